What follows belongs to an exercise in optimizing a design on an open flow for small area and a short achievable clock period; a production flow would make more cautious choices. RTL that was checked went through simulation tests only; none was proved equivalent to the original. Runs are listed by start time; runs that overlapped did not see each other's results, and the first one shown may already differ from the original design. Not every run is shown, and edits may drop behaviour that the tests do not exercise. For runs 3 and 4, only the layout was checked, not whether the RTL still works. The clock port is modelled as an ideal driver; clocking choices that lean on that would not hold on a real chip.

--- flow/design.v ---
package spi_pkg;
    localparam int addr_w    = 7;     
    localparam int data_w    = 8;
    localparam int mem_depth = 128;   
    localparam int bit_cnt_w = 4;     
    typedef enum logic [2:0] {
        st_get    = 3'd0,   
        st_got    = 3'd1,   
        st_read1  = 3'd2,   
        st_read2  = 3'd3,   
        st_read3  = 3'd4,   
        st_write1 = 3'd5,   
        st_write2 = 3'd6,   
        st_done   = 3'd7    
    } ctrl_state_e;
    typedef struct packed {
        logic mosi;
        logic cs_active;
        logic sclk_rise;
        logic sclk_fall;
    } spi_sample_t;
    typedef struct packed {
        logic addr_we;   
        logic dm_we;     
        logic sr_load;   
    } mem_ctrl_t;
endpackage
`timescale 1ns/1ps
module spi_input_sync (
    input  logic                 clkedge,
    input  logic                 rst,
    input  logic                 sclk,
    input  logic                 cs,
    input  logic                 mosi,
    output spi_pkg::spi_sample_t sample
);
    logic [1:0] sclk_ff;
    logic [1:0] cs_ff;
    logic [1:0] mosi_ff;
    logic       sclk_d;      
    logic       sel;         
    assign sel = ~cs_ff[1];
    always_ff @(posedge clkedge) begin
        if (rst) begin
            sclk_ff <= 2'b00;
            cs_ff   <= 2'b11;   
            mosi_ff <= 2'b00;
        end else begin
            sclk_ff <= {sclk_ff[0], sclk};
            cs_ff   <= {cs_ff[0], cs};
            mosi_ff <= {mosi_ff[0], mosi};
        end
    end
    always_ff @(posedge clkedge) begin
        if (rst) begin
            sclk_d <= 1'b0;
            sample <= '0;
        end else begin
            sclk_d           <= sclk_ff[1];
            sample.mosi      <= mosi_ff[1];
            sample.cs_active <= sel;
            sample.sclk_rise <= sclk_ff[1] & ~sclk_d & sel;   
            sample.sclk_fall <= ~sclk_ff[1] & sclk_d & sel;
        end
    end
endmodule
`timescale 1ns/1ps
module spi_shift_reg (
    input  logic                          clkedge,
    input  logic                          rst,
    input  spi_pkg::spi_sample_t          sample,
    input  spi_pkg::mem_ctrl_t            ctrl,
    input  logic [spi_pkg::data_w-1:0]    rd_data,
    output logic [spi_pkg::data_w-1:0]    shift_data,
    output logic                          miso
);
    logic [spi_pkg::data_w-1:0] sr;
    assign shift_data = sr;
    always_ff @(posedge clkedge) begin
        if (ctrl.sr_load) begin
            sr <= rd_data;                                     
        end else if (sample.sclk_rise) begin
            sr <= {sr[spi_pkg::data_w-2:0], sample.mosi};      
        end
    end
    always_ff @(posedge clkedge) begin
        if (rst) begin
            miso <= 1'b0;
        end else if (sample.sclk_fall) begin
            miso <= sr[spi_pkg::data_w-1];
        end
    end
endmodule
`timescale 1ns/1ps
module spi_ctrl_fsm (
    input  logic                 clkedge,
    input  logic                 rst,
    input  spi_pkg::spi_sample_t sample,
    input  logic                 rw_bit,    
    output spi_pkg::mem_ctrl_t   ctrl,
    output logic                 miso_oe
);
    spi_pkg::ctrl_state_e           state;
    logic [spi_pkg::bit_cnt_w-1:0]  bit_cnt;
    logic [spi_pkg::bit_cnt_w-1:0]  cnt_inc;
    logic                           byte_end;    
    logic                           byte_sent;   
    assign cnt_inc   = bit_cnt + 1'b1;
    assign byte_end  = (cnt_inc == spi_pkg::bit_cnt_w'(spi_pkg::data_w));
    assign byte_sent = (bit_cnt == spi_pkg::bit_cnt_w'(spi_pkg::data_w));
    always_ff @(posedge clkedge) begin
        if (rst) begin
            state   <= spi_pkg::st_get;
            bit_cnt <= '0;
            ctrl    <= '0;
            miso_oe <= 1'b0;
        end else begin
            ctrl <= '0;                                
            if (!sample.cs_active) begin
                state   <= spi_pkg::st_get;            
                bit_cnt <= '0;
                miso_oe <= 1'b0;
            end else begin
                case (state)
                    spi_pkg::st_get: begin
                        if (sample.sclk_rise) begin
                            if (byte_end) begin
                                bit_cnt      <= '0;
                                state        <= spi_pkg::st_got;
                                ctrl.addr_we <= 1'b1;   
                            end else begin
                                bit_cnt <= cnt_inc;
                            end
                        end
                    end
                    spi_pkg::st_got: begin
                        state <= rw_bit ? spi_pkg::st_read1 : spi_pkg::st_write1;
                    end
                    spi_pkg::st_read1: begin
                        state        <= spi_pkg::st_read2;   
                        ctrl.sr_load <= 1'b1;
                    end
                    spi_pkg::st_read2: begin
                        state   <= spi_pkg::st_read3;
                        miso_oe <= 1'b1;
                    end
                    spi_pkg::st_read3: begin
                        if (sample.sclk_fall) begin
                            if (byte_sent) begin
                                bit_cnt <= '0;
                                state   <= spi_pkg::st_done;
                                miso_oe <= 1'b0;
                            end else begin
                                bit_cnt <= cnt_inc;
                            end
                        end
                    end
                    spi_pkg::st_write1: begin
                        if (sample.sclk_rise) begin
                            if (byte_end) begin
                                bit_cnt    <= '0;
                                state      <= spi_pkg::st_write2;
                                ctrl.dm_we <= 1'b1;     
                            end else begin
                                bit_cnt <= cnt_inc;
                            end
                        end
                    end
                    spi_pkg::st_write2: begin
                        state <= spi_pkg::st_done;
                    end
                    spi_pkg::st_done: begin
                        bit_cnt <= '0;                  
                    end
                endcase
            end
        end
    end
endmodule
`timescale 1ns/1ps
module spi_data_mem (
    input  logic                       clkedge,
    input  logic                       rst,
    input  spi_pkg::mem_ctrl_t         ctrl,
    input  logic [spi_pkg::data_w-1:0] shift_data,
    output logic [spi_pkg::data_w-1:0] rd_data
);
    logic [spi_pkg::data_w-1:0] mem [spi_pkg::mem_depth];
    logic [spi_pkg::addr_w-1:0] addr;
    always_ff @(posedge clkedge) begin
        if (rst) begin
            addr <= '0;
        end else if (ctrl.addr_we) begin
            addr <= shift_data[spi_pkg::data_w-1:spi_pkg::data_w-spi_pkg::addr_w];
        end
    end
    always_ff @(posedge clkedge) begin
        if (ctrl.dm_we) begin
            mem[addr] <= shift_data;
        end
    end
    always_ff @(posedge clkedge) begin
        if (rst) begin
            rd_data <= '0;
        end else begin
            rd_data <= mem[addr];
        end
    end
endmodule
`timescale 1ns/1ps
module spi_memory (
    input  logic clkedge,
    input  logic rst,
    input  logic sclk,
    input  logic cs,        
    input  logic mosi,
    output logic miso,
    output logic miso_oe
);
    spi_pkg::spi_sample_t       sample;
    spi_pkg::mem_ctrl_t         ctrl;
    logic [spi_pkg::data_w-1:0] shift_data;
    logic [spi_pkg::data_w-1:0] rd_data;
    spi_input_sync u_sync (
        .clkedge (clkedge),
        .rst     (rst),
        .sclk    (sclk),
        .cs      (cs),
        .mosi    (mosi),
        .sample  (sample)
    );
    spi_shift_reg u_shift (
        .clkedge    (clkedge),
        .rst        (rst),
        .sample     (sample),
        .ctrl       (ctrl),
        .rd_data    (rd_data),
        .shift_data (shift_data),
        .miso       (miso)
    );
    spi_ctrl_fsm u_fsm (
        .clkedge (clkedge),
        .rst     (rst),
        .sample  (sample),
        .rw_bit  (shift_data[0]),    
        .ctrl    (ctrl),
        .miso_oe (miso_oe)
    );
    spi_data_mem u_mem (
        .clkedge    (clkedge),
        .rst        (rst),
        .ctrl       (ctrl),
        .shift_data (shift_data),
        .rd_data    (rd_data)
    );
endmodule
--- flow/run.sh ---
#!/bin/bash
# synth_recipe.tcl (not shown) runs the flow's synth.tcl, then flattens the netlist and writes it again
# the make line also repeats each setting of config.mk as NAME=value (left out here)
make -C /OpenROAD-flow-scripts/flow DESIGN_CONFIG=/design/flow/config.mk WORK_HOME=/design/flow/orfs CLKGATE_MAP_FILE= SYNTH_SCRIPT=/design/flow/synth_recipe.tcl finish
--- flow/config.mk ---
export PLATFORM = sky130hd
export DESIGN_NAME = spi_memory
export DESIGN_NICKNAME = spi_memory
export VERILOG_FILES = /design/flow/design.v
export SDC_FILE = /design/flow/constraint.sdc
export NUM_CORES = 4
export LEC_CHECK = 0
export CAP_MARGIN = 20
export CORE_MARGIN = 2
export CORE_UTILIZATION = 40
export SLEW_MARGIN = 20
--- flow/constraint.sdc ---
create_clock -name core_clock -period 4.0 [get_ports {clkedge}]
set_input_delay 0.8000 -clock core_clock [delete_from_list [all_inputs] [get_ports {clkedge}]]
set_output_delay 0.8000 -clock core_clock [all_outputs]
set_load 0.01 [all_outputs]
==> results of run 1 <==
cell type report:
| class | count | area [um2] | share of cell area |
|---|---|---|---|
| clock inverters | 66 | 699 | 0.0148 |
| clock buffers | 135 | 2900 | 0.0613 |
| multi-input cells | 1222 | 9110 | 0.193 |
| inverters | 8 | 30.0 | 0.000635 |
| well taps | 1380 | 1730 | 0.0365 |
| flip-flops and latches | 1070 | 31800 | 0.672 |
| repair buffers | 114 | 1030 | 0.0219 |
critical path, stage by stage, from the launching register on:
cell	delay, ns
dfxtp_1	0.59
nand2b_4	0.81
buf_4	0.43
o22ai_1	0.19
o21ai_0	0.30
nand4_1	0.24
a22oi_1	0.37
a21oi_1	0.12
through the flow:
step | cell area [um2] | utilization | cells | hold slack [ns]
floorplan | 41800 | - | 2458 | 0.389
global placement | 43700 | 0.421 | 3794 | 0.400
detailed placement | 43700 | 0.421 | 3794 | 0.406
CTS | 47300 | 0.456 | 3995 | 0.415
global route | 47300 | 0.456 | 3995 | 0.426
finish | 47300 | 0.456 | 3995 | 0.413
sequential cells by signal, indices dropped and copies added, names as in the netlist, 3 cells and up:
signal	count
u_mem.rd_data	8
u_shift.sr	8
u_fsm.ctrl	3
u_mem.mem	1024
u_fsm.state	3
u_sync.sample	4
u_fsm.bit_cnt	4
u_mem.addr	7
synth_stat cells (2+ instances only):
cell type / instances
nor4b_1: 2
buf_1: 4
dfxtp_1: 38
o21ai_1: 64
edfxtp_1: 1032
ha_1: 3
nand2_1: 29
buf_6: 25
nor2b_1: 14
a22oi_1: 16
clkbuf_1: 47
nor2_1: 134
a211oi_1: 3
mux2i_1: 521
mux2_2: 8
buf_4: 21
buf_2: 61
a21oi_1: 19
nand4_1: 33
inv_1: 8
nand2b_1: 3
o22ai_1: 256
nor3_1: 15
nand3_1: 12
o21ai_0: 67
a31oi_1: 2
and2_1: 3
or2_2: 4
per-layer routing:
metal  global-route usage  vias to the layer above
met5                    0                        -
met4               0.0479                        0
met3               0.0287                      117
met2                0.293                      708
met1                0.248                    11400
li1                     -                     9923
path summary, 6_finish.rpt:
path | startpoint | endpoint | slack (ns)
min reg2reg | u_sync.cs_ff[0] | u_sync.cs_ff[1] | 0.41
max | u_mem.addr[2] | u_mem.rd_data[0] | 0.80
max reg2reg | u_mem.addr[2] | u_mem.rd_data[0] | 0.80
min | u_sync.cs_ff[0] | u_sync.cs_ff[1] | 0.41
cells by family (layout without fill, tap and decap cells):
| group | count (synthesis) | in the layout |
|---|---|---|
| AOI/OAI and AO/OA | 434 | 434 |
| adders and majority gates | 3 | 3 |
| buffers and inverters | 166 | 323 |
| DFF | 1070 | 1070 |
| muxes | 529 | 529 |
| and+or+nand+nor | 256 | 256 |
==> out/summary.txt, run 1 <==
Status: complete, no violations
#FFs+latches synth: 1070
Fillers: 8806
Die width: 327 um
Nets: 2532
1st-iter DRT viols: 2061
CP required: 4.57 ns
Worst Tran Pin Value: 1.13 ns
Max layer used: met4
Post-synthesis cell count: 2458
Hold_buf cts: 0
Initial Utilization: 0.403
Final Hold Viols: 0
Setup Fix Bufs, Post-CTS: 0
Post-synth EDFFs: 1032
Ys flop type: edfxtp_1
FP Rows: 118
Routed Antenna Nets: 0
CTS tree: done
Via-per-instance ratio: 5.54
Crit-path max FO: 63
Mux cell area share after synthesis: 0.127
Post-synthesis sequential area ratio: 0.760
P&R area growth vs syn: 13.0%
Syn avg cell area: 17.0 um2
Wire length on met1: 42600 um
Post-CTS sizing: 0
Fin worst setup slack: 0.799 ns
Unrepaired setup endpoints after global routing: false
All-layer global routing usage: 0.179
DP Wirelength: 57800 um
Wirelength per Cell: 24.3 um
Initial antenna violation count: 0
Max Fclk: 312 MHz
WS Path Type: flip-flop to flip-flop
Setup Skew: 0.0364 ns
Grt total ovfl: 0
Total CTS buffers: 108
Post-synth ARST share: 0
Clock Latency Late Sink: 0.70 ns
Adder-Cell Fraction of Synth Area: 0.000898
GP Congestion: 0.820
Initial DRT Pass Iterations: 5
Post-synthesis cell type count: 42
Reg clk slew, reported paths: 0.06 ns
Share of layout cells above drive strength 1: 0.110
Largest net degree at the start of global routing: 130
Most frequent cells in the layout: 1032 x edfxtp_1, 521 x mux2i_1, 256 x o22ai_1
Slew headroom: 0.247
Largest family of logic cells by synthesized area: multiplexers
Commonest non-fill, non-tap cell in the layout: edfxtp_1
# IOs: 7
Yosys top cell area share: 0.741
Routed wl met3: 5520 um
Top cells by area, synth: edfxtp_1 74%, mux2i_1 12%, o22ai_1 3.8%, dfxtp_1 1.8%, nor2_1 1.2%
Period Utilization, post-route: 0.800
IO buf count: 6
Hold path depth: 1
Fin. max-slew vios: 0
Critical path launch point type: flip-flop
Core Area: 104000 um2
CTS H-Tree Depth: 3
Synth area leader: edfxtp_1
Antenna diodes: 0
Crit path time final: 3.20 ns
HP Class: flip-flop to flip-flop
Clk sink count: 1070
Via count: 22100
Yosys warning count: 4
Net Count, Synth: 2466
Max-cap violations: 0
Fraction of synthesized cell area in xor and xnor cells: 0
Compound-Gate Fraction of Synth Area: 0.0615
Routed wire length: 97100 um
CP Capture Type: flip-flop
Vias in the first global route: 22100
Cell count of the worst reg-to-reg path: 7
First-pass GRT wire length: 144000 um
Final setup fails: 0
Critical Path AT: 3.77 ns
Mapped cell area: 41800 um2
Post-synthesis simple-gate area fraction: 0.0280
Die H: 327 um
Dpl ws: 0.865 ns
Total Die Area: 107000 um2
Setup_tns: 0 ns
Root Buffer: clkbuf_16
Buffer depth of the longest clock path: 3
DR DRC count: 0
WL met2: 47100 um
Power of run 1 is not shown: the default activity estimate is doubtful for this run.
==> inputs of run 2 (changes only) <==
==> flow/design.v (replaced) <==
package spi_pkg;
    localparam int addr_w    = 7;     
    localparam int data_w    = 8;
    localparam int mem_depth = 128;   
    localparam int cnt_w     = 5;     
    localparam int pos_w     = 3;                     
    localparam int ring_len  = 1 << pos_w;            
    localparam int n_rings   = mem_depth / ring_len;  
endpackage
`timescale 1ns/1ps
module spi_input_sync (
    input  logic clkedge,
    input  logic rst,
    input  logic sclk,
    input  logic cs,
    input  logic mosi,
    output logic cs_active,    
    output logic sclk_rise,    
    output logic mosi_s        
);
    logic [1:0] sclk_ff;
    logic [1:0] cs_ff;
    logic [1:0] mosi_ff;
    logic       sclk_d;        
    always_ff @(posedge clkedge) begin
        if (rst) begin
            cs_ff <= 2'b11;    
        end else begin
            cs_ff <= {cs_ff[0], cs};
        end
    end
    always_ff @(posedge clkedge) begin
        sclk_ff <= {sclk_ff[0], sclk};
        mosi_ff <= {mosi_ff[0], mosi};
        sclk_d  <= sclk_ff[1];
    end
    assign cs_active = ~cs_ff[1];
    assign sclk_rise = sclk_ff[1] & ~sclk_d & cs_active;
    assign mosi_s    = mosi_ff[1];
endmodule
`timescale 1ns/1ps
module spi_shift_reg (
    input  logic                          clkedge,
    input  logic                          sclk_rise,
    input  logic                          mosi_s,
    input  logic [spi_pkg::cnt_w-1:0]     rcnt,
    input  logic                          rd_load,    
    input  logic [spi_pkg::data_w-1:0]    rd_data,
    output logic [spi_pkg::addr_w-1:0]    addr,
    output logic [spi_pkg::data_w-1:0]    sr,
    output logic                          miso
);
    always_ff @(posedge clkedge) begin
        if (sclk_rise && rcnt < 5'd7) begin
            addr <= {addr[spi_pkg::addr_w-2:0], mosi_s};
        end
    end
    always_ff @(posedge clkedge) begin
        if (sclk_rise && rcnt >= 5'd8 && rcnt < 5'd16) begin
            sr <= {sr[spi_pkg::data_w-2:0], mosi_s};
        end else if (rd_load) begin
            sr <= rd_data;
        end
    end
    assign miso = sr[spi_pkg::data_w-1];
endmodule
`timescale 1ns/1ps
module spi_ctrl_fsm (
    input  logic                       clkedge,
    input  logic                       rst,
    input  logic                       cs_active,
    input  logic                       sclk_rise,
    input  logic                       mosi_s,
    input  logic                       wr_done,    
    output logic [spi_pkg::cnt_w-1:0]  rcnt,       
    output logic                       wr_pend,    
    output logic                       miso_oe
);
    logic rw;    
    wire in_data = (rcnt >= 5'd8) && (rcnt < 5'd16);
    always_ff @(posedge clkedge) begin
        if (rst || !cs_active) begin
            rcnt <= '0;                                
        end else if (sclk_rise && rcnt != 5'd16) begin
            rcnt <= rcnt + 1'b1;
        end
    end
    always_ff @(posedge clkedge) begin
        if (sclk_rise && rcnt == 5'd7) begin
            rw <= mosi_s;
        end
    end
    always_ff @(posedge clkedge) begin
        if (rst) begin
            wr_pend <= 1'b0;
        end else if (sclk_rise && rcnt == 5'd15 && !rw) begin
            wr_pend <= 1'b1;
        end else if (wr_done) begin
            wr_pend <= 1'b0;
        end
    end
    always_ff @(posedge clkedge) begin
        if (rst) begin
            miso_oe <= 1'b0;
        end else begin
            miso_oe <= cs_active && rw && in_data;
        end
    end
endmodule
`timescale 1ns/1ps
module spi_data_mem (
    input  logic                          clkedge,
    input  logic [spi_pkg::cnt_w-1:0]     rcnt,
    input  logic                          wr_pend,
    input  logic [spi_pkg::addr_w-1:0]    addr,
    input  logic [spi_pkg::data_w-1:0]    wr_data,
    output logic                          wr_done,
    output logic                          rd_load,
    output logic [spi_pkg::data_w-1:0]    rd_data
);
    localparam int dw = spi_pkg::data_w;
    localparam int pw = spi_pkg::pos_w;
    localparam int nr = spi_pkg::n_rings;
    localparam int rl = spi_pkg::ring_len;
    logic [pw-1:0]    pos;
    logic             hit;
    logic [nr*dw-1:0] heads;
    always_ff @(posedge clkedge) begin
        pos <= pos + 1'b1;           
    end
    assign hit     = (pos == addr[pw-1:0]);
    assign wr_done = wr_pend && hit;
    assign rd_load = hit && (rcnt == 5'd7 || rcnt == 5'd8);
    assign rd_data = heads[addr[spi_pkg::addr_w-1:pw]*dw +: dw];
    for (genvar r = 0; r < nr; r++) begin : g_ring
        logic [rl*dw-1:0] q;         
        wire              we = wr_done && (addr[spi_pkg::addr_w-1:pw] == r);
        always_ff @(posedge clkedge) begin
            q <= {we ? wr_data : q[dw-1:0], q[rl*dw-1:dw]};
        end
        assign heads[r*dw +: dw] = q[dw-1:0];
    end
endmodule
`timescale 1ns/1ps
module spi_memory (
    input  logic clkedge,
    input  logic rst,
    input  logic sclk,
    input  logic cs,        
    input  logic mosi,
    output logic miso,
    output logic miso_oe
);
    logic                       cs_active;
    logic                       sclk_rise;
    logic                       mosi_s;
    logic [spi_pkg::cnt_w-1:0]  rcnt;
    logic                       wr_pend;
    logic                       wr_done;
    logic                       rd_load;
    logic [spi_pkg::addr_w-1:0] addr;
    logic [spi_pkg::data_w-1:0] sr;
    logic [spi_pkg::data_w-1:0] rd_data;
    spi_input_sync u_sync (
        .clkedge   (clkedge),
        .rst       (rst),
        .sclk      (sclk),
        .cs        (cs),
        .mosi      (mosi),
        .cs_active (cs_active),
        .sclk_rise (sclk_rise),
        .mosi_s    (mosi_s)
    );
    spi_ctrl_fsm u_fsm (
        .clkedge   (clkedge),
        .rst       (rst),
        .cs_active (cs_active),
        .sclk_rise (sclk_rise),
        .mosi_s    (mosi_s),
        .wr_done   (wr_done),
        .rcnt      (rcnt),
        .wr_pend   (wr_pend),
        .miso_oe   (miso_oe)
    );
    spi_shift_reg u_shift (
        .clkedge   (clkedge),
        .sclk_rise (sclk_rise),
        .mosi_s    (mosi_s),
        .rcnt      (rcnt),
        .rd_load   (rd_load),
        .rd_data   (rd_data),
        .addr      (addr),
        .sr        (sr),
        .miso      (miso)
    );
    spi_data_mem u_mem (
        .clkedge (clkedge),
        .rcnt    (rcnt),
        .wr_pend (wr_pend),
        .addr    (addr),
        .wr_data (sr),
        .wr_done (wr_done),
        .rd_load (rd_load),
        .rd_data (rd_data)
    );
endmodule
==> run 2 against run 1 <==
Net effect: setup slack gained 0.19 ns; final area fell by 39%; critical endpoint is now miso; register-to-register slack improved by 0.44 ns; area after synthesis is 41% lower; highest routed layer unchanged; critical path type is now flip-flop to output port.
==> out/summary.txt, run 2 <==
Largest delay share family, worst path: flip-flops (was simple AND/OR/NAND/NOR gates)
Initial DRT Pass Iterations: 4 (was 5)
Most frequent cells in the layout: 1041 x dfxtp_1, 125 x mux2_2, 97 x clkbuf_16 (was 1032 x edfxtp_1, 521 x mux2i_1, 256 x o22ai_1)
Period Utilization, post-route: 0.753 (was 0.800)
Total Die Area: 63200 um2 (was 107000 um2)
Cell area after layout: 28700 um2 (was 47300 um2)
Vias in the first global route: 9650 (was 22100)
Routed Antenna Nets: 0 (unchanged)
R2r setup slk: 1.24 ns (was 0.80 ns)
Antenna diodes: 0 (unchanged)
Final Hold Viols: 0 (unchanged)
Grt total ovfl: 0 (unchanged)
Max FFs per register: 1024 (unchanged)
Yosys top cell area share: 0.851 (was 0.741)
First-pass GRT wire length: 54700 um (was 144000 um)
Via count: 9357 (was 22100)
Ys flop type: dfxtp_1 (was edfxtp_1)
CTS H-Tree Depth: 3 (unchanged)
Setup Fix Bufs, Post-CTS: 0 (unchanged)
Initial Utilization: 0.405 (was 0.403)
Worst reg2reg endpoint: u_shift.sr[6] (was u_mem.rd_data[0])
Crit-path cells: clkdlybuf4s50_1 (was nand2b_4 -> buf_4 -> o22ai_1 -> o21ai_0 -> nand4_1 -> a22oi_1 -> a21oi_1)
Max Fclk: 332 MHz (was 312 MHz)
Post-synthesis cell type count: 42 (unchanged)
FP Rows: 90 (was 118)
Final core occ: 0.474 (was 0.456)
Slew headroom: 0.314 (was 0.247)
Largest regs: u_mem.g_ring.q x1024, u_shift.sr x8, u_shift.addr x7 (was u_mem.mem x1024, u_mem.rd_data x8, u_shift.sr x8)
Hold_buf cts: 0 (unchanged)
Post-synth ARST share: 0 (unchanged)
Total CTS buffers: 94 (was 108)
Setup_tns: 0 ns (unchanged)
Count leader, synth: dfxtp_1 (was edfxtp_1)
Mapped cell area: 24500 um2 (was 41800 um2)
Commonest non-fill, non-tap cell in the layout: dfxtp_1 (was edfxtp_1)
DR DRC count: 0 (unchanged)
Synth area leader: dfxtp_1 (was edfxtp_1)
Worst Tran Pin Value: 1.03 ns (was 1.13 ns)
Reg clk slew, reported paths: 0.06 ns (about the same)
Wirelength per Cell: 15.2 um (was 24.3 um)
Reg2Reg Launch Point: u_shift.addr[3] (was u_mem.addr[2])
Net Count, Synth: 1365 (was 2466)
Post-synthesis cell count: 1356 (was 2458)
Hold endpoint: u_mem.g_ring[9].q[27] (was u_sync.cs_ff[1])
Critical path launch point type: flip-flop (unchanged)
Hold path depth: 0 (was 1)
Critical path's largest stage delay: 0.91 ns (was 0.81 ns)
Yosys warning count: 4 (unchanged)
Top reg by flops: u_mem.g_ring.q (was u_mem.mem)
Clk sink count: 1057 (was 1070)
Share of layout cells above drive strength 1: 0.222 (was 0.110)
Routed wire length: 34800 um (was 97100 um)
Die H: 251 um (was 327 um)
Crit path time final: 3.01 ns (was 3.20 ns)
Critical Path AT: 2.21 ns (was 3.77 ns)
Die width: 251 um (was 327 um)
Initial antenna violation count: 0 (unchanged)
Cell count of the worst reg-to-reg path: 5 (was 7)
CP required: 3.20 ns (was 4.57 ns)
#FFs+latches synth: 1057 (was 1070)
WS Path Type: flip-flop to output port (was flip-flop to flip-flop)
DP Wirelength: 20300 um (was 57800 um)
Crit-path max FO: 17 (was 63)
Status: complete, no violations (unchanged)
IO buf count: 6 (unchanged)
Fillers: 4947 (was 8806)
HP Class: flip-flop to flip-flop (unchanged)
Largest net degree at the start of global routing: 30 (was 130)
Post-synth EDFFs: 16 (was 1032)
All-layer global routing usage: 0.114 (was 0.179)
CP max-delay cell: edfxtp_1 (was nand2b_4)
Max-cap violations: 0 (unchanged)
Syn avg cell area: 18.1 um2 (was 17.0 um2)
Setup Skew: 0.0181 ns (was 0.0364 ns)
# IOs: 7 (unchanged)
Placed Area: 25400 um2 (was 43700 um2)
Unrepaired setup endpoints after global routing: false (unchanged)
Most frequent cells after synthesis: 1041 x dfxtp_1, 125 x mux2_2, 32 x mux4_2, 16 x a22oi_1, 16 x edfxtp_1 (was 1032 x edfxtp_1, 521 x mux2i_1, 256 x o22ai_1, 134 x nor2_1, 67 x o21ai_0)
Buf/Inv on CP: 1 (unchanged)
Buffer depth of the longest clock path: 3 (unchanged)
CP Capture Type: output port (was flip-flop)
Post-synthesis sequential area ratio: 0.871 (was 0.760)
Hold wc startpoint: u_mem.g_ring[9].q[35] (was u_sync.cs_ff[0])
1st-iter DRT viols: 435 (was 2061)
CTS tree: done (unchanged)
Root Buffer: clkbuf_16 (unchanged)
Nets: 1445 (was 2532)
Core Area: 60500 um2 (was 104000 um2)
Post-CTS sizing: 0 (unchanged)
Top cells by area, synth: dfxtp_1 85%, mux2_2 5.8%, mux4_2 2.9%, edfxtp_1 2.0%, a22oi_1 0.49% (was edfxtp_1 74%, mux2i_1 12%, o22ai_1 3.8%, dfxtp_1 1.8%, nor2_1 1.2%)
Final setup fails: 0 (unchanged)
Fin. max-slew vios: 0 (unchanged)
Clock Latency Late Sink: 0.62 ns (was 0.70 ns)
GP Congestion: 0.768 (was 0.820)
Via-per-instance ratio: 4.08 (was 5.54)
P&R area growth vs syn: 17.1% (was 13.0%)
==> run 2: changes by cell type after synthesis, moves of 66 or more <==
cell      change
edfxtp_1   -1016
dfxtp_1    +1003
mux2i_1     -521
o22ai_1     -256
nor2_1      -132
mux2_2      +117
o21ai_0      -66
==> run 2: worst max-delay path by stage <==
| stage | from | slack (ns) | cells after the start | endpoint |
|---|---|---|---|---|
| floorplan | u_sync.cs_ff[1] | 1.91 | 3 | u_shift.addr[0] |
| global placement | u_shift.addr[3] | 1.26 | 5 | u_shift.sr[5] |
| detailed placement | u_shift.addr[3] | 1.23 | 5 | u_shift.sr[5] |
| CTS | u_shift.sr[7] | 0.95 | 1 | miso |
| global route | u_shift.sr[7] | 0.92 | 1 | miso |
| finish | u_shift.sr[7] | 0.99 | 1 | miso |
==> run 2: cells by family (layout without fill, tap and decap cells) <==
logic type,Yosys count,after routing,synth area share
compound gates,38,38,0.0105
xor+xnor,10,10,0.00358
fa+ha+maj,4,4,0.00204
buf+inv,32,187,0.00583
flops,1057,1057,0.871
mux,160,160,0.0883
simple gates,55,55,0.0186
==> run 2: final cells by class <==
cell class | count | area (um2) | area share
Clock buffer | 139 | 2790 | 0.0971
Clock inverter | 32 | 453 | 0.0158
Inverter | 4 | 15.0 | 0.000524
Multi-Input combinational cell | 267 | 3010 | 0.105
Sequential cell | 1057 | 21300 | 0.744
Tap cell | 782 | 978 | 0.0341
Timing Repair Buffer | 12 | 105 | 0.00367
==> run 2: routing by layer <==
layer  track usage  vias to the layer above  wire length, um
li1              -                     4668                -
met4        0.0544                        0              966
met5             0                        -                0
met2         0.164                      129            14400
met1         0.162                     4495            18100
met3        0.0255                       65             1310
==> run 2: metrics by stage <==
step / hold WS, ns / worst slack [ns] / instances
finish: 0.313 / 0.989 / 2293
global route: 0.318 / 0.916 / 2293
CTS: 0.312 / 0.947 / 2293
detailed placement: 0.312 / 1.23 / 2122
global placement: 0.310 / 1.26 / 2122
floorplan: 0.310 / 1.91 / 1356
Power of run 2 is not shown: the default activity estimate is doubtful for this run.
==> inputs of run 3 (changes only) <==
--- a/flow/design.v
+++ b/flow/design.v
@@ -3,9 +3,12 @@
     localparam int data_w    = 8;
     localparam int mem_depth = 128;   
     localparam int cnt_w     = 5;     
-    localparam int pos_w     = 3;                     
+    localparam int pos_w     = 6;                     
     localparam int ring_len  = 1 << pos_w;            
     localparam int n_rings   = mem_depth / ring_len;  
+    localparam int tap_w     = 3;
+    localparam int tap_sp    = 1 << tap_w;            
+    localparam int n_taps    = ring_len / tap_sp;     
 endpackage
 `timescale 1ns/1ps
 module spi_input_sync (
@@ -73,11 +76,13 @@
     input  logic                       mosi_s,
     input  logic                       wr_done,    
     output logic [spi_pkg::cnt_w-1:0]  rcnt,       
+    output logic                       wr_take,    
     output logic                       wr_pend,    
     output logic                       miso_oe
 );
     logic rw;    
     wire in_data = (rcnt >= 5'd8) && (rcnt < 5'd16);
+    assign wr_take = sclk_rise && rcnt == 5'd15 && !rw;
     always_ff @(posedge clkedge) begin
         if (rst || !cs_active) begin
             rcnt <= '0;                                
@@ -91,9 +96,7 @@
         end
     end
     always_ff @(posedge clkedge) begin
-        if (rst) begin
-            wr_pend <= 1'b0;
-        end else if (sclk_rise && rcnt == 5'd15 && !rw) begin
+        if (wr_take) begin
             wr_pend <= 1'b1;
         end else if (wr_done) begin
             wr_pend <= 1'b0;
@@ -111,6 +114,7 @@
 module spi_data_mem (
     input  logic                          clkedge,
     input  logic [spi_pkg::cnt_w-1:0]     rcnt,
+    input  logic                          wr_take,
     input  logic                          wr_pend,
     input  logic [spi_pkg::addr_w-1:0]    addr,
     input  logic [spi_pkg::data_w-1:0]    wr_data,
@@ -118,27 +122,38 @@
     output logic                          rd_load,
     output logic [spi_pkg::data_w-1:0]    rd_data
 );
+    localparam int aw = spi_pkg::addr_w;
     localparam int dw = spi_pkg::data_w;
     localparam int pw = spi_pkg::pos_w;
+    localparam int tw = spi_pkg::tap_w;
     localparam int nr = spi_pkg::n_rings;
     localparam int rl = spi_pkg::ring_len;
-    logic [pw-1:0]    pos;
-    logic             hit;
-    logic [nr*dw-1:0] heads;
-    always_ff @(posedge clkedge) begin
-        pos <= pos + 1'b1;           
-    end
-    assign hit     = (pos == addr[pw-1:0]);
-    assign wr_done = wr_pend && hit;
-    assign rd_load = hit && (rcnt == 5'd7 || rcnt == 5'd8);
-    assign rd_data = heads[addr[spi_pkg::addr_w-1:pw]*dw +: dw];
+    localparam int nt = spi_pkg::n_taps;
+    logic [pw-1:0]       pos;
+    logic [aw-1:0]       wa;           
+    logic [nr*nt*dw-1:0] taps;
+    logic [pw-tw-1:0]    tap_sel;
+    always_ff @(posedge clkedge) begin
+        pos <= pos + 1'b1;             
+    end
+    always_ff @(posedge clkedge) begin
+        if (wr_take) begin
+            wa <= addr;
+        end
+    end
+    assign wr_done = wr_pend && (pos == wa[pw-1:0]);
+    assign tap_sel = addr[pw-1:tw] - pos[pw-1:tw];
+    assign rd_load = !wr_pend && (pos[tw-1:0] == addr[tw-1:0]) && (rcnt == 5'd7 || rcnt == 5'd8);
+    assign rd_data = taps[{addr[aw-1:pw], tap_sel}*dw +: dw];
     for (genvar r = 0; r < nr; r++) begin : g_ring
-        logic [rl*dw-1:0] q;         
-        wire              we = wr_done && (addr[spi_pkg::addr_w-1:pw] == r);
+        logic [rl*dw-1:0] q;           
+        wire              we = wr_done && (wa[aw-1:pw] == r);
         always_ff @(posedge clkedge) begin
             q <= {we ? wr_data : q[dw-1:0], q[rl*dw-1:dw]};
         end
-        assign heads[r*dw +: dw] = q[dw-1:0];
+        for (genvar t = 0; t < nt; t++) begin : g_tap
+            assign taps[(r*nt+t)*dw +: dw] = q[t*rl/nt*dw +: dw];
+        end
     end
 endmodule
 `timescale 1ns/1ps
@@ -155,6 +170,7 @@
     logic                       sclk_rise;
     logic                       mosi_s;
     logic [spi_pkg::cnt_w-1:0]  rcnt;
+    logic                       wr_take;
     logic                       wr_pend;
     logic                       wr_done;
     logic                       rd_load;
@@ -179,6 +195,7 @@
         .mosi_s    (mosi_s),
         .wr_done   (wr_done),
         .rcnt      (rcnt),
+        .wr_take   (wr_take),
         .wr_pend   (wr_pend),
         .miso_oe   (miso_oe)
     );
@@ -196,6 +213,7 @@
     spi_data_mem u_mem (
         .clkedge (clkedge),
         .rcnt    (rcnt),
+        .wr_take (wr_take),
         .wr_pend (wr_pend),
         .addr    (addr),
         .wr_data (sr),
--- a/flow/config.mk
+++ b/flow/config.mk
@@ -8,4 +8,5 @@
 export CAP_MARGIN = 20
 export CORE_MARGIN = 2
 export CORE_UTILIZATION = 40
+export SETUP_SLACK_MARGIN = 2.3
 export SLEW_MARGIN = 20
==> run 3 against run 2 <==
Net effect: clock skew is 0.0093 ns lower; die area decreased by 4.2%; fmax grew 12%; register-to-register slack improved by 0.08 ns; utilization up 1.1 points; via count shrank 8.4%; non-clock buffer count up 18; synthesized cell count fell by 9.3%; global-route usage down 0.97 points.
==> out/summary.txt, run 3 <==
Top cells by area, synth: dfxtp_1 89%, mux4_2 3.1%, edfxtp_1 2.9%, mux2i_1 0.68%, mux2_2 0.62% (was dfxtp_1 85%, mux2_2 5.8%, mux4_2 2.9%, edfxtp_1 2.0%, a22oi_1 0.49%)
WS Path Type: flip-flop to flip-flop (was flip-flop to output port)
Routed Antenna Nets: 0 (unchanged)
Worst reg2reg endpoint: u_shift.sr[4] (was u_shift.sr[6])
Critical path launch point type: flip-flop (unchanged)
FP Rows: 88 (was 90)
Max FFs per register: 1024 (unchanged)
Share of layout cells above drive strength 1: 0.182 (was 0.222)
Top reg by flops: u_mem.g_ring.q (unchanged)
Yosys top cell area share: 0.892 (was 0.851)
Critical Path AT: 3.06 ns (was 2.21 ns)
Largest regs: u_mem.g_ring.q x1024, u_shift.sr x8 (was u_mem.g_ring.q x1024, u_shift.sr x8, u_shift.addr x7)
CTS tree: done (unchanged)
Die width: 246 um (was 251 um)
Max-cap violations: 0 (unchanged)
GP Congestion: 0.704 (was 0.768)
Slew headroom: 0.394 (was 0.314)
Non-filler cells, final: 2186 (was 2293)
Post-synthesis sequential area ratio: 0.921 (was 0.871)
Routed wire length: 29900 um (was 34800 um)
Most frequent cells in the layout: 1036 x dfxtp_1, 94 x clkbuf_16, 32 x mux4_2 (was 1041 x dfxtp_1, 125 x mux2_2, 97 x clkbuf_16)
Initial DRT Pass Iterations: 4 (unchanged)
Via-per-instance ratio: 3.92 (was 4.08)
Setup Skew: 0.00884 ns (was 0.0181 ns)
Reg2Reg Launch Point: u_shift.addr[3] (unchanged)
Unrepaired setup endpoints after global routing: true (was false)
Vias in the first global route: 8990 (was 9650)
IO buf count: 6 (unchanged)
CP required: 4.37 ns (was 3.20 ns)
Ys flop type: dfxtp_1 (unchanged)
Clock Latency Late Sink: 0.62 ns (about the same)
Yosys warning count: 4 (unchanged)
Mapped cell area: 23400 um2 (was 24500 um2)
Post-synthesis cell count: 1230 (was 1356)
P&R area growth vs syn: 19.7% (was 17.1%)
Final Hold Viols: 0 (unchanged)
DR DRC count: 0 (unchanged)
Worst Tran Pin Value: 0.909 ns (was 1.03 ns)
Count leader, synth: dfxtp_1 (unchanged)
Cell count of the worst reg-to-reg path: 10 (was 5)
Post-synth ARST share: 0 (unchanged)
Synth area leader: dfxtp_1 (unchanged)
Period Utilization, post-route: 0.671 (was 0.753)
Total CTS buffers: 92 (was 94)
CP endpoint: u_shift.sr[4] (was miso)
Die H: 246 um (was 251 um)
DP Wirelength: 16200 um (was 20300 um)
Final setup fails: 0 (unchanged)
All-layer global routing usage: 0.104 (was 0.114)
Grt total ovfl: 0 (unchanged)
Nets: 1353 (was 1445)
Commonest non-fill, non-tap cell in the layout: dfxtp_1 (unchanged)
Max Fclk: 373 MHz (was 332 MHz)
# IOs: 7 (unchanged)
Syn avg cell area: 19.1 um2 (was 18.1 um2)
Wirelength per Cell: 13.7 um (was 15.2 um)
Status: complete, no violations (unchanged)
Clk sink count: 1067 (was 1057)
Fin. max-slew vios: 0 (unchanged)
R2r setup slk: 1.32 ns (was 1.24 ns)
Placed Cells: 1995 (was 2122)
Net Count, Synth: 1241 (was 1365)
Post-synthesis cell type count: 42 (unchanged)
1st-iter DRT viols: 411 (was 435)
Most frequent cells after synthesis: 1044 x dfxtp_1, 32 x mux4_2, 23 x edfxtp_1, 16 x mux2i_1, 13 x mux2_2 (was 1041 x dfxtp_1, 125 x mux2_2, 32 x mux4_2, 16 x a22oi_1, 16 x edfxtp_1)
#FFs+latches synth: 1067 (was 1057)
Initial Utilization: 0.406 (was 0.405)
Crit-path max FO: 7 (was 17)
First-pass GRT wire length: 48700 um (was 54700 um)
HP Class: flip-flop to flip-flop (unchanged)
Post-synth EDFFs: 23 (was 16)
Critical path startpoint: u_shift.addr[3] (was u_shift.sr[7])
Initial antenna violation count: 0 (unchanged)
Total Die Area: 60600 um2 (was 63200 um2)
Via count: 8573 (was 9357)
Crit path time final: 2.68 ns (was 3.01 ns)
Reg clk slew, reported paths: 0.06 ns (about the same)
CTS H-Tree Depth: 3 (unchanged)
Buffer depth of the longest clock path: 3 (unchanged)
Root Buffer: clkbuf_16 (unchanged)
Setup_tns: 0 ns (unchanged)
Largest net degree at the start of global routing: 33 (was 30)
CP Capture Type: flip-flop (was output port)
Core Area: 57800 um2 (was 60500 um2)
Antenna diodes: 0 (unchanged)
-- run 3: changes by cell type after synthesis, sizes merged, moves of 4 or more --
cell,previous run,this run
nor2b,6,0
mux2,128,16
a21oi,11,3
clkbuf,12,2
nand2,10,5
a22oi,16,8
buf,16,10
xor2,6,11
o21a,0,8
mux2i,0,16
a21o,8,1
edfxtp,16,23
nand4,5,1
-- run 3: area by class of cell --
class	instances	area, um2
tap	765	957
inverter	7	26.3
timing repair buffer	30	320
clock inverter	47	701
multi-input combinational	144	1830
fill	4716	29800
sequential	1067	21600
clock buffer	126	2610
-- run 3: layer usage --
metal | global-route usage | vias to the layer above | wire [um]
met5 | 0 | - | 0
met4 | 0.0399 | 0 | 771
met3 | 0.0313 | 62 | 1240
met2 | 0.149 | 122 | 12500
met1 | 0.147 | 4154 | 15400
li1 | - | 4235 | -
-- run 3: worst min-delay path by stage --
stage / slack (ns) / startpoint / depth (start not counted) / end
2_1_floorplan: 0.31 / u_mem.g_ring[0].q[8] / 0 / u_mem.g_ring[0].q[0]
3_3_place_gp: 0.31 / u_mem.g_ring[0].q[464] / 0 / u_mem.g_ring[0].q[456]
3_5_place_dp: 0.31 / u_mem.g_ring[0].q[113] / 0 / u_mem.g_ring[0].q[105]
4_1_cts: 0.32 / u_mem.g_ring[1].q[305] / 0 / u_mem.g_ring[1].q[297]
5_1_grt: 0.33 / u_mem.g_ring[0].q[336] / 0 / u_mem.g_ring[0].q[328]
6_report: 0.32 / u_mem.g_ring[1].q[219] / 0 / u_mem.g_ring[1].q[211]
-- run 3: kinds of logic (layout without fill, tap and decap cells) --
group | after synthesis | in the layout | share of synthesized area
XOR/XNOR | 17 | 17 | 0.00694
AO/OA/AOI/OAI | 24 | 24 | 0.00737
multiplexers | 64 | 64 | 0.0457
AND/OR/NAND/NOR | 33 | 33 | 0.0107
adder cells (fa/ha/maj) | 6 | 6 | 0.00352
flip-flops | 1067 | 1067 | 0.921
buffers and inverters | 19 | 210 | 0.00464
-- run 3: timing repair --
action                     in CTS  in global routing
pin swaps                      11                  4
setup endpoints to repair      46                 34
hold endpoints to repair        0                  0
gates resized for setup        26                  7
setup buffers                  17                  0
cloned                          1                  0
hold buffers                    0                  0
-- run 3: stage by stage --
| stage | hold slack (ns) | utilization | setup WS (ns) | cell area (um2) |
|---|---|---|---|---|
| final | 0.319 | 0.485 | 1.32 | 28000 |
| after detailed placement | 0.312 | 0.423 | 1.09 | 24500 |
| after floorplan | 0.310 | - | 1.57 | 23500 |
| after global routing | 0.325 | 0.485 | 1.19 | 28000 |
| after CTS | 0.315 | 0.485 | 1.28 | 28000 |
| after global placement | 0.310 | 0.423 | 1.16 | 24500 |
-- run 3: worst max-delay path, cell delays in order (launching register included) --
cell and delay, ns:
edfxtp_1 0.38, inv_1 0.07, ha_2 0.16, inv_2 0.03, fa_2 0.67, buf_12 0.15
buf_16 0.12, mux4_2 0.48, mux2i_1 0.13, a22oi_1 0.08, o21a_1 0.14
Power of run 3 is not shown: the default activity estimate is doubtful for this run.
==> inputs of run 4 (changes only) <==
--- a/flow/config.mk
+++ b/flow/config.mk
@@ -7,6 +7,9 @@
 export LEC_CHECK = 0
 export CAP_MARGIN = 20
 export CORE_MARGIN = 2
-export CORE_UTILIZATION = 40
+export CORE_UTILIZATION = 70
+export CTS_BUF_LIST = sky130_fd_sc_hd__clkbuf_8
+export CTS_CLUSTER_SIZE = 30
+export PLACE_DENSITY = 0.8
 export SETUP_SLACK_MARGIN = 2.3
 export SLEW_MARGIN = 20
==> run 4 against run 3 <==
Net effect: synthesized cell count is the same; largest cell class unchanged; clock skew grew 0.014 ns; worst hold slack lost 0.0086 ns; critical path depth is the same; cell count shrank 11%; critical endpoint is now u_shift.sr[1].
==> out/summary.txt, run 4 <==
Most frequent cells in the layout: 1037 x dfxtp_1, 186 x clkbuf_8, 49 x inv_1 (was 1036 x dfxtp_1, 94 x clkbuf_16, 32 x mux4_2)
Critical path launch point type: flip-flop (unchanged)
1st-iter DRT viols: 690 (was 411)
Die width: 187 um (was 246 um)
Placed Cells: 1677 (was 1995)
Share of layout cells above drive strength 1: 0.206 (was 0.182)
Largest regs: u_mem.g_ring.q x1024, u_shift.sr x8 (unchanged)
Final setup fails: 0 (unchanged)
P&R area growth vs syn: 16.2% (was 19.7%)
Mapped cell area: 23400 um2 (unchanged)
First-pass GRT wire length: 64500 um (was 48700 um)
Top cells by area, synth: dfxtp_1 89%, mux4_2 3.1%, edfxtp_1 2.9%, mux2i_1 0.68%, mux2_2 0.62% (unchanged)
Global Route met1 Usage: 0.303 (was 0.147)
Synth area leader: dfxtp_1 (unchanged)
Via-per-instance ratio: 4.92 (was 3.92)
Buffer depth of the longest clock path: 3 (unchanged)
Crit-path max FO: 6 (was 7)
Ys flop type: dfxtp_1 (unchanged)
Unrepaired setup endpoints after global routing: true (unchanged)
Commonest non-fill, non-tap cell in the layout: dfxtp_1 (unchanged)
Most frequent cells after synthesis: 1044 x dfxtp_1, 32 x mux4_2, 23 x edfxtp_1, 16 x mux2i_1, 13 x mux2_2 (unchanged)
DP Wirelength: 19300 um (was 16200 um)
Clk sink count: 1067 (unchanged)
Yosys warning count: 4 (unchanged)
R2r setup slk: 1.04 ns (was 1.32 ns)
Yosys top cell area share: 0.892 (unchanged)
Met3 GRT Util: 0.0679 (was 0.0313)
#FFs+latches synth: 1067 (unchanged)
# IOs: 7 (unchanged)
Non-filler cells, final: 1943 (was 2186)
CTS tree: done (unchanged)
Top reg by flops: u_mem.g_ring.q (unchanged)
Hold_buf cts: 0 (unchanged)
Syn avg cell area: 19.1 um2 (unchanged)
IO buf count: 6 (unchanged)
Max Fclk: 338 MHz (was 373 MHz)
Count leader, synth: dfxtp_1 (unchanged)
Antenna diodes: 0 (unchanged)
Post-synth EDFFs: 23 (unchanged)
Most used routing layer: met2 (unchanged)
Initial Utilization: 0.704 (was 0.406)
Initial DRT Pass Iterations: 5 (was 4)
CTS H-Tree Depth: 4 (was 3)
Die H: 187 um (was 246 um)
Max-cap violations: 0 (unchanged)
Status: complete, no violations (unchanged)
Total Die Area: 35000 um2 (was 60600 um2)
All-layer global routing usage: 0.254 (was 0.104)
Setup Skew: 0.0226 ns (was 0.00884 ns)
Core Area: 33300 um2 (was 57800 um2)
CP required: 4.45 ns (was 4.37 ns)
Routed Antenna Nets: 0 (unchanged)
Crit path time final: 2.96 ns (was 2.68 ns)
Root Buffer: clkbuf_8 (was clkbuf_16)
Reg clk slew, reported paths: 0.08 ns (was 0.06 ns)
Slew headroom: 0.380 (was 0.394)
Via count: 9569 (was 8573)
HP Class: flip-flop to flip-flop (unchanged)
Critical Path AT: 3.41 ns (was 3.06 ns)
Initial antenna violation count: 1 (was 0)
Met2 Usage GRT: 0.430 (was 0.149)
Clock Latency Late Sink: 0.70 ns (was 0.62 ns)
Worst Tran Pin Value: 0.930 ns (was 0.909 ns)
DR DRC count: 0 (unchanged)
Post-synth ARST share: 0 (unchanged)
Max FFs per register: 1024 (unchanged)
Total CTS buffers: 143 (was 92)
CP Capture Type: flip-flop (unchanged)
WS Path Type: flip-flop to flip-flop (unchanged)
Wirelength per Cell: 22.6 um (was 13.7 um)
GP Congestion: 0.728 (was 0.704)
FP Rows: 67 (was 88)
Post-synthesis sequential area ratio: 0.921 (unchanged)
Routed wire length: 43800 um (was 29900 um)
Post-synthesis cell count: 1230 (unchanged)
Net Count, Synth: 1241 (unchanged)
Vias in the first global route: 10800 (was 8990)
Final core occ: 0.818 (was 0.485)
Grt total ovfl: 0 (unchanged)
Final Hold Viols: 0 (unchanged)
Largest net degree at the start of global routing: 17 (was 33)
Setup_tns: 0 ns (unchanged)
Post-synthesis cell type count: 42 (unchanged)
Fin. max-slew vios: 0 (unchanged)
Nets: 1403 (was 1353)
Period Utilization, post-route: 0.740 (was 0.671)
[run 4: cell counts after synthesis]
Identical to the previous run, type by type.
[run 4: area by class of cell]
cell class / instances / area [um2]
flip-flops and latches: 1067 / 21600
fillers: 1335 / 6040
well taps: 448 / 561
repair buffers: 29 / 349
multi-input cells: 144 / 1840
inverters: 7 / 26.3
clock buffers: 186 / 2560
clock inverters: 62 / 298
[run 4: critical path, cell delays in order, from the launching register on]
cell and delay (ns):
edfxtp_1 0.40, inv_1 0.08, ha_2 0.19, inv_2 0.06
fa_2 0.64, buf_12 0.18, buf_12 0.14, mux4_2 0.55
mux2i_1 0.17, a22oi_1 0.12, o21a_1 0.18
[run 4: through the flow]
stage	setup WS, ns	hold WS [ns]	instance area (um2)
after floorplan	1.57	0.310	23500
after global placement	1.12	0.310	24100
after detailed placement	0.955	0.312	24100
after CTS	1.17	0.302	27200
after global routing	0.981	0.298	27200
final	1.04	0.310	27200
[run 4: layer usage]
metal	routed length (um)	up-vias
met5	0	-
met4	1700	0
met3	1930	124
met2	22500	328
met1	17700	4767
li1	-	4350
[run 4: final timing paths]
check                          from                endpoint  cells past startpoint
max                 u_shift.addr[3]           u_shift.sr[1]                     10
min          u_mem.g_ring[1].q[163]  u_mem.g_ring[1].q[155]                      0
max reg2reg         u_shift.addr[3]           u_shift.sr[1]                     10
min reg2reg  u_mem.g_ring[1].q[163]  u_mem.g_ring[1].q[155]                      0
[run 4: logic make-up after synthesis]
family,share of synthesized area
flip-flops,0.921
multiplexers,0.0457
AND/OR/NAND/NOR,0.0107
AO/OA/AOI/OAI,0.00737
buffers and inverters,0.00464
XOR/XNOR,0.00694
adder cells (fa/ha/maj),0.00352
[run 4: what timing repair did]
item | CTS | global route
endpoints found under the setup margin | 52 | 50
resized for setup | 35 | 6
setup buffers | 15 | 2
gates cloned | 1 | 0
pin swaps | 5 | 5
Power of run 4 is not shown: the default activity estimate is doubtful for this run.
==> inputs of run 5 (changes only) <==
==> flow/design.v (replaced) <==
package spi_pkg;
    localparam int addr_w    = 7;     
    localparam int data_w    = 8;
    localparam int mem_depth = 128;   
    localparam int cnt_w     = 5;     
    localparam int pos_w     = 6;                     
    localparam int ring_len  = 1 << pos_w;            
    localparam int n_rings   = mem_depth / ring_len;  
    localparam int hi_tw     = 3;                     
    localparam int lo_tw     = 4;                     
endpackage
`timescale 1ns/1ps
module spi_input_sync (
    input  logic clkedge,
    input  logic rst,
    input  logic sclk,
    input  logic cs,
    input  logic mosi,
    output logic cs_active,    
    output logic sclk_hi,      
    output logic sclk_rise,    
    output logic sclk_fall,    
    output logic mosi_s        
);
    logic [1:0] sclk_ff;
    logic [1:0] cs_ff;
    logic [1:0] mosi_ff;
    logic       sclk_d;        
    always_ff @(posedge clkedge) begin
        if (rst) begin
            cs_ff <= 2'b11;    
        end else begin
            cs_ff <= {cs_ff[0], cs};
        end
    end
    always_ff @(posedge clkedge) begin
        sclk_ff <= {sclk_ff[0], sclk};
        mosi_ff <= {mosi_ff[0], mosi};
        sclk_d  <= sclk_ff[1];
    end
    assign cs_active = ~cs_ff[1];
    assign sclk_hi   = sclk_d;
    assign sclk_rise = sclk_ff[1] & ~sclk_d & cs_active;
    assign sclk_fall = ~sclk_ff[1] & sclk_d;
    assign mosi_s    = mosi_ff[1];
endmodule
`timescale 1ns/1ps
module spi_shift_reg (
    input  logic                          clkedge,
    input  logic                          sclk_rise,
    input  logic                          sclk_fall,
    input  logic                          mosi_s,
    input  logic [spi_pkg::cnt_w-1:0]     rcnt,
    input  logic                          rw,
    input  logic                          ld_hi,      
    input  logic                          ld_lo,      
    input  logic [spi_pkg::data_w-1:0]    rd_data,
    output logic [spi_pkg::addr_w-1:0]    addr,
    output logic [spi_pkg::data_w-1:0]    sr,
    output logic                          miso
);
    localparam int dw = spi_pkg::data_w;
    logic shift;
    assign shift = (sclk_rise && !rw && rcnt >= 5'd8  && rcnt < 5'd16)
                || (sclk_fall &&  rw && rcnt >= 5'd9  && rcnt < 5'd16);
    always_ff @(posedge clkedge) begin
        if (sclk_rise && rcnt < 5'd7) begin
            addr <= {addr[spi_pkg::addr_w-2:0], mosi_s};
        end
    end
    logic msb_nx;
    assign msb_nx = shift ? sr[dw-2] : (ld_hi ? rd_data[dw-1] : sr[dw-1]);
    always_ff @(posedge clkedge) begin
        sr[dw-1] <= msb_nx;
    end
    always_ff @(posedge clkedge) begin
        miso <= rw && msb_nx;
    end
    always_ff @(posedge clkedge) begin
        if (shift) begin
            sr[dw-2:0] <= {sr[dw-3:0], mosi_s};
        end else if (ld_lo) begin
            sr[dw-2:0] <= rd_data[dw-2:0];
        end
    end
endmodule
`timescale 1ns/1ps
module spi_ctrl_fsm (
    input  logic                       clkedge,
    input  logic                       rst,
    input  logic                       cs_active,
    input  logic                       sclk_rise,
    input  logic                       mosi_s,
    input  logic                       wr_done,    
    input  logic                       rd_any,     
    output logic [spi_pkg::cnt_w-1:0]  rcnt,       
    output logic                       rw,         
    output logic                       wr_take,    
    output logic                       wr_pend,    
    output logic                       miso_oe
);
    wire in_data = (rcnt >= 5'd8) && (rcnt < 5'd16);
    assign wr_take = sclk_rise && rcnt == 5'd15 && !rw;
    always_ff @(posedge clkedge) begin
        if (rst || !cs_active) begin
            rcnt <= '0;                                
        end else if (sclk_rise && rcnt != 5'd16) begin
            rcnt <= rcnt + 1'b1;
        end
    end
    always_ff @(posedge clkedge) begin
        if (sclk_rise && rcnt == 5'd7) begin
            rw <= mosi_s;
        end
    end
    always_ff @(posedge clkedge) begin
        if (wr_take) begin
            wr_pend <= 1'b1;
        end else if (wr_done || rd_any) begin
            wr_pend <= 1'b0;
        end
    end
    always_ff @(posedge clkedge) begin
        if (rst) begin
            miso_oe <= 1'b0;
        end else begin
            miso_oe <= cs_active && rw && in_data;
        end
    end
endmodule
`timescale 1ns/1ps
module spi_data_mem (
    input  logic                          clkedge,
    input  logic [spi_pkg::cnt_w-1:0]     rcnt,
    input  logic                          rw,
    input  logic                          sclk_hi,
    input  logic                          wr_take,
    input  logic                          wr_pend,
    input  logic [spi_pkg::addr_w-1:0]    addr,
    input  logic [spi_pkg::data_w-1:0]    wr_data,
    output logic                          wr_done,
    output logic                          ld_hi,
    output logic                          ld_lo,
    output logic [spi_pkg::data_w-1:0]    rd_data
);
    localparam int aw = spi_pkg::addr_w;
    localparam int dw = spi_pkg::data_w;
    localparam int pw = spi_pkg::pos_w;
    localparam int hw = spi_pkg::hi_tw;
    localparam int lw = spi_pkg::lo_tw;
    localparam int nr = spi_pkg::n_rings;
    localparam int rl = spi_pkg::ring_len;
    localparam int nh = rl >> hw;      
    localparam int nl = rl >> lw;      
    logic [pw-1:0]           pos;
    logic [pw-1:0]           pos_nx;
    logic [aw-1:0]           wa;           
    logic                    wr_armed;     
    logic                    wr_hit;       
    logic [nr*nh-1:0]        taps_hi;
    logic [nr*nl*(dw-1)-1:0] taps_lo;
    logic                    hit_hi;       
    logic                    hit_lo;       
    logic [pw-hw-1:0]        sel_hi;       
    logic [pw-lw-1:0]        sel_lo;       
    logic                    win;
    logic                    win_d;
    logic                    same;
    assign pos_nx = pos + 1'b1;
    always_ff @(posedge clkedge) begin
        pos <= pos_nx;                     
    end
    always_ff @(posedge clkedge) begin
        if (wr_take) begin
            wa <= addr;
        end
    end
    always_ff @(posedge clkedge) begin
        wr_armed <= wr_pend;
        wr_hit   <= (pos_nx == wa[pw-1:0]);
    end
    assign wr_done = wr_pend && wr_armed && wr_hit;
    always_ff @(posedge clkedge) begin
        hit_hi <= (pos_nx[hw-1:0] == addr[hw-1:0]);
        hit_lo <= (pos_nx[lw-1:0] == addr[lw-1:0]);
        sel_hi <= addr[pw-1:hw] - pos_nx[pw-1:hw];
        sel_lo <= addr[pw-1:lw] - pos_nx[pw-1:lw];
        win_d  <= win;
    end
    assign win    = (rcnt == 5'd7) || (rcnt == 5'd8);
    assign same   = wr_done && (wa == addr);
    assign ld_hi  = win && win_d && hit_hi && !same;
    assign ld_lo  = ((win && win_d) || (rcnt == 5'd9 && rw && sclk_hi)) && hit_lo && !same;
    assign rd_data[dw-1]   = taps_hi[{addr[aw-1:pw], sel_hi}];
    assign rd_data[dw-2:0] = taps_lo[{addr[aw-1:pw], sel_lo}*(dw-1) +: dw-1];
    for (genvar r = 0; r < nr; r++) begin : g_ring
        logic [rl*dw-1:0] q;               
        wire              we = wr_done && (wa[aw-1:pw] == r);
        always_ff @(posedge clkedge) begin
            q <= {we ? wr_data : q[dw-1:0], q[rl*dw-1:dw]};
        end
        for (genvar t = 0; t < nh; t++) begin : g_tap_hi
            assign taps_hi[r*nh+t] = q[(t << hw)*dw + dw-1];
        end
        for (genvar t = 0; t < nl; t++) begin : g_tap_lo
            assign taps_lo[(r*nl+t)*(dw-1) +: dw-1] = q[(t << lw)*dw +: dw-1];
        end
    end
endmodule
`timescale 1ns/1ps
module spi_memory (
    input  logic clkedge,
    input  logic rst,
    input  logic sclk,
    input  logic cs,        
    input  logic mosi,
    output logic miso,
    output logic miso_oe
);
    logic                       cs_active;
    logic                       sclk_hi;
    logic                       sclk_rise;
    logic                       sclk_fall;
    logic                       mosi_s;
    logic [spi_pkg::cnt_w-1:0]  rcnt;
    logic                       rw;
    logic                       wr_take;
    logic                       wr_pend;
    logic                       wr_done;
    logic                       ld_hi;
    logic                       ld_lo;
    logic [spi_pkg::addr_w-1:0] addr;
    logic [spi_pkg::data_w-1:0] sr;
    logic [spi_pkg::data_w-1:0] rd_data;
    spi_input_sync u_sync (
        .clkedge   (clkedge),
        .rst       (rst),
        .sclk      (sclk),
        .cs        (cs),
        .mosi      (mosi),
        .cs_active (cs_active),
        .sclk_hi   (sclk_hi),
        .sclk_rise (sclk_rise),
        .sclk_fall (sclk_fall),
        .mosi_s    (mosi_s)
    );
    spi_ctrl_fsm u_fsm (
        .clkedge   (clkedge),
        .rst       (rst),
        .cs_active (cs_active),
        .sclk_rise (sclk_rise),
        .mosi_s    (mosi_s),
        .wr_done   (wr_done),
        .rd_any    (ld_hi || ld_lo),
        .rcnt      (rcnt),
        .rw        (rw),
        .wr_take   (wr_take),
        .wr_pend   (wr_pend),
        .miso_oe   (miso_oe)
    );
    spi_shift_reg u_shift (
        .clkedge   (clkedge),
        .sclk_rise (sclk_rise),
        .sclk_fall (sclk_fall),
        .mosi_s    (mosi_s),
        .rcnt      (rcnt),
        .rw        (rw),
        .ld_hi     (ld_hi),
        .ld_lo     (ld_lo),
        .rd_data   (rd_data),
        .addr      (addr),
        .sr        (sr),
        .miso      (miso)
    );
    spi_data_mem u_mem (
        .clkedge (clkedge),
        .rcnt    (rcnt),
        .rw      (rw),
        .sclk_hi (sclk_hi),
        .wr_take (wr_take),
        .wr_pend (wr_pend),
        .addr    (addr),
        .wr_data (sr),
        .wr_done (wr_done),
        .ld_hi   (ld_hi),
        .ld_lo   (ld_lo),
        .rd_data (rd_data)
    );
endmodule
--- a/flow/config.mk
+++ b/flow/config.mk
@@ -7,9 +7,8 @@
 export LEC_CHECK = 0
 export CAP_MARGIN = 20
 export CORE_MARGIN = 2
-export CORE_UTILIZATION = 70
-export CTS_BUF_LIST = sky130_fd_sc_hd__clkbuf_8
+export CORE_UTILIZATION = 40
+export CTS_CLUSTER_DIAMETER = 100
 export CTS_CLUSTER_SIZE = 30
-export PLACE_DENSITY = 0.8
 export SETUP_SLACK_MARGIN = 2.3
 export SLEW_MARGIN = 20
==> run 5 against run 4 <==
Net effect: via count down 15%; sequential cell count is 11 higher; synthesized cell count increased by 1.6%; still clean; utilization decreased by 37 points; area after synthesis down 0.21%; count of clock-buffer cells in the layout down 139; largest cell class unchanged; first-iteration DRC count decreased by 39%; fmax is 61% higher.
==> out/summary.txt, run 5 <==
Worst Tran Pin Value: 0.706 ns (was 0.930 ns)
Post-synth EDFFs: 22 (was 23)
Crit path time final: 1.84 ns (was 2.96 ns)
Post-synthesis sequential area ratio: 0.932 (was 0.921)
Critical Path AT: 2.20 ns (was 3.41 ns)
Total CTS buffers: 42 (was 143)
Max-cap violations: 0 (unchanged)
Vias in the first global route: 8014 (was 10800)
CP Capture Type: flip-flop (unchanged)
Post-synthesis cell type count: 42 (unchanged)
Reg2Reg Launch Point: u_fsm.rw (was u_shift.addr[3])
DP Wirelength: 15400 um (was 19300 um)
Adder-Cell Fraction of Synth Area: 0.00460 (was 0.00352)
Synth area leader: dfxtp_1 (unchanged)
Most frequent cells after synthesis: 1056 x dfxtp_1, 22 x edfxtp_1, 18 x mux4_2, 16 x mux2_2, 16 x xor2_1 (was 1044 x dfxtp_1, 32 x mux4_2, 23 x edfxtp_1, 16 x mux2i_1, 13 x mux2_2)
Yosys warning count: 4 (unchanged)
Crit-path max FO: 7 (was 6)
Net Count, Synth: 1263 (was 1241)
Routed wire length: 27300 um (was 43800 um)
Via-per-instance ratio: 3.90 (was 4.92)
P&R area growth vs syn: 11.4% (was 16.2%)
DR DRC count: 0 (unchanged)
IO buf count: 6 (unchanged)
Fraction of synthesized cell area in xor and xnor cells: 0.00936 (was 0.00694)
Max Fclk: 545 MHz (was 338 MHz)
Via count: 8156 (was 9569)
Slew headroom: 0.529 (was 0.380)
Core Area: 57800 um2 (was 33300 um2)
# IOs: 7 (unchanged)
Initial antenna violation count: 3 (was 1)
Top cells by area, synth: dfxtp_1 90%, edfxtp_1 2.8%, mux4_2 1.7%, mux2_2 0.77%, xor2_1 0.60% (was dfxtp_1 89%, mux4_2 3.1%, edfxtp_1 2.9%, mux2i_1 0.68%, mux2_2 0.62%)
Max FFs per register: 1024 (unchanged)
Mapped cell area: 23400 um2 (about the same)
Hold_buf cts: 0 (unchanged)
R2r setup slk: 2.16 ns (was 1.04 ns)
CP required: 4.36 ns (was 4.45 ns)
Setup Skew: 0.0276 ns (was 0.0226 ns)
WS Path Type: flip-flop to flip-flop (unchanged)
Total Die Area: 60400 um2 (was 35000 um2)
Wirelength per Cell: 13.1 um (was 22.6 um)
Clk sink count: 1078 (was 1067)
Grt total ovfl: 0 (unchanged)
GP Congestion: 0.748 (was 0.728)
Fin Hold WS: 0.314 ns (was 0.310 ns)
Die width: 246 um (was 187 um)
Final setup fails: 0 (unchanged)
Reg clk slew, reported paths: 0.11 ns (was 0.08 ns)
Compound-Gate Fraction of Synth Area: 0.00797 (was 0.00737)
Most frequent cells in the layout: 1044 x dfxtp_1, 43 x clkbuf_16, 22 x edfxtp_1 (was 1037 x dfxtp_1, 186 x clkbuf_8, 49 x inv_1)
FP Rows: 88 (was 67)
Count leader, synth: dfxtp_1 (unchanged)
Initial DRT Pass Iterations: 4 (was 5)
Buffer depth of the longest clock path: 3 (unchanged)
Syn avg cell area: 18.7 um2 (was 19.1 um2)
Post-synthesis cell count: 1250 (was 1230)
Share of layout cells above drive strength 1: 0.128 (was 0.206)
Yosys top cell area share: 0.904 (was 0.892)
Cell count of the worst reg-to-reg path: 5 (was 10)
Antenna diodes: 0 (unchanged)
Status: complete, no violations (unchanged)
Hold wc startpoint: u_mem.g_ring[1].q[54] (was u_mem.g_ring[1].q[163])
Top reg by flops: u_mem.g_ring.q (unchanged)
Hold path depth: 0 (unchanged)
Ys flop type: dfxtp_1 (unchanged)
CTS tree: done (unchanged)
Setup_tns: 0 ns (unchanged)
Initial Utilization: 0.405 (was 0.704)
Fin. max-slew vios: 0 (unchanged)
Period Utilization, post-route: 0.459 (was 0.740)
All-layer global routing usage: 0.0918 (was 0.254)
Largest net degree at the start of global routing: 32 (was 17)
Nets: 1330 (was 1403)
Final Hold Viols: 0 (unchanged)
Largest family of logic cells by synthesized area: multiplexers (unchanged)
Clock Latency Late Sink: 0.61 ns (was 0.70 ns)
Post-synth ARST share: 0 (unchanged)
#FFs+latches synth: 1078 (was 1067)
Critical path launch point type: flip-flop (unchanged)
Root Buffer: clkbuf_16 (was clkbuf_8)
Unrepaired setup endpoints after global routing: true (unchanged)
Commonest non-fill, non-tap cell in the layout: dfxtp_1 (unchanged)
1st-iter DRT viols: 424 (was 690)
Die H: 246 um (was 187 um)
Routed Antenna Nets: 0 (unchanged)
First-pass GRT wire length: 43000 um (was 64500 um)
Hold endpoint: u_mem.g_ring[1].q[46] (was u_mem.g_ring[1].q[155])
Mux cell area share after synthesis: 0.0302 (was 0.0457)
Worst reg2reg endpoint: u_shift.sr[5] (was u_shift.sr[1])
Post-synthesis simple-gate area fraction: 0.0113 (was 0.0107)
CTS H-Tree Depth: 2 (was 4)
Largest regs: u_mem.g_ring.q x1024, u_shift.sr x8 (unchanged)
HP Class: flip-flop to flip-flop (unchanged)
## run 5: cell type report
class / instances / area [um2]
fillers: 4935 / 31700
multi-input cells: 148 / 1750
repair buffers: 31 / 312
clock inverters: 5 / 80.1
well taps: 765 / 957
inverters: 16 / 62.6
flip-flops and latches: 1078 / 21800
clock buffers: 47 / 1070
## run 5: logic make-up after synthesis
kind of cell,count (synthesis)
flip-flops,1078
AND/OR/NAND/NOR,48
multiplexers,46
XOR/XNOR,25
buffers and inverters,24
AO/OA/AOI/OAI,21
adder cells (fa/ha/maj),8
## run 5: stage by stage
stage / cell area [um2] / instances / utilization / worst slack (ns)
final: 26100 / 2090 / 0.451 / 2.16
after global routing: 26100 / 2090 / 0.451 / 2.11
after CTS: 25800 / 2083 / 0.447 / 2.12
after detailed placement: 24400 / 2013 / 0.422 / 1.87
after global placement: 24400 / 2013 / 0.422 / 1.92
after floorplan: 23400 / 1250 / - / 2.30
## run 5: worst max-delay path by stage
stage	cells after the start	to	slack [ns]	startpoint
CTS	1	miso	2.12	u_shift.miso
detailed placement	3	u_shift.sr[5]	1.87	u_mem.sel_lo[0]
global placement	3	u_shift.sr[0]	1.92	u_mem.sel_lo[0]
finish	5	u_shift.sr[5]	2.16	u_fsm.rw
floorplan	5	u_mem.wa[0]	2.30	u_fsm.rcnt[0]
global route	1	miso_oe	2.11	u_fsm.miso_oe
## run 5: layer usage
layer  routed length (um)  global-route usage  vias up
met5                    0                   0        -
met4                  678              0.0310        0
met3                 1160              0.0258       56
met2                10900               0.129       93
met1                14600               0.135     3926
li1                     -                   -     4081
## run 5: what timing repair did
action / CTS / global route
cloned: 1 / 0
setup endpoints to repair: 37 / 39
pin swaps: 15 / 7
gates resized for setup: 54 / 38
setup buffers: 17 / 7
## run 5: worst max-delay path, stage by stage, from the launching register on
cell,delay [ns]
edfxtp_1,0.42
inv_2,0.06
or4b_4,0.56
o32ai_4,0.24
clkbuf_16,0.25
o21ai_1,0.07
Power of run 5 is not shown: the default activity estimate is doubtful for this run.
==> inputs of run 6 (changes only) <==
--- a/flow/design.v
+++ b/flow/design.v
@@ -2,7 +2,7 @@
     localparam int addr_w    = 7;     
     localparam int data_w    = 8;
     localparam int mem_depth = 128;   
-    localparam int cnt_w     = 5;     
+    localparam int cnt_w     = 4;     
     localparam int pos_w     = 6;                     
     localparam int ring_len  = 1 << pos_w;            
     localparam int n_rings   = mem_depth / ring_len;  
@@ -50,7 +50,9 @@
     input  logic                          sclk_rise,
     input  logic                          sclk_fall,
     input  logic                          mosi_s,
-    input  logic [spi_pkg::cnt_w-1:0]     rcnt,
+    input  logic [spi_pkg::cnt_w-1:0]     cnt,
+    input  logic                          ph_data,
+    input  logic                          ph_done,
     input  logic                          rw,
     input  logic                          ld_hi,      
     input  logic                          ld_lo,      
@@ -61,10 +63,10 @@
 );
     localparam int dw = spi_pkg::data_w;
     logic shift;
-    assign shift = (sclk_rise && !rw && rcnt >= 5'd8  && rcnt < 5'd16)
-                || (sclk_fall &&  rw && rcnt >= 5'd9  && rcnt < 5'd16);
+    assign shift = (sclk_rise && !rw && ph_data)
+                || (sclk_fall &&  rw && ph_data && (cnt[3] || cnt[0]));
     always_ff @(posedge clkedge) begin
-        if (sclk_rise && rcnt < 5'd7) begin
+        if (sclk_rise && !ph_data && !ph_done && !(cnt[3] && !cnt[2])) begin
             addr <= {addr[spi_pkg::addr_w-2:0], mosi_s};
         end
     end
@@ -93,23 +95,31 @@
     input  logic                       mosi_s,
     input  logic                       wr_done,    
     input  logic                       rd_any,     
-    output logic [spi_pkg::cnt_w-1:0]  rcnt,       
+    output logic [spi_pkg::cnt_w-1:0]  cnt,        
+    output logic                       ph_data,    
+    output logic                       ph_done,    
     output logic                       rw,         
     output logic                       wr_take,    
     output logic                       wr_pend,    
     output logic                       miso_oe
 );
-    wire in_data = (rcnt >= 5'd8) && (rcnt < 5'd16);
-    assign wr_take = sclk_rise && rcnt == 5'd15 && !rw;
+    wire last = cnt[3] && !cnt[2];
+    assign wr_take = sclk_rise && ph_data && last && !rw;
     always_ff @(posedge clkedge) begin
         if (rst || !cs_active) begin
-            rcnt <= '0;                                
-        end else if (sclk_rise && rcnt != 5'd16) begin
-            rcnt <= rcnt + 1'b1;
+            cnt     <= '0;                             
+            ph_data <= 1'b0;
+            ph_done <= 1'b0;
+        end else if (sclk_rise && !ph_done) begin
+            cnt <= {cnt[2:0], !cnt[3]};
+            if (last) begin
+                ph_data <= !ph_data;
+                ph_done <= ph_data;
+            end
         end
     end
     always_ff @(posedge clkedge) begin
-        if (sclk_rise && rcnt == 5'd7) begin
+        if (sclk_rise && !ph_data && !ph_done && last) begin
             rw <= mosi_s;
         end
     end
@@ -124,14 +134,16 @@
         if (rst) begin
             miso_oe <= 1'b0;
         end else begin
-            miso_oe <= cs_active && rw && in_data;
+            miso_oe <= cs_active && rw && ph_data;
         end
     end
 endmodule
 `timescale 1ns/1ps
 module spi_data_mem (
     input  logic                          clkedge,
-    input  logic [spi_pkg::cnt_w-1:0]     rcnt,
+    input  logic [spi_pkg::cnt_w-1:0]     cnt,
+    input  logic                          ph_data,
+    input  logic                          ph_done,
     input  logic                          rw,
     input  logic                          sclk_hi,
     input  logic                          wr_take,
@@ -166,6 +178,7 @@
     logic                    win;
     logic                    win_d;
     logic                    same;
+    logic                    wa_is_addr;
     assign pos_nx = pos + 1'b1;
     always_ff @(posedge clkedge) begin
         pos <= pos_nx;                     
@@ -186,11 +199,12 @@
         sel_hi <= addr[pw-1:hw] - pos_nx[pw-1:hw];
         sel_lo <= addr[pw-1:lw] - pos_nx[pw-1:lw];
         win_d  <= win;
+        wa_is_addr <= (wa == addr);    
     end
-    assign win    = (rcnt == 5'd7) || (rcnt == 5'd8);
-    assign same   = wr_done && (wa == addr);
+    assign win    = (!ph_data && !ph_done && cnt[3] && !cnt[2]) || (ph_data && !cnt[3] && !cnt[0]);
+    assign same   = wr_done && wa_is_addr;
     assign ld_hi  = win && win_d && hit_hi && !same;
-    assign ld_lo  = ((win && win_d) || (rcnt == 5'd9 && rw && sclk_hi)) && hit_lo && !same;
+    assign ld_lo  = ((win && win_d) || (ph_data && cnt[0] && !cnt[1] && rw && sclk_hi)) && hit_lo && !same;
     assign rd_data[dw-1]   = taps_hi[{addr[aw-1:pw], sel_hi}];
     assign rd_data[dw-2:0] = taps_lo[{addr[aw-1:pw], sel_lo}*(dw-1) +: dw-1];
     for (genvar r = 0; r < nr; r++) begin : g_ring
@@ -222,7 +236,9 @@
     logic                       sclk_rise;
     logic                       sclk_fall;
     logic                       mosi_s;
-    logic [spi_pkg::cnt_w-1:0]  rcnt;
+    logic [spi_pkg::cnt_w-1:0]  cnt;
+    logic                       ph_data;
+    logic                       ph_done;
     logic                       rw;
     logic                       wr_take;
     logic                       wr_pend;
@@ -252,7 +268,9 @@
         .mosi_s    (mosi_s),
         .wr_done   (wr_done),
         .rd_any    (ld_hi || ld_lo),
-        .rcnt      (rcnt),
+        .cnt       (cnt),
+        .ph_data (ph_data),
+        .ph_done (ph_done),
         .rw        (rw),
         .wr_take   (wr_take),
         .wr_pend   (wr_pend),
@@ -263,7 +281,9 @@
         .sclk_rise (sclk_rise),
         .sclk_fall (sclk_fall),
         .mosi_s    (mosi_s),
-        .rcnt      (rcnt),
+        .cnt       (cnt),
+        .ph_data (ph_data),
+        .ph_done (ph_done),
         .rw        (rw),
         .ld_hi     (ld_hi),
         .ld_lo     (ld_lo),
@@ -274,7 +294,9 @@
     );
     spi_data_mem u_mem (
         .clkedge (clkedge),
-        .rcnt    (rcnt),
+        .cnt     (cnt),
+        .ph_data (ph_data),
+        .ph_done (ph_done),
         .rw      (rw),
         .sclk_hi (sclk_hi),
         .wr_take (wr_take),
==> run 6 against run 5 <==
Net effect: still clean on timing, DRC and antenna; non-clock buffer count fell by 2; register-to-register slack improved by 0.04 ns; global-route usage barely moved; clock skew barely moved; via count rose by 0.39%; area after synthesis barely moved; cell count rose by 0.38%; fmax fell by 3.5%; critical endpoint is now miso_oe.
==> out/summary.txt, run 6 <==
#FFs+latches synth: 1080 (was 1078)
Critical Path AT: 1.10 ns (was 2.20 ns)
Total Die Area: 60500 um2 (was 60400 um2)
WS Path Type: flip-flop to output port (was flip-flop to flip-flop)
Yosys warning count: 4 (unchanged)
1st-iter DRT viols: 486 (was 424)
Max-cap violations: 0 (unchanged)
Initial DRT Pass Iterations: 4 (unchanged)
Fin worst setup slack: 2.10 ns (was 2.16 ns)
CTS tree: done (unchanged)
CP max-delay cell: dfxtp_4 (was or4b_4)
Post-synthesis cell count: 1261 (was 1250)
Initial antenna violation count: 4 (was 3)
Post-synthesis sequential area ratio: 0.933 (was 0.932)
Crit-path cells: buf_6 (was inv_2 -> or4b_4 -> o32ai_4 -> clkbuf_16 -> o21ai_1)
Crit-path max FO: 1 (was 7)
Top reg by flops: u_mem.g_ring.q (unchanged)
First-pass GRT wire length: 42800 um (was 43000 um)
Critical path's largest stage delay: 0.38 ns (was 0.56 ns)
Grt total ovfl: 0 (unchanged)
Count leader, synth: dfxtp_1 (unchanged)
Worst Tran Pin Value: 0.531 ns (was 0.706 ns)
Fin. max-slew vios: 0 (unchanged)
Syn avg cell area: 18.6 um2 (was 18.7 um2)
Commonest non-fill, non-tap cell in the layout: dfxtp_1 (unchanged)
Final Hold Viols: 0 (unchanged)
Cell area after layout: 26000 um2 (was 26100 um2)
Setup Skew: 0.0277 ns (was 0.0276 ns)
Post-synth ARST share: 0 (unchanged)
Max Fclk: 526 MHz (was 545 MHz)
Wirelength per Cell: 13.0 um (was 13.1 um)
Nets: 1332 (was 1330)
Max FFs per register: 1024 (unchanged)
Buf/Inv on CP: 1 (was 2)
DR DRC count: 0 (unchanged)
Ys flop type: dfxtp_1 (unchanged)
Most frequent cells in the layout: 1045 x dfxtp_1, 45 x clkbuf_16, 22 x edfxtp_1 (was 1044 x dfxtp_1, 43 x clkbuf_16, 22 x edfxtp_1)
Dpl ws: 1.85 ns (was 1.87 ns)
CP Capture Type: output port (was flip-flop)
CTS H-Tree Depth: 2 (unchanged)
CP required: 3.20 ns (was 4.36 ns)
Largest net degree at the start of global routing: 32 (unchanged)
Routed Antenna Nets: 0 (unchanged)
Top cells by area, synth: dfxtp_1 90%, edfxtp_1 2.8%, mux4_2 1.6%, mux2_2 0.72%, xnor2_1 0.41% (was dfxtp_1 90%, edfxtp_1 2.8%, mux4_2 1.7%, mux2_2 0.77%, xor2_1 0.60%)
Status: complete, no violations (unchanged)
Clock Latency Late Sink: 0.60 ns (was 0.61 ns)
Root Buffer: clkbuf_16 (unchanged)
P&R area growth vs syn: 11.1% (was 11.4%)
Via count: 8188 (was 8156)
Via-per-instance ratio: 3.90 (about the same)
Unrepaired setup endpoints after global routing: true (unchanged)
Post-synth EDFFs: 22 (unchanged)
Most frequent cells after synthesis: 1058 x dfxtp_1, 22 x edfxtp_1, 17 x mux4_2, 15 x mux2_2, 15 x nand2_1 (was 1056 x dfxtp_1, 22 x edfxtp_1, 18 x mux4_2, 16 x mux2_2, 16 x xor2_1)
Crit path time final: 1.90 ns (was 1.84 ns)
Share of layout cells above drive strength 1: 0.116 (was 0.128)
Buffer depth of the longest clock path: 3 (unchanged)
Net Count, Synth: 1270 (was 1263)
Hold endpoint: u_mem.g_ring[0].q[460] (was u_mem.g_ring[1].q[46])
Critical path launch point type: flip-flop (unchanged)
FP Rows: 88 (unchanged)
Period Utilization, post-route: 0.476 (was 0.459)
Placed Area: 24400 um2 (about the same)
Post-synthesis cell type count: 45 (was 42)
Largest regs: u_mem.g_ring.q x1024, u_shift.sr x8 (unchanged)
Core Area: 57800 um2 (unchanged)
All-layer global routing usage: 0.0915 (was 0.0918)
R2r setup slk: 2.20 ns (was 2.16 ns)
IO buf count: 6 (unchanged)
Reg2Reg Launch Point: u_fsm.cnt[2] (was u_fsm.rw)
Setup_tns: 0 ns (unchanged)
Yosys top cell area share: 0.905 (was 0.904)
Largest delay share family, worst path: flip-flops (was simple AND/OR/NAND/NOR gates)
Final core occ: 0.450 (was 0.451)
Vias in the first global route: 7954 (was 8014)
Final setup fails: 0 (unchanged)
Slew headroom: 0.646 (was 0.529)
GP Congestion: 0.770 (was 0.748)
Reg clk slew, reported paths: 0.11 ns (about the same)
Worst reg2reg endpoint: u_shift.sr[4] (was u_shift.sr[5])
Cell count of the worst reg-to-reg path: 4 (was 5)
Die width: 246 um (about the same)
HP Class: flip-flop to flip-flop (unchanged)
Hold_buf cts: 0 (unchanged)
Initial Utilization: 0.405 (about the same)
# IOs: 7 (unchanged)
Synth area leader: dfxtp_1 (unchanged)
Hold wc startpoint: u_mem.g_ring[0].q[468] (was u_mem.g_ring[1].q[54])
DP Wirelength: 15700 um (was 15400 um)
Die H: 246 um (about the same)
Routed wire length: 27200 um (was 27300 um)
Total CTS buffers: 42 (unchanged)
Mapped cell area: 23400 um2 (about the same)
Clk sink count: 1080 (was 1078)
Hold path depth: 0 (unchanged)
==> run 6: layout make-up <==
type / instances / area, um2
clock buffer: 51 / 1150
clock inverter: 2 / 37.5
multi-input combinational: 157 / 1670
inverter: 13 / 48.8
fill: 4920 / 31800
sequential: 1080 / 21900
tap: 765 / 957
antenna: 1 / 2.50
timing repair buffer: 29 / 272
==> run 6: repair_timing <==
item / 4_1_cts / 5_1_grt
setup endpoints to repair: 37 / 34
pin swaps: 4 / 6
resized for setup: 36 / 26
setup buffers: 10 / 13
==> run 6: cell families (layout without fill, tap and decap cells) <==
group,Yosys count,count (layout),synth area share
buf+inv,24,95,0.00428
simple gates,59,59,0.0138
fa+ha+maj,4,4,0.00246
other cells,0,1,0
flops,1080,1080,0.933
compound gates,29,29,0.00898
xor+xnor,24,24,0.0102
mux,41,41,0.0274
==> run 6: worst max-delay path by stage <==
stage                     from       endpoint  slack (ns)  cells after the start
2_1_floorplan         u_fsm.rw  u_shift.sr[0]        2.24                      5
3_3_place_gp   u_mem.sel_lo[0]  u_shift.sr[5]        1.90                      3
3_5_place_dp   u_mem.sel_lo[0]  u_shift.sr[5]        1.85                      3
4_1_cts           u_shift.miso           miso        2.06                      1
5_1_grt           u_shift.miso           miso        2.05                      1
6_report         u_fsm.miso_oe        miso_oe        2.10                      1
==> run 6: layer usage <==
layer  share of wire  GRT usage
met2            0.40      0.129
met4           0.026     0.0332
met5               0          0
met1            0.53      0.134
met3           0.045     0.0256
==> run 6: stage by stage <==
stage,cells,hold WS (ns)
after floorplan,1261,0.310
after CTS,2084,0.304
final,2098,0.303
after detailed placement,2021,0.312
after global routing,2097,0.300
after global placement,2021,0.310
Power of run 6 is not shown: the default activity estimate is doubtful for this run.
==> inputs of run 7 (changes only) <==
==> flow/flow/run.sh (new file) <==
#!/bin/bash
# The standard flow's own layout, with two changes:
#  - a flatter clock tree: larger sink clusters under clkbuf_16 leaves and no
#    dummy loads;
#  - before detailed placement, the flip-flops that drive the output ports are
#    moved next to the ports' buffers (flow/io_flops.tcl).
set -euo pipefail
here=$(pwd)
bash standard.sh \
    'CTS_ARGS=-sink_clustering_enable -repair_clock_nets -dont_use_dummy_load -sink_clustering_size 30 -sink_clustering_max_diameter 100' \
    "PRE_DETAIL_PLACE_TCL=$here/flow/io_flops.tcl" \
    finish > standard_flow.log 2>&1
==> flow/flow/io_flops.tcl (new file) <==
# Before detailed placement: move each flip-flop that drives an output port's
# buffer next to that buffer, so the register-to-pin wire is short. Detailed
# placement then legalizes them.
set block [ord::get_db_block]
foreach bterm [$block getBTerms] {
  if {[$bterm getIoType] ne "OUTPUT"} { continue }
  set net [$bterm getNet]
  if {$net eq "NULL"} { continue }
  foreach it [$net getITerms] {
    if {![$it isOutputSignal]} { continue }
    set buf [$it getInst]
    foreach bin [$buf getITerms] {
      if {![$bin isInputSignal]} { continue }
      set n2 [$bin getNet]
      if {$n2 eq "NULL"} { continue }
      foreach it2 [$n2 getITerms] {
        if {![$it2 isOutputSignal]} { continue }
        set ff [$it2 getInst]
        if {![[$ff getMaster] isSequential]} { continue }
        set loc [$buf getLocation]
        set x [lindex $loc 0]
        set y [lindex $loc 1]
        set w [[$ff getMaster] getWidth]
        # Just inside the buffer, towards the core centre
        set die [$block getDieArea]
        set cx [expr {([$die xMin] + [$die xMax]) / 2}]
        if {$x > $cx} { set nx [expr {$x - $w - 2000}] } else { set nx [expr {$x + [[$buf getMaster] getWidth] + 2000}] }
        puts "io_flops: [$ff getName] -> ($nx, $y) next to [$buf getName] for [$bterm getName]"
        $ff setLocation $nx $y
      }
    }
  }
}
==> flow/standard.sh (new file) <==
#!/bin/bash
# synth_recipe.tcl (not shown) runs the flow's synth.tcl, then flattens the netlist and writes it again
# the make line also repeats each setting of config.mk as NAME=value (left out here)
make -C /OpenROAD-flow-scripts/flow DESIGN_CONFIG=/design/flow/config.mk WORK_HOME=/design/flow/orfs CLKGATE_MAP_FILE= SYNTH_SCRIPT=/design/flow/synth_recipe.tcl "${@:-finish}"
--- a/flow/config.mk
+++ b/flow/config.mk
@@ -8,7 +8,5 @@
 export CAP_MARGIN = 20
 export CORE_MARGIN = 2
 export CORE_UTILIZATION = 40
-export CTS_CLUSTER_DIAMETER = 100
-export CTS_CLUSTER_SIZE = 30
 export SETUP_SLACK_MARGIN = 2.3
 export SLEW_MARGIN = 20
removed: flow/run.sh
==> run 7 against run 6 <==
Net effect: still clean; die area is the same; count of clock-buffer cells in the layout shrank 9; critical path depth is the same; utilization shrank 0.35 points; global-route usage shrank 0.082 points; register-to-register slack is essentially flat.
==> out/summary.txt, run 7 <==
Wirelength per Cell: 13.1 um (was 13.0 um)
Grt total ovfl: 0 (unchanged)
Post-synth EDFFs: 22 (unchanged)
Crit-path cells: buf_2 (was buf_6)
Top reg by flops: u_mem.g_ring.q (unchanged)
Worst Tran Pin Value: 0.817 ns (was 0.531 ns)
Via-per-instance ratio: 3.92 (was 3.90)
Max FFs per register: 1024 (unchanged)
Setup Skew: 0.0638 ns (was 0.0277 ns)
Die width: 246 um (unchanged)
Core Area: 57800 um2 (unchanged)
Crit path time final: 1.83 ns (was 1.90 ns)
First-pass GRT wire length: 42500 um (was 42800 um)
Initial antenna violation count: 5 (was 4)
Largest net degree at the start of global routing: 31 (was 32)
Post-synthesis cell count: 1261 (unchanged)
HP Class: flip-flop to flip-flop (unchanged)
Routed wire length: 27200 um (about the same)
Final Hold Viols: 0 (unchanged)
Vias in the first global route: 7861 (was 7954)
Yosys top cell area share: 0.905 (unchanged)
Fillers: 4935 (was 4920)
Net Count, Synth: 1270 (unchanged)
#FFs+latches synth: 1080 (unchanged)
WS Path Type: flip-flop to output port (unchanged)
IO buf count: 6 (unchanged)
Post-synthesis cell type count: 45 (unchanged)
Initial Utilization: 0.405 (unchanged)
Crit-path max FO: 1 (unchanged)
Most frequent cells after synthesis: 1058 x dfxtp_1, 22 x edfxtp_1, 17 x mux4_2, 15 x mux2_2, 15 x nand2_1 (unchanged)
Most frequent cells in the layout: 1046 x dfxtp_1, 42 x clkbuf_16, 22 x edfxtp_1 (was 1045 x dfxtp_1, 45 x clkbuf_16, 22 x edfxtp_1)
Critical path's largest stage delay: 0.32 ns (was 0.38 ns)
P&R area growth vs syn: 10.3% (was 11.1%)
1st-iter DRT viols: 501 (was 486)
Critical Path AT: 1.03 ns (was 1.10 ns)
Max Fclk: 546 MHz (was 526 MHz)
Clk sink count: 1080 (unchanged)
Via count: 8169 (was 8188)
Yosys warning count: 4 (unchanged)
Buffer depth of the longest clock path: 3 (unchanged)
CP Capture Type: output port (unchanged)
Top cells by area, synth: dfxtp_1 90%, edfxtp_1 2.8%, mux4_2 1.6%, mux2_2 0.72%, xnor2_1 0.41% (unchanged)
Total Die Area: 60500 um2 (unchanged)
Synth area leader: dfxtp_1 (unchanged)
Share of layout cells above drive strength 1: 0.109 (was 0.116)
Placed Cells: 2021 (unchanged)
CTS tree: done (unchanged)
Largest regs: u_mem.g_ring.q x1024, u_shift.sr x8 (unchanged)
Clock Latency Late Sink: 0.58 ns (was 0.60 ns)
Total CTS buffers: 42 (unchanged)
CTS H-Tree Depth: 2 (unchanged)
# IOs: 7 (unchanged)
Status: complete, no violations (unchanged)
Commonest non-fill, non-tap cell in the layout: dfxtp_1 (unchanged)
Largest delay share family, worst path: flip-flops (unchanged)
Post-synthesis sequential area ratio: 0.933 (unchanged)
Syn avg cell area: 18.6 um2 (unchanged)
Fin. max-slew vios: 0 (unchanged)
Final setup fails: 0 (unchanged)
All-layer global routing usage: 0.0907 (was 0.0915)
Slew headroom: 0.455 (was 0.646)
DR DRC count: 0 (unchanged)
Die H: 246 um (unchanged)
Nets: 1329 (was 1332)
Initial DRT Pass Iterations: 5 (was 4)
FP Rows: 88 (unchanged)
Period Utilization, post-route: 0.458 (was 0.476)
Count leader, synth: dfxtp_1 (unchanged)
Critical path launch point type: flip-flop (unchanged)
DP Wirelength: 15700 um (about the same)
GP Congestion: 0.770 (unchanged)
Reg clk slew, reported paths: 0.10 ns (was 0.11 ns)
CP required: 3.20 ns (about the same)
Buf/Inv on CP: 1 (unchanged)
Root Buffer: clkbuf_16 (unchanged)
Unrepaired setup endpoints after global routing: true (unchanged)
Routed Antenna Nets: 0 (unchanged)
Ys flop type: dfxtp_1 (unchanged)
Setup_tns: 0 ns (unchanged)
Mapped cell area: 23400 um2 (unchanged)
Hold_buf cts: 0 (unchanged)
Max-cap violations: 0 (unchanged)
Non-filler cells, final: 2084 (was 2098)
Post-synth ARST share: 0 (unchanged)
CP max-delay cell: dfxtp_1 (was dfxtp_4)
run 7: cell types whose count changed in the layout (fill, tap and decap cells not counted), moves of 2 or more:
cell | before | now
clkbuf_16 | 45 | 42
dfxtp_2 | 6 | 8
dfxtp_4 | 7 | 4
clkbuf_1 | 6 | 0
buf_4 | 18 | 15
run 7: final timing paths:
path                                        startpoint                endpoint  slack (ns)  cells past startpoint
worst max-delay path                      u_shift.miso                    miso        2.17                      1
worst min-delay path            u_mem.g_ring[0].q[371]  u_mem.g_ring[0].q[363]        0.25                      0
worst max register to register            u_fsm.cnt[2]            u_shift.miso        2.19                      4
worst min register to register  u_mem.g_ring[0].q[371]  u_mem.g_ring[0].q[363]        0.25                      0
run 7: area by class of cell:
type | count | area (um2) | share of cell area
timing repair buffer | 25 | 223 | 0.00863
clock buffer | 42 | 1050 | 0.0407
tap | 765 | 957 | 0.0371
multi-input combinational | 158 | 1660 | 0.0645
antenna | 1 | 2.50 | 0.0000969
inverter | 13 | 48.8 | 0.00189
sequential | 1080 | 21900 | 0.847
run 7: metrics by stage:
stage,setup slack (ns),hold WS (ns),cell area [um2],util
final,2.17,0.255,25800,0.447
after global routing,2.10,0.256,25800,0.446
after CTS,2.12,0.257,25600,0.443
after detailed placement,1.85,0.312,24400,0.422
after global placement,1.90,0.310,24400,0.422
after floorplan,2.24,0.310,23500,-
run 7: cells by family after synthesis:
logic type | share of synthesized area
AO/OA/AOI/OAI | 0.00898
XOR/XNOR | 0.0102
adder cells (fa/ha/maj) | 0.00246
buffers and inverters | 0.00428
flip-flops | 0.933
multiplexers | 0.0274
AND/OR/NAND/NOR | 0.0138
run 7: what timing repair did:
item,4_1_cts,5_1_grt
hold endpoints to repair,0,0
setup buffers,10,9
resized for setup,30,26
pin swaps,8,7
cloned,0,1
setup endpoints to repair,38,29
run 7: per-layer routing:
metal / share of wire / wire length, um / vias up / track usage
li1: - / - / 4090 / -
met1: 0.54 / 14600 / 3946 / 0.134
met2: 0.40 / 10900 / 82 / 0.127
met3: 0.039 / 1060 / 51 / 0.0251
met4: 0.027 / 725 / 0 / 0.0317
met5: 0 / 0 / - / 0
Power of run 7 is not shown: the default activity estimate is doubtful for this run.
==> inputs of run 8 (changes only) <==
--- a/flow/design.v
+++ b/flow/design.v
@@ -51,9 +51,9 @@
     input  logic                          sclk_fall,
     input  logic                          mosi_s,
     input  logic [spi_pkg::cnt_w-1:0]     cnt,
-    input  logic                          ph_data,
+    input  logic                          ph_rd,
+    input  logic                          ph_wr,
     input  logic                          ph_done,
-    input  logic                          rw,
     input  logic                          ld_hi,      
     input  logic                          ld_lo,      
     input  logic [spi_pkg::data_w-1:0]    rd_data,
@@ -63,10 +63,10 @@
 );
     localparam int dw = spi_pkg::data_w;
     logic shift;
-    assign shift = (sclk_rise && !rw && ph_data)
-                || (sclk_fall &&  rw && ph_data && (cnt[3] || cnt[0]));
+    assign shift = (sclk_rise && ph_wr)
+                || (sclk_fall && ph_rd && (cnt[3] || cnt[0]));
     always_ff @(posedge clkedge) begin
-        if (sclk_rise && !ph_data && !ph_done && !(cnt[3] && !cnt[2])) begin
+        if (sclk_rise && !ph_rd && !ph_wr && !ph_done && !(cnt[3] && !cnt[2])) begin
             addr <= {addr[spi_pkg::addr_w-2:0], mosi_s};
         end
     end
@@ -76,7 +76,7 @@
         sr[dw-1] <= msb_nx;
     end
     always_ff @(posedge clkedge) begin
-        miso <= rw && msb_nx;
+        miso <= ph_rd && msb_nx;
     end
     always_ff @(posedge clkedge) begin
         if (shift) begin
@@ -96,34 +96,31 @@
     input  logic                       wr_done,    
     input  logic                       rd_any,     
     output logic [spi_pkg::cnt_w-1:0]  cnt,        
-    output logic                       ph_data,    
+    output logic                       ph_rd,      
+    output logic                       ph_wr,      
     output logic                       ph_done,    
-    output logic                       rw,         
     output logic                       wr_take,    
     output logic                       wr_pend,    
     output logic                       miso_oe
 );
     wire last = cnt[3] && !cnt[2];
-    assign wr_take = sclk_rise && ph_data && last && !rw;
+    assign wr_take = sclk_rise && ph_wr && last;
     always_ff @(posedge clkedge) begin
         if (rst || !cs_active) begin
             cnt     <= '0;                             
-            ph_data <= 1'b0;
+            ph_rd   <= 1'b0;
+            ph_wr   <= 1'b0;
             ph_done <= 1'b0;
         end else if (sclk_rise && !ph_done) begin
             cnt <= {cnt[2:0], !cnt[3]};
             if (last) begin
-                ph_data <= !ph_data;
-                ph_done <= ph_data;
+                ph_rd   <= !ph_rd && !ph_wr && mosi_s;
+                ph_wr   <= !ph_rd && !ph_wr && !mosi_s;
+                ph_done <= ph_rd || ph_wr;
             end
         end
     end
     always_ff @(posedge clkedge) begin
-        if (sclk_rise && !ph_data && !ph_done && last) begin
-            rw <= mosi_s;
-        end
-    end
-    always_ff @(posedge clkedge) begin
         if (wr_take) begin
             wr_pend <= 1'b1;
         end else if (wr_done || rd_any) begin
@@ -134,7 +131,7 @@
         if (rst) begin
             miso_oe <= 1'b0;
         end else begin
-            miso_oe <= cs_active && rw && ph_data;
+            miso_oe <= cs_active && ph_rd;
         end
     end
 endmodule
@@ -142,9 +139,9 @@
 module spi_data_mem (
     input  logic                          clkedge,
     input  logic [spi_pkg::cnt_w-1:0]     cnt,
-    input  logic                          ph_data,
+    input  logic                          ph_rd,
+    input  logic                          ph_wr,
     input  logic                          ph_done,
-    input  logic                          rw,
     input  logic                          sclk_hi,
     input  logic                          wr_take,
     input  logic                          wr_pend,
@@ -201,10 +198,11 @@
         win_d  <= win;
         wa_is_addr <= (wa == addr);    
     end
-    assign win    = (!ph_data && !ph_done && cnt[3] && !cnt[2]) || (ph_data && !cnt[3] && !cnt[0]);
+    assign win    = (!ph_rd && !ph_wr && !ph_done && cnt[3] && !cnt[2])
+                 || ((ph_rd || ph_wr) && !cnt[3] && !cnt[0]);
     assign same   = wr_done && wa_is_addr;
     assign ld_hi  = win && win_d && hit_hi && !same;
-    assign ld_lo  = ((win && win_d) || (ph_data && cnt[0] && !cnt[1] && rw && sclk_hi)) && hit_lo && !same;
+    assign ld_lo  = ((win && win_d) || (ph_rd && cnt[0] && !cnt[1] && sclk_hi)) && hit_lo && !same;
     assign rd_data[dw-1]   = taps_hi[{addr[aw-1:pw], sel_hi}];
     assign rd_data[dw-2:0] = taps_lo[{addr[aw-1:pw], sel_lo}*(dw-1) +: dw-1];
     for (genvar r = 0; r < nr; r++) begin : g_ring
@@ -237,9 +235,9 @@
     logic                       sclk_fall;
     logic                       mosi_s;
     logic [spi_pkg::cnt_w-1:0]  cnt;
-    logic                       ph_data;
+    logic                       ph_rd;
+    logic                       ph_wr;
     logic                       ph_done;
-    logic                       rw;
     logic                       wr_take;
     logic                       wr_pend;
     logic                       wr_done;
@@ -269,9 +267,9 @@
         .wr_done   (wr_done),
         .rd_any    (ld_hi || ld_lo),
         .cnt       (cnt),
-        .ph_data (ph_data),
-        .ph_done (ph_done),
-        .rw        (rw),
+        .ph_rd     (ph_rd),
+        .ph_wr     (ph_wr),
+        .ph_done   (ph_done),
         .wr_take   (wr_take),
         .wr_pend   (wr_pend),
         .miso_oe   (miso_oe)
@@ -282,9 +280,9 @@
         .sclk_fall (sclk_fall),
         .mosi_s    (mosi_s),
         .cnt       (cnt),
-        .ph_data (ph_data),
-        .ph_done (ph_done),
-        .rw        (rw),
+        .ph_rd     (ph_rd),
+        .ph_wr     (ph_wr),
+        .ph_done   (ph_done),
         .ld_hi     (ld_hi),
         .ld_lo     (ld_lo),
         .rd_data   (rd_data),
@@ -295,9 +293,9 @@
     spi_data_mem u_mem (
         .clkedge (clkedge),
         .cnt     (cnt),
-        .ph_data (ph_data),
+        .ph_rd   (ph_rd),
+        .ph_wr   (ph_wr),
         .ph_done (ph_done),
-        .rw      (rw),
         .sclk_hi (sclk_hi),
         .wr_take (wr_take),
         .wr_pend (wr_pend),
==> run 8 against run 7 <==
Net effect: largest cell class unchanged; sequential share of layout area is 0.86 points higher; non-clock buffer count shrank 10; global-route usage decreased by 0.074 points; clock skew is 0.0068 ns lower.
==> out/summary.txt, run 8 <==
Max-cap violations: 0 (unchanged)
Critical Path AT: 1.03 ns (about the same)
Post-synthesis sequential area ratio: 0.937 (was 0.933)
Non-filler cells, final: 2070 (was 2084)
IO buf count: 6 (unchanged)
Cell count of the worst reg-to-reg path: 6 (was 4)
Routed Antenna Nets: 0 (unchanged)
Post-synth ARST share: 0 (unchanged)
CTS tree: done (unchanged)
Crit-path cells: buf_6 (was buf_2)
Crit-path max FO: 1 (unchanged)
Setup_tns: 0 ns (unchanged)
Buf/Inv on CP: 1 (unchanged)
Initial Utilization: 0.404 (was 0.405)
Syn avg cell area: 18.5 um2 (was 18.6 um2)
Worst Tran Pin Value: 0.569 ns (was 0.817 ns)
Final setup fails: 0 (unchanged)
Top cells by area, synth: dfxtp_1 91%, edfxtp_1 2.7%, mux4_2 1.4%, mux2_2 0.97%, xnor2_1 0.45% (was dfxtp_1 90%, edfxtp_1 2.8%, mux4_2 1.6%, mux2_2 0.72%, xnor2_1 0.41%)
Synth area leader: dfxtp_1 (unchanged)
Reg2Reg Launch Point: u_fsm.ph_rd (was u_fsm.cnt[2])
Hold wc startpoint: u_mem.g_ring[0].q[273] (was u_mem.g_ring[0].q[371])
Reg clk slew, reported paths: 0.11 ns (was 0.10 ns)
Largest regs: u_mem.g_ring.q x1024, u_shift.sr x8 (unchanged)
Met2 Usage GRT: 0.127 (about the same)
GP Congestion: 0.684 (was 0.770)
Core Area: 57700 um2 (was 57800 um2)
Buffer depth of the longest clock path: 3 (unchanged)
Setup Skew: 0.0569 ns (was 0.0638 ns)
Yosys warning count: 4 (unchanged)
Most frequent cells in the layout: 1051 x dfxtp_1, 41 x clkbuf_16, 21 x edfxtp_1 (was 1046 x dfxtp_1, 42 x clkbuf_16, 22 x edfxtp_1)
Most used routing layer: met1 (unchanged)
CP required: 3.20 ns (about the same)
Placed Cells: 2020 (was 2021)
Clk sink count: 1080 (unchanged)
Hold path depth: 0 (unchanged)
Nets: 1316 (was 1329)
CP Capture Type: output port (unchanged)
Die width: 245 um (was 246 um)
Most frequent cells after synthesis: 1059 x dfxtp_1, 21 x edfxtp_1, 20 x mux2_2, 18 x nand2_1, 14 x mux4_2 (was 1058 x dfxtp_1, 22 x edfxtp_1, 17 x mux4_2, 15 x mux2_2, 15 x nand2_1)
Top reg by flops: u_mem.g_ring.q (unchanged)
Vias in the first global route: 7997 (was 7861)
Hold endpoint: u_mem.g_ring[0].q[265] (was u_mem.g_ring[0].q[363])
FP Rows: 88 (unchanged)
Critical path launch point type: flip-flop (unchanged)
Clock Latency Late Sink: 0.59 ns (was 0.58 ns)
# IOs: 7 (unchanged)
All-layer global routing usage: 0.0900 (was 0.0907)
#FFs+latches synth: 1080 (unchanged)
Total CTS buffers: 41 (was 42)
R2r setup slk: 2.32 ns (was 2.19 ns)
CTS H-Tree Depth: 2 (unchanged)
Global Route met1 Usage: 0.132 (was 0.134)
Max FFs per register: 1024 (unchanged)
Period Utilization, post-route: 0.458 (about the same)
Routed wire length: 26300 um (was 27200 um)
CP max-delay cell: dfxtp_2 (was dfxtp_1)
Final Hold Viols: 0 (unchanged)
Status: complete, no violations (unchanged)
DR DRC count: 0 (unchanged)
Ys flop type: dfxtp_1 (unchanged)
Grt total ovfl: 0 (unchanged)
Commonest non-fill, non-tap cell in the layout: dfxtp_1 (unchanged)
Post-synthesis cell type count: 41 (was 45)
Share of layout cells above drive strength 1: 0.0897 (was 0.109)
Via-per-instance ratio: 3.88 (was 3.92)
First-pass GRT wire length: 42700 um (was 42500 um)
Crit path time final: 1.83 ns (about the same)
Largest delay share family, worst path: flip-flops (unchanged)
Worst reg2reg endpoint: u_shift.sr[3] (was u_shift.miso)
Largest net degree at the start of global routing: 31 (unchanged)
Post-synthesis cell count: 1257 (was 1261)
Die H: 245 um (was 246 um)
HP Class: flip-flop to flip-flop (unchanged)
Wirelength per Cell: 12.7 um (was 13.1 um)
Initial DRT Pass Iterations: 4 (was 5)
Slew headroom: 0.620 (was 0.455)
Hold_buf cts: 0 (unchanged)
Critical path's largest stage delay: 0.33 ns (was 0.32 ns)
Met3 GRT Util: 0.0200 (was 0.0251)
Mapped cell area: 23300 um2 (was 23400 um2)
Via count: 8031 (was 8169)
Count leader, synth: dfxtp_1 (unchanged)
P&R area growth vs syn: 9.57% (was 10.3%)
WS Path Type: flip-flop to output port (unchanged)
1st-iter DRT viols: 442 (was 501)
Root Buffer: clkbuf_16 (unchanged)
Post-synth EDFFs: 21 (was 22)
Max Fclk: 546 MHz (about the same)
Net Count, Synth: 1266 (was 1270)
Unrepaired setup endpoints after global routing: true (unchanged)
DP Wirelength: 14800 um (was 15700 um)
Yosys top cell area share: 0.910 (was 0.905)
Antenna diodes: 0 (was 1)
Initial antenna violation count: 0 (was 5)
Total Die Area: 60200 um2 (was 60500 um2)
Fin. max-slew vios: 0 (unchanged)
-- run 8: timing repair --
action | CTS | global route
endpoints found under the setup margin | 32 | 33
pin swaps | 4 | 5
endpoints found under the hold margin | 0 | 0
gates resized for setup | 27 | 15
setup buffers | 5 | 4
-- run 8: how the worst max path moves through the flow --
stage                 endpoint  slack, ns               from  cells after the start
6_report                  miso       2.17       u_shift.miso                      1
3_3_place_gp     u_shift.sr[4]       1.88    u_mem.sel_lo[0]                      3
5_1_grt                   miso       2.11       u_shift.miso                      1
2_1_floorplan  u_shift.addr[0]       2.34  u_sync.sclk_ff[1]                      3
3_5_place_dp     u_shift.sr[3]       1.84    u_mem.sel_lo[0]                      3
4_1_cts                   miso       2.11       u_shift.miso                      1
-- run 8: cell families (layout without fill, tap and decap cells) --
family                   after synthesis  count (layout)  synth area share
flip-flops                          1080            1080             0.937
AND/OR/NAND/NOR                       59              59            0.0127
multiplexers                          43              43            0.0285
AO/OA/AOI/OAI                         29              29           0.00746
XOR/XNOR                              23              23           0.00865
buffers and inverters                 19              67           0.00338
adder cells (fa/ha/maj)                4               4           0.00247
-- run 8: metrics by stage --
| stage | worst slack (ns) | util | hold WS, ns | instance area, um2 |
|---|---|---|---|---|
| floorplan | 2.34 | - | 0.310 | 23300 |
| global placement | 1.88 | 0.421 | 0.309 | 24300 |
| global route | 2.11 | 0.443 | 0.283 | 25500 |
| detailed placement | 1.84 | 0.421 | 0.312 | 24300 |
| CTS | 2.11 | 0.441 | 0.276 | 25400 |
| finish | 2.17 | 0.443 | 0.281 | 25500 |
-- run 8: layout make-up --
class,instances,area [um2]
fill,4969,32200
sequential,1080,21800
multi-input combinational,158,1510
clock buffer,41,1030
tap,765,957
timing repair buffer,15,149
inverter,11,41.3
-- run 8: layer usage --
| metal | up-vias | wire length (um) |
|---|---|---|
| li1 | 4043 | - |
| met5 | - | 0 |
| met1 | 3860 | 14100 |
| met3 | 51 | 877 |
| met2 | 77 | 10600 |
| met4 | 0 | 741 |
Power of run 8 is not shown: the default activity estimate is doubtful for this run.
==> inputs of run 9 (changes only) <==
--- a/flow/config.mk
+++ b/flow/config.mk
@@ -7,6 +7,7 @@
 export LEC_CHECK = 0
 export CAP_MARGIN = 20
 export CORE_MARGIN = 2
-export CORE_UTILIZATION = 40
+export CORE_UTILIZATION = 68
+export PLACE_DENSITY = 0.75
 export SETUP_SLACK_MARGIN = 2.3
 export SLEW_MARGIN = 20
==> run 9 against run 8 <==
Net effect: routed wire length up 14%; fmax up 2.5%; sequential cell count did not move.
==> out/summary.txt, run 9 <==
Status: complete, no violations (unchanged)
1st-iter DRT viols: 417 (was 442)
Die H: 189 um (was 245 um)
Count leader, synth: dfxtp_1 (unchanged)
Initial Utilization: 0.693 (was 0.404)
Hold_buf cts: 0 (unchanged)
GP Congestion: 0.781 (was 0.684)
Crit-path cells: buf_6 (unchanged)
Buffer depth of the longest clock path: 3 (unchanged)
Top cells by area, synth: dfxtp_1 91%, edfxtp_1 2.7%, mux4_2 1.4%, mux2_2 0.97%, xnor2_1 0.45% (unchanged)
CTS tree: done (unchanged)
Clk sink count: 1080 (unchanged)
Total Die Area: 35800 um2 (was 60200 um2)
Critical path startpoint: u_fsm.miso_oe (was u_shift.miso)
Clock Latency Late Sink: 0.56 ns (was 0.59 ns)
Post-synthesis cell count: 1257 (unchanged)
Core Area: 33600 um2 (was 57700 um2)
Setup Skew: 0.0327 ns (was 0.0569 ns)
DR DRC count: 0 (unchanged)
Largest delay share family, worst path: flip-flops (unchanged)
Syn avg cell area: 18.5 um2 (unchanged)
First-pass GRT wire length: 45600 um (was 42700 um)
Final setup fails: 0 (unchanged)
Initial DRT Pass Iterations: 4 (unchanged)
Fin Hold WS: 0.309 ns (was 0.281 ns)
FP Rows: 67 (was 88)
Max FFs per register: 1024 (unchanged)
CP Capture Type: output port (unchanged)
Max-cap violations: 0 (unchanged)
Reg clk slew, reported paths: 0.10 ns (was 0.11 ns)
Routed Antenna Nets: 0 (unchanged)
Die width: 189 um (was 245 um)
Nets: 1319 (was 1316)
Post-synthesis sequential area ratio: 0.937 (unchanged)
Post-synth EDFFs: 21 (unchanged)
Most frequent cells in the layout: 1049 x dfxtp_1, 41 x clkbuf_16, 21 x edfxtp_1 (was 1051 x dfxtp_1, 41 x clkbuf_16, 21 x edfxtp_1)
Unrepaired setup endpoints after global routing: true (unchanged)
Initial antenna violation count: 3 (was 0)
Largest regs: u_mem.g_ring.q x1024, u_shift.sr x8 (unchanged)
All-layer global routing usage: 0.170 (was 0.0900)
Setup_tns: 0 ns (unchanged)
Hold wc startpoint: u_mem.g_ring[0].q[405] (was u_mem.g_ring[0].q[273])
Grt total ovfl: 0 (unchanged)
Buf/Inv on CP: 1 (unchanged)
CP required: 3.20 ns (about the same)
Slew headroom: 0.566 (was 0.620)
Synth area leader: dfxtp_1 (unchanged)
Yosys top cell area share: 0.910 (unchanged)
Reg2Reg Launch Point: u_fsm.ph_rd (unchanged)
Max Fclk: 559 MHz (was 546 MHz)
Critical path's largest stage delay: 0.34 ns (was 0.33 ns)
IO buf count: 6 (unchanged)
Routed wire length: 30000 um (was 26300 um)
Post-synth ARST share: 0 (unchanged)
P&R area growth vs syn: 8.09% (was 9.57%)
# IOs: 7 (unchanged)
CTS H-Tree Depth: 2 (unchanged)
Root Buffer: clkbuf_16 (unchanged)
Mapped cell area: 23300 um2 (unchanged)
Total CTS buffers: 41 (unchanged)
Yosys warning count: 4 (unchanged)
Top reg by flops: u_mem.g_ring.q (unchanged)
Commonest non-fill, non-tap cell in the layout: dfxtp_1 (unchanged)
Worst Tran Pin Value: 0.652 ns (was 0.569 ns)
Via count: 8144 (was 8031)
Vias in the first global route: 8261 (was 7997)
HP Class: flip-flop to flip-flop (unchanged)
Largest net degree at the start of global routing: 31 (unchanged)
Critical Path AT: 0.99 ns (was 1.03 ns)
Final Hold Viols: 0 (unchanged)
WS Path Type: flip-flop to output port (unchanged)
Via-per-instance ratio: 4.63 (was 3.88)
#FFs+latches synth: 1080 (unchanged)
Critical path launch point type: flip-flop (unchanged)
Crit-path max FO: 1 (unchanged)
Final core occ: 0.749 (was 0.443)
CP max-delay cell: dfxtp_2 (unchanged)
Fin. max-slew vios: 0 (unchanged)
Ys flop type: dfxtp_1 (unchanged)
DP Wirelength: 16300 um (was 14800 um)
Period Utilization, post-route: 0.447 (was 0.458)
Share of layout cells above drive strength 1: 0.0933 (was 0.0897)
Post-synthesis cell type count: 41 (unchanged)
Net Count, Synth: 1266 (unchanged)
Crit path time final: 1.79 ns (was 1.83 ns)
Most frequent cells after synthesis: 1059 x dfxtp_1, 21 x edfxtp_1, 20 x mux2_2, 18 x nand2_1, 14 x mux4_2 (unchanged)
Wirelength per Cell: 17.1 um (was 12.7 um)
Fillers: 1855 (was 4969)
## run 9: final cells by class
type                            instances  area (um2)  share of cell area
Sequential cell                      1080       21900               0.868
Multi-Input combinational cell        158        1510              0.0601
Inverter                               11        41.3             0.00164
Antenna cell                            3        7.51            0.000298
Tap cell                              448         561              0.0223
Timing Repair Buffer                   18         184             0.00730
Clock buffer                           41        1030              0.0407
## run 9: path summary, 6_finish.rpt
path / to / slack, ns / cells past startpoint
max: miso_oe / 2.21 / 1
min: u_mem.g_ring[0].q[397] / 0.31 / 0
min reg2reg: u_mem.g_ring[0].q[397] / 0.31 / 0
max reg2reg: u_shift.sr[0] / 2.25 / 6
## run 9: cells by family after synthesis
kind of cell               share of synthesized area
xor gates and xnor gates                     0.00865
buffers and inverters                        0.00338
DFF                                            0.937
muxes                                         0.0285
and+or+nand+nor                               0.0127
AOI/OAI and AO/OA                            0.00746
adders and majority gates                    0.00247
## run 9: timing repair
action / in CTS / in global routing
setup buffers: 3 / 9
endpoints found under the setup margin: 30 / 24
gates cloned: 0 / 0
gates resized for setup: 28 / 18
pin swaps: 2 / 4
## run 9: metrics by stage
step | area (um2) | worst slack [ns] | cells
global route | 25200 | 2.17 | 1756
finish | 25200 | 2.21 | 1759
CTS | 25000 | 2.18 | 1747
global placement | 23900 | 1.94 | 1703
detailed placement | 23900 | 1.88 | 1703
floorplan | 23300 | 2.34 | 1257
## run 9: metal layers
layer	routed length, um	vias up	GRT usage
met5	0	-	0
met4	714	0	0.0493
met3	1160	53	0.0265
met2	13500	124	0.267
met1	14700	3916	0.249
li1	-	4051	-
Power of run 9 is not shown: the default activity estimate is doubtful for this run.
==> inputs of run 10 (changes only) <==
--- a/flow/flow/run.sh
+++ b/flow/flow/run.sh
@@ -7,6 +7,6 @@
 set -euo pipefail
 here=$(pwd)
 bash standard.sh \
-    'CTS_ARGS=-sink_clustering_enable -repair_clock_nets -dont_use_dummy_load -sink_clustering_size 30 -sink_clustering_max_diameter 100' \
+    'CTS_ARGS=-sink_clustering_enable -repair_clock_nets -dont_use_dummy_load -sink_clustering_size 33 -sink_clustering_max_diameter 85' \
     "PRE_DETAIL_PLACE_TCL=$here/flow/io_flops.tcl" \
     finish > standard_flow.log 2>&1
==> run 10 against run 9 <==
Net effect: still clean; register-to-register slack better by 0.04 ns; via count fell by 1.2%; global-route usage is 0.67 points lower; sequential share of layout area is 0.24 points higher; cell count barely moved; first-iteration DRC count is 18% higher; clock skew fell by 0.0013 ns; critical path type unchanged.
==> out/summary.txt, run 10 <==
Net Count, Synth: 1266 (unchanged)
Worst Tran Pin Value: 0.650 ns (was 0.652 ns)
Total CTS buffers: 38 (was 41)
Grt total ovfl: 0 (unchanged)
Critical Path AT: 0.98 ns (was 0.99 ns)
Clk sink count: 1080 (unchanged)
DP Wirelength: 16300 um (unchanged)
Status: complete, no violations (unchanged)
Crit-path max FO: 1 (unchanged)
Via count: 8046 (was 8144)
Commonest non-fill, non-tap cell in the layout: dfxtp_1 (unchanged)
Max Fclk: 562 MHz (was 559 MHz)
Count leader, synth: dfxtp_1 (unchanged)
Post-synthesis cell type count: 41 (unchanged)
Final Hold Viols: 0 (unchanged)
Most frequent cells in the layout: 1051 x dfxtp_1, 38 x clkbuf_16, 21 x edfxtp_1 (was 1049 x dfxtp_1, 41 x clkbuf_16, 21 x edfxtp_1)
Top cells by area, synth: dfxtp_1 91%, edfxtp_1 2.7%, mux4_2 1.4%, mux2_2 0.97%, xnor2_1 0.45% (unchanged)
Ys flop type: dfxtp_1 (unchanged)
Reg2Reg Launch Point: u_fsm.ph_wr (was u_fsm.ph_rd)
Top reg by flops: u_mem.g_ring.q (unchanged)
Slew headroom: 0.567 (was 0.566)
Syn avg cell area: 18.5 um2 (unchanged)
Critical path's largest stage delay: 0.33 ns (was 0.34 ns)
WS Path Type: flip-flop to output port (unchanged)
Largest delay share family, worst path: flip-flops (unchanged)
DR DRC count: 0 (unchanged)
Yosys top cell area share: 0.910 (unchanged)
CP Capture Type: output port (unchanged)
Nets: 1318 (was 1319)
CP max-delay cell: dfxtp_1 (was dfxtp_2)
Unrepaired setup endpoints after global routing: true (unchanged)
Reg clk slew, reported paths: 0.11 ns (was 0.10 ns)
Clock Latency Late Sink: 0.56 ns (about the same)
Period Utilization, post-route: 0.445 (was 0.447)
Initial Utilization: 0.693 (unchanged)
Buffer depth of the longest clock path: 3 (unchanged)
Routed wire length: 28800 um (was 30000 um)
Crit-path cells: buf_2 (was buf_6)
CP required: 3.20 ns (about the same)
Post-synth ARST share: 0 (unchanged)
R2r setup slk: 2.29 ns (was 2.25 ns)
Via-per-instance ratio: 4.58 (was 4.63)
Hold endpoint: u_mem.g_ring[1].q[192] (was u_mem.g_ring[0].q[397])
Synth area leader: dfxtp_1 (unchanged)
Core Area: 33600 um2 (unchanged)
Initial antenna violation count: 4 (was 3)
Hold path depth: 0 (unchanged)
Post-synth EDFFs: 21 (unchanged)
Crit path time final: 1.78 ns (was 1.79 ns)
Die H: 189 um (unchanged)
Setup Skew: 0.0314 ns (was 0.0327 ns)
Share of layout cells above drive strength 1: 0.0910 (was 0.0933)
Largest net degree at the start of global routing: 34 (was 31)
CTS H-Tree Depth: 2 (unchanged)
All-layer global routing usage: 0.163 (was 0.170)
Total Die Area: 35800 um2 (unchanged)
Cell count of the worst reg-to-reg path: 6 (unchanged)
Routed Antenna Nets: 0 (unchanged)
# IOs: 7 (unchanged)
Final core occ: 0.747 (was 0.749)
Worst reg2reg endpoint: u_shift.sr[1] (was u_shift.sr[0])
Buf/Inv on CP: 1 (unchanged)
Hold wc startpoint: u_mem.g_ring[1].q[200] (was u_mem.g_ring[0].q[405])
1st-iter DRT viols: 492 (was 417)
Max FFs per register: 1024 (unchanged)
Max-cap violations: 0 (unchanged)
Initial DRT Pass Iterations: 4 (unchanged)
Wirelength per Cell: 16.4 um (was 17.1 um)
Final setup fails: 0 (unchanged)
P&R area growth vs syn: 7.79% (was 8.09%)
Fin. max-slew vios: 0 (unchanged)
HP Class: flip-flop to flip-flop (unchanged)
Setup_tns: 0 ns (unchanged)
GP Congestion: 0.781 (unchanged)
CTS tree: done (unchanged)
Vias in the first global route: 8204 (was 8261)
#FFs+latches synth: 1080 (unchanged)
Yosys warning count: 4 (unchanged)
FP Rows: 67 (unchanged)
Critical path launch point type: flip-flop (unchanged)
First-pass GRT wire length: 44200 um (was 45600 um)
Root Buffer: clkbuf_16 (unchanged)
Mapped cell area: 23300 um2 (unchanged)
IO buf count: 6 (unchanged)
Die width: 189 um (unchanged)
Post-synthesis sequential area ratio: 0.937 (unchanged)
Post-synthesis cell count: 1257 (unchanged)
Largest regs: u_mem.g_ring.q x1024, u_shift.sr x8 (unchanged)
Most frequent cells after synthesis: 1059 x dfxtp_1, 21 x edfxtp_1, 20 x mux2_2, 18 x nand2_1, 14 x mux4_2 (unchanged)
==> run 10: cell types whose count changed in the layout (fill, tap and decap cells not counted), moves of 2 or more <==
cell	before	now
clkbuf_16	41	38
buf_4	9	11
dfxtp_1	1049	1051
dfxtp_2	6	4
==> run 10: per-stage QoR <==
step,hold slack [ns],cells,setup WS (ns),instance area [um2]
after floorplan,0.310,1257,2.34,23300
after global placement,0.310,1703,1.94,23900
after detailed placement,0.312,1703,1.88,23900
after CTS,0.303,1743,2.19,24900
after global routing,0.315,1755,2.16,25100
final,0.301,1758,2.22,25100
==> run 10: metal layers <==
metal | GRT usage | share of wire | vias up
li1 | - | - | 4051
met5 | 0 | 0 | -
met2 | 0.254 | 0.44 | 114
met1 | 0.242 | 0.51 | 3837
met3 | 0.0276 | 0.034 | 44
met4 | 0.0424 | 0.021 | 0
==> run 10: cell type report <==
| cell class | count | area [um2] |
|---|---|---|
| inverters | 11 | 41.3 |
| clock buffers | 38 | 951 |
| diodes | 3 | 7.51 |
| flip-flops and latches | 1080 | 21900 |
| multi-input cells | 158 | 1510 |
| repair buffers | 20 | 193 |
| well taps | 448 | 561 |
| fillers | 1864 | 8500 |
==> run 10: kinds of logic after synthesis <==
kind of cell    count (synthesis)  synth area share
compound gates                 29           0.00746
xor+xnor                       23           0.00865
fa+ha+maj                       4           0.00247
buf+inv                        19           0.00338
flops                        1080             0.937
mux                            43            0.0285
simple gates                   59            0.0127
==> run 10: worst max path at each step <==
stage	start	end	slack (ns)	depth (start not counted)
2_1_floorplan	u_sync.sclk_ff[1]	u_shift.addr[0]	2.34	3
3_3_place_gp	u_mem.sel_lo[0]	u_shift.sr[0]	1.94	3
3_5_place_dp	u_mem.sel_lo[0]	u_shift.sr[3]	1.88	3
4_1_cts	u_shift.miso	miso	2.19	1
5_1_grt	u_fsm.miso_oe	miso_oe	2.16	1
6_report	u_shift.miso	miso	2.22	1
==> run 10: repair_timing <==
action	4_1_cts	5_1_grt
setup buffers	2	12
gates resized for setup	27	17
hold buffers	0	0
pin swaps	1	5
endpoints found under the setup margin	28	30
Power of run 10 is not shown: the default activity estimate is doubtful for this run.

[static timing again, ports no longer ideal]
Ports are ideal in the flow. The routed layouts listed here were re-timed in OpenROAD. Step 1: set_driving_cell puts a clkbuf_16 on clkedge and a buf_2 on each other input, an assumption about the parent block. Step 2, shift: input delay + t, output delay - t, t = (earliest + latest rising clock arrival at the registers) / 2. This alone moves slack from input paths to output paths. Three values: ideal, step 1, step 2; two values: the first two.
run | shift t [ns] | slack for setup (ns) | hold WS [ns] | worst setup path after step 2
run 1 | 0.752 | 0.799 / 0.799 / 0.799 | 0.413 / 0.413 / 0.413 | register to register
run 2 | 0.663 | 0.989 / 0.933 / 1.245 | 0.313 / 0.313 / 0.313 | register to register
run 3 | 0.670 | 1.316 / 1.316 / 1.316 | 0.319 / 0.319 / 0.319 | register to register
run 4 | 0.740 | 1.039 / 1.039 / 1.039 | 0.310 / 0.310 / 0.310 | register to register
run 5 | 0.644 | 2.164 / 2.114 / 2.018 | 0.314 / 0.314 / 0.314 | input to register
run 6 | 0.633 | 2.097 / 2.042 / 2.112 | 0.303 / 0.303 / 0.303 | input to register
run 7 | 0.611 | 2.167 / 2.116 / 1.960 | 0.255 / 0.255 / 0.255 | input to register
run 8 | 0.622 | 2.167 / 2.111 / 2.183 | 0.281 / 0.281 / 0.281 | input to register
run 9 | 0.599 | 2.213 / 2.159 / 2.003 | 0.309 / 0.309 / 0.309 | input to register
run 10 | 0.597 | 2.220 / 2.168 / 1.947 | 0.301 / 0.301 / 0.301 | input to register
After both steps setup and hold are still met in every run listed. For run 10, which loses most, drivers alone change the setup slack by -0.052 ns; drivers and shift together by -0.273 ns.
